From an optimization exercise on the open Yosys and OpenROAD flow, aimed at small area; shortcuts taken in it are not production practice.
RTL that was checked went through simulation tests only; none was proved equivalent to the original.
Runs are listed by start time; runs that overlapped did not see each other's results, and the first one shown may already differ from the original design.
Some runs may be left out. An edit can pass the tests and still lose a function that they never use.
Only the layout flow was run in runs 1 and 9; the RTL was not checked for function there.
Power figures rest on the tool's default switching activity, not on a simulated workload.

==> run.sh <==
#!/bin/bash
# synth_recipe.tcl (not shown) runs the flow's synth.tcl, then flattens the netlist and writes it again
# the make line also repeats each setting of config.mk as NAME=value (left out here)
make -C /OpenROAD-flow-scripts/flow DESIGN_CONFIG=/design/flow/config.mk WORK_HOME=/design/flow/orfs CLKGATE_MAP_FILE= SYNTH_SCRIPT=/design/flow/synth_recipe.tcl finish
==> config.mk <==
export PLATFORM = sky130hd
export DESIGN_NAME = armDpTop
export DESIGN_NICKNAME = armDpTop
export VERILOG_FILES = /design/flow/design.v
export SDC_FILE = /design/flow/constraint.sdc
export NUM_CORES = 4
export LEC_CHECK = 0
export CAP_MARGIN = 20
export CORE_MARGIN = 2
export CORE_UTILIZATION = 40
export SLEW_MARGIN = 20
export SYNTH_HIERARCHICAL = 1
export SYNTH_MINIMUM_KEEP_SIZE = 0
==> constraint.sdc <==
create_clock -name core_clock -period 6.5 [get_ports {clk}]
set_input_delay 1.3000 -clock core_clock [delete_from_list [all_inputs] [get_ports {clk}]]
set_output_delay 1.3000 -clock core_clock [all_outputs]
set_load 0.01 [all_outputs]
==> design.v <==
`timescale 1ns/1ps
`timescale 1ns/1ps
module regFile (
  input  logic        clk,
  input  logic [15:0] we,
  input  logic [31:0] wd,
  input  logic [15:0] selA,
  input  logic [15:0] selB,
  output logic [31:0] rdA,
  output logic [31:0] rdB
);
  logic [31:0] regs [0:15];
  always_ff @(posedge clk)
  begin
    for (int i = 0; i < 16; i++)
    begin
      if (we[i])
      begin
        regs[i] <= wd;
      end
    end
  end
  always_comb
  begin
    rdA = '0;
    rdB = '0;
    for (int i = 0; i < 16; i++)
    begin
      rdA = rdA | (regs[i] & {32{selA[i]}});
      rdB = rdB | (regs[i] & {32{selB[i]}});
    end
  end
endmodule
`timescale 1ns/1ps
`timescale 1ns/1ps
module executeUnit (
  input  logic [31:0] a,
  input  logic [31:0] b,
  input  logic [3:0]  opc,
  input  logic        cFlag,
  output logic [31:0] result,
  output logic        arith,
  output logic        carry,
  output logic        ovf
);
  logic invA;
  logic invB;
  logic cin;
  always_comb
  begin
    invA  = 1'b0;
    invB  = 1'b0;
    arith = 1'b1;
    cin   = 1'b0;
    case (opc)
      4'd2, 4'd10: begin invB = 1'b1; cin = 1'b1; end
      4'd3:        begin invA = 1'b1; cin = 1'b1; end
      4'd4, 4'd11: begin end
      4'd5:        begin cin = cFlag; end
      4'd6:        begin invB = 1'b1; cin = cFlag; end
      4'd7:        begin invA = 1'b1; cin = cFlag; end
      4'd14, 4'd15: begin invB = 1'b1; arith = 1'b0; end
      default:     begin arith = 1'b0; end
    endcase
  end
  logic [31:0] x;
  logic [31:0] y;
  logic [31:0] p;
  logic [31:0] g;
  logic [32:0] c;
  assign x = a ^ {32{invA}};
  assign y = b ^ {32{invB}};
  assign p = x ^ y;
  assign g = x & y;
  logic [31:0] gg [0:5];
  logic [31:0] pp [0:5];
  always_comb
  begin
    gg[0] = g;
    pp[0] = p;
    gg[0][0] = g[0] | (p[0] & cin);
    for (int l = 0; l < 5; l++)
    begin
      for (int i = 0; i < 32; i++)
      begin
        if ((i >> l) & 1)
        begin
          gg[l+1][i] = gg[l][i] | (pp[l][i] & gg[l][((i >> l) << l) - 1]);
          pp[l+1][i] = pp[l][i] & pp[l][((i >> l) << l) - 1];
        end
        else
        begin
          gg[l+1][i] = gg[l][i];
          pp[l+1][i] = pp[l][i];
        end
      end
    end
  end
  assign c[0]    = cin;
  assign c[32:1] = gg[5];
  logic [31:0] sum;
  logic [31:0] lv;
  assign sum = p ^ c[31:0];
  always_comb
  begin
    case (opc)
      4'd1, 4'd9:   lv = p;        
      4'd12:        lv = p | g;    
      4'd13, 4'd15: lv = y;        
      default:      lv = g;        
    endcase
  end
  assign result = arith ? sum : lv;
  assign carry  = c[32];
  assign ovf    = c[32] ^ c[31];
endmodule
`timescale 1ns/1ps
`timescale 1ns/1ps
module armDpTop (
  input  logic        clk,
  input  logic        rstN,
  input  logic        instrValid,
  input  logic [31:0] instr,
  output logic        resultValid,
  output logic        resultWrote,
  output logic [3:0]  resultRd,
  output logic [31:0] resultData,
  output logic [3:0]  flags
);
  logic [25:0] insQ;
  logic        validQ;
  logic [3:0]  flagsQ;
  always_ff @(posedge clk)
  begin
    insQ   <= instr[25:0];
    validQ <= rstN & instrValid;
    flagsQ <= rstN ? flags : 4'b0;
  end
  logic       immSel;
  logic [3:0] opc;
  logic       setFlags;
  logic [3:0] rn;
  logic [3:0] rd;
  logic [3:0] rot;
  logic [7:0] imm8;
  logic [3:0] rm;
  assign immSel   = insQ[25];
  assign opc      = insQ[24:21];
  assign setFlags = insQ[20];
  assign rn       = insQ[19:16];
  assign rd       = insQ[15:12];
  assign rot      = insQ[11:8];
  assign imm8     = insQ[7:0];
  assign rm       = insQ[3:0];
  logic [15:0] selA;
  logic [15:0] selB;
  logic [15:0] rotHot;
  logic [15:0] we;
  logic        isTest;
  logic [31:0] result;
  assign isTest = (opc[3:2] == 2'b10);
  always_comb
  begin
    for (int i = 0; i < 16; i++)
    begin
      selA[i]   = (rn == i);
      selB[i]   = (rm == i) & ~immSel;
      rotHot[i] = (rot == i) & immSel;
      we[i]     = ~rstN | (validQ & ~isTest & (rd == i));
    end
  end
  logic [31:0] rdA;
  logic [31:0] rdB;
  regFile regFile0 (
    .clk  (clk),
    .we   (we),
    .wd   (result & {32{rstN}}),
    .selA (selA),
    .selB (selB),
    .rdA  (rdA),
    .rdB  (rdB)
  );
  logic [31:0] immOp;
  always_comb
  begin
    for (int j = 0; j < 32; j++)
    begin
      immOp[j] = 1'b0;
      for (int r = 0; r < 16; r++)
      begin
        if (((j + 2*r) % 32) < 8)
        begin
          immOp[j] = immOp[j] | (rotHot[r] & imm8[(j + 2*r) % 32]);
        end
      end
    end
  end
  logic [31:0] a;
  logic [31:0] b;
  assign a = rdA;
  assign b = rdB | immOp;
  logic arith;
  logic carry;
  logic ovf;
  executeUnit executeUnit0 (
    .a      (a),
    .b      (b),
    .opc    (opc),
    .cFlag  (flagsQ[1]),
    .result (result),
    .arith  (arith),
    .carry  (carry),
    .ovf    (ovf)
  );
  logic [3:0] flagsNew;
  assign flagsNew = {result[31], (result == 32'b0),
                     arith ? carry : flagsQ[1],
                     arith ? ovf : flagsQ[0]};
  assign flags       = (validQ & setFlags) ? flagsNew : flagsQ;
  assign resultValid = validQ;
  assign resultWrote = ~isTest;
  assign resultRd    = rd;
  assign resultData  = result;
endmodule
==> results.rst, run 1 <==
.. list-table::
   :header-rows: 1

   * - Metric
     - Value
   * - Run status
     - failed layout checks
   * - Layout check failures
     - negative setup slack
   * - Per-cell routed wire length
     - 30.70 microns
   * - Top post-synthesis cells by count
     - sky130_fd_sc_hd__edfxtp_1, sky130_fd_sc_hd__a221oi_1, sky130_fd_sc_hd__a22o_1, sky130_fd_sc_hd__nand3_1, sky130_fd_sc_hd__nand4_1
   * - Hold buffer count at cts
     - 0
   * - Post-synthesis cell area
     - 27290 sq um
   * - Number of unique standard cell types used by synthesis
     - 74
   * - Unrepaired setup endpoints after global routing
     - true
   * - Category of the most critical setup path
     - reg2out
   * - Antenna violations before repair
     - 2
   * - Type of element capturing the critical path
     - output pin
   * - Max Freq
     - 134.6 MHz
   * - Final hold violation count
     - 0
   * - Critical path arrival
     - 6.13 ns
   * - Number of buffers inserted during clock tree synthesis
     - 59
   * - Sequential fraction of the synthesis area
     - 58.61%
   * - Utilization after layout
     - 51.11%
   * - Max IR drop VDD
     - 220.5 uV
   * - Placed cell areas
     - 31180 sq um
   * - Global router's overall resource usage
     - 28.41%
   * - # rows
     - 95
   * - Share of flip-flops with an asynchronous set or reset
     - 0%
   * - Syn-to-layout area delta
     - 26.21%
   * - Synth area leader
     - sky130_fd_sc_hd__edfxtp_1
   * - Estimated wirelength of the detail-placed design
     - 60780 microns
   * - Clock tree from TritonCTS
     - done
   * - Largest net degree at the start of global routing
     - 37
   * - I/O pin total
     - 77
   * - Mean cell area of the mapped netlist
     - 13.02 sq um
   * - Clock root cell
     - sky130_fd_sc_hd__clkbuf_16
   * - Minimum hold slack
     - 0.4948 ns
   * - Pins over their slew limit
     - 0
   * - Type of element launching the critical path
     - flop
   * - Maximum fanout along the worst path
     - 31
   * - Layout Nets
     - 2538
   * - Final Non-Filler Cells
     - 3351
   * - Worst-path clk slew
     - 0.07 ns
   * - Number of instances in the placed design
     - 3201
   * - Min Clock Period, post-route
     - 7.431 ns
   * - Count of mapped cells out of synthesis
     - 2096
   * - Die height
     - 265.2 microns
   * - Final weighted congestion in routability-driven placement
     - 0.8939
   * - Final setup TNS
     - -9.204 ns
   * - Number of endpoints failing setup at the final stage
     - 26
   * - Classification of the worst-slack hold path
     - reg2reg
   * - Multi-input gate area in the final layout
     - 11160 sq um
   * - Number of antenna-violating nets in the routed design
     - 0
   * - Via count of the first global-routing pass
     - 21990
   * - Count of unresolved DRC violations after routing
     - 0
   * - Worst-skew pair later-pin latency
     - 0.65 ns
   * - Number of register bits inferred by synthesis
     - 543
   * - Sum of overflow across all layers after global routing
     - 0
   * - Final Routed Wirelength
     - 102900 microns
   * - Number of warning messages in the yosys log
     - 12
   * - Worst Tran Pin Value
     - 0.8182 ns
   * - Proportion of netlist area held by the largest area contributor
     - 56.34%
   * - Top area cells in the synthesized netlist
     - sky130_fd_sc_hd__edfxtp_1, sky130_fd_sc_hd__a221oi_1, sky130_fd_sc_hd__a22o_1, sky130_fd_sc_hd__ha_1, sky130_fd_sc_hd__nand4_1
   * - Number of DRC markers in iteration 0
     - 3238
   * - Required time reported for the critical path endpoint
     - 5.20 ns
   * - Setup ws final
     - -0.9306 ns
   * - Nets in the synthesized netlist
     - 2201
   * - Placeable core area
     - 67400 sq um
   * - Number of antenna repair diodes
     - 0
   * - Via total after detailed routing
     - 22750
   * - Clock tree sinks
     - 543
   * - Final Skew
     - 0.03909 ns
   * - Worst slew slack as a fraction of its limit
     - 45.37%
   * - Die W
     - 265.2 microns
   * - Fill cell total of the finished layout
     - 5657
   * - Area of all sequential standard cells
     - 16010 sq um
   * - Maximum number of buffers from clock root to sink
     - 3
   * - Most used DFF post-synth
     - sky130_fd_sc_hd__edfxtp_1
   * - Share of the cycle needed by the critical path after routing
     - 114.3%
   * - DP Worst Slack
     - -1.266 ns
   * - Most common cell in the synthesized netlist
     - sky130_fd_sc_hd__edfxtp_1
   * - Via-per-instance ratio
     - 6.789
   * - Initial standard-cell utilization of the core
     - 40.49%
   * - DRT Pass-1 Iters
     - 6
   * - Post-route design area
     - 34440 sq um
   * - Die outline area
     - 70330 sq um
   * - Global-route wire length before repair
     - 146900 microns
   * - Areal power density over the cells
     - 351.9 nW/um^2
   * - Total leakage power
     - 12.56 nW
   * - Port Buffer Count
     - 70
   * - Maximum Capacitance Violations
     - 0
   * - Number of enable flip-flop cells after synthesis
     - 512
   * - Fraction of final layout cells with drive strength greater than 1
     - 28.89%
   * - H-tree depth
     - 2
   * - Total design power
     - 12.12 mW
==> state kept, by name, summed over array words and instances (netlist names) <==
register	count
insQ	26
regFile0.regs	512
flagsQ	4
validQ	1
==> worst max-delay path, stage by stage, from the launching register on <==
cell	delay, ns
sky130_fd_sc_hd__dfxtp_4	0.36
sky130_fd_sc_hd__nand3b_1	0.15
sky130_fd_sc_hd__buf_12	0.14
sky130_fd_sc_hd__nor3_4	0.04
sky130_fd_sc_hd__buf_6	0.25
sky130_fd_sc_hd__a22o_1	0.25
sky130_fd_sc_hd__a221oi_1	0.26
sky130_fd_sc_hd__nand4_1	0.28
sky130_fd_sc_hd__a31oi_1	0.25
sky130_fd_sc_hd__nand4_1	0.17
sky130_fd_sc_hd__xnor2_2	0.19
sky130_fd_sc_hd__fa_2	0.41
sky130_fd_sc_hd__a211oi_2	0.23
sky130_fd_sc_hd__buf_4	0.17
sky130_fd_sc_hd__o211ai_4	0.07
sky130_fd_sc_hd__and3_4	0.21
sky130_fd_sc_hd__o211ai_4	0.25
sky130_fd_sc_hd__buf_6	0.18
sky130_fd_sc_hd__nand2_4	0.06
sky130_fd_sc_hd__a211oi_1	0.33
sky130_fd_sc_hd__o31ai_2	0.13
sky130_fd_sc_hd__nor4_2	0.30
sky130_fd_sc_hd__buf_4	0.15
sky130_fd_sc_hd__nand4_1	0.10
sky130_fd_sc_hd__buf_6	0.18
sky130_fd_sc_hd__o31ai_4	0.23
sky130_fd_sc_hd__buf_6	0.14
==> logic make-up (layout without fill, tap and decap cells) <==
kind of cell / Yosys count / in the layout / synth area share, %
AOI/OAI and AO/OA: 740 / 740 / 22.39
muxes: 4 / 4 / 0.1788
adders and majority gates: 70 / 70 / 3.374
xor gates and xnor gates: 77 / 77 / 2.471
and+or+nand+nor: 400 / 400 / 8.032
buffers and inverters: 262 / 644 / 4.947
DFF: 543 / 543 / 58.61
==> Yosys stat by module, one instance, submodules excluded <==
module       copies in the design  area [sq um]  cells
regFile                         1         20910   1184
armDpTop                        1          2600    383
executeUnit                     1          3777    529
==> power by group <==
part	total (mW)	leakage [nW]	switching (mW)	internal, mW
clock	3.44	0.943	1.44	2.00
combinational	3.63	6.11	2.02	1.61
sequential	5.05	5.50	0.335	4.72
==> per-layer routing <==
layer / track usage [%] / share of wire, % / vias up
li1: - / - / 9403
met1: 37.57 / 39 / 11380
met2: 45.07 / 45 / 1613
met3: 6.406 / 11 / 351
met4: 12.11 / 4.7 / 0
met5: 0 / 0 / -
==> repair_timing <==
action	in CTS	in global routing
hold endpoints to repair	0	0
endpoints found under the setup margin	32	32
setup buffers	22	30
pin swaps	50	45
resized for setup	189	114
==> final timing paths <==
kind | from | cells after the start | slack, ns | to
setup / recovery | insQ[25]$_DFF_P_ | 26 | -0.93 | flags[2]
hold / removal | flagsQ[2]$_SDFF_PN0_ | 2 | 0.49 | flagsQ[2]$_SDFF_PN0_
setup reg to reg | insQ[25]$_DFF_P_ | 25 | 0.75 | regFile0.regs[6][27]$_DFFE_PP_
hold reg to reg | flagsQ[2]$_SDFF_PN0_ | 2 | 0.49 | flagsQ[2]$_SDFF_PN0_
==> layout by cell type (no fill, tap or decap), types with 6 or more instances in the layout <==
master | Yosys | routed
sky130_fd_sc_hd__xnor2_2 | 0 | 12
sky130_fd_sc_hd__inv_1 | 77 | 76
sky130_fd_sc_hd__o211ai_1 | 16 | 16
sky130_fd_sc_hd__nand3_1 | 108 | 105
sky130_fd_sc_hd__nand2_1 | 30 | 26
sky130_fd_sc_hd__nor2_1 | 56 | 33
sky130_fd_sc_hd__nor3_2 | 0 | 9
sky130_fd_sc_hd__a221oi_1 | 284 | 262
sky130_fd_sc_hd__a21oi_1 | 41 | 25
sky130_fd_sc_hd__edfxtp_1 | 512 | 512
sky130_fd_sc_hd__nand4_1 | 101 | 101
sky130_fd_sc_hd__o21ai_2 | 2 | 6
sky130_fd_sc_hd__nand2b_1 | 9 | 8
sky130_fd_sc_hd__buf_12 | 0 | 11
sky130_fd_sc_hd__buf_4 | 6 | 341
sky130_fd_sc_hd__xnor2_1 | 69 | 55
sky130_fd_sc_hd__clkbuf_16 | 0 | 60
sky130_fd_sc_hd__clkbuf_1 | 88 | 7
sky130_fd_sc_hd__o31ai_4 | 0 | 7
sky130_fd_sc_hd__bufinv_16 | 0 | 8
sky130_fd_sc_hd__xor2_1 | 8 | 7
sky130_fd_sc_hd__a22o_1 | 221 | 221
sky130_fd_sc_hd__nor2_4 | 0 | 21
sky130_fd_sc_hd__clkdlybuf4s50_1 | 0 | 42
sky130_fd_sc_hd__ha_1 | 64 | 63
sky130_fd_sc_hd__o21ai_0 | 45 | 23
sky130_fd_sc_hd__a22o_2 | 35 | 35
sky130_fd_sc_hd__a31oi_1 | 37 | 32
sky130_fd_sc_hd__buf_6 | 38 | 57
sky130_fd_sc_hd__a21oi_2 | 0 | 14
sky130_fd_sc_hd__and2_1 | 38 | 38
sky130_fd_sc_hd__a221oi_2 | 0 | 20
sky130_fd_sc_hd__o21ai_4 | 0 | 17
sky130_fd_sc_hd__dfxtp_1 | 31 | 26
sky130_fd_sc_hd__a21o_1 | 9 | 9
sky130_fd_sc_hd__clkinv_1 | 0 | 13
==> layout make-up <==
class,count,area share [%]
clock buffers,67,4.435
clock inverters,39,1.250
inverters,77,0.8391
multi-input cells,1291,32.39
flip-flops and latches,543,46.47
well taps,873,3.171
repair buffers,461,11.44
==> run 2, diff against run 1 <==
==> design.v (replaced) <==
`timescale 1ns/1ps
`timescale 1ns/1ps
module regFile (
  input  logic        clk,
  input  logic [15:0] we,
  input  logic [31:0] wd,
  input  logic [15:0] selA,
  input  logic [15:0] selB,
  output logic [31:0] rdA,
  output logic [31:0] rdB
);
  logic [31:0] regs [0:15];
  always_ff @(posedge clk)
  begin
    for (int i = 0; i < 16; i++)
    begin
      if (we[i])
      begin
        regs[i] <= wd;
      end
    end
  end
  always_comb
  begin
    rdA = '0;
    rdB = '0;
    for (int i = 0; i < 16; i++)
    begin
      rdA = rdA | (regs[i] & {32{selA[i]}});
      rdB = rdB | (regs[i] & {32{selB[i]}});
    end
  end
endmodule
`timescale 1ns/1ps
`timescale 1ns/1ps
module executeUnit (
  input  logic        en,
  input  logic [31:0] a,
  input  logic [31:0] b,
  input  logic [3:0]  opc,
  input  logic        cFlag,
  output logic [31:0] result,
  output logic        arith,
  output logic        carry,
  output logic        ovf
);
  logic invA;
  logic invB;
  logic cin;
  always_comb
  begin
    invA  = 1'b0;
    invB  = 1'b0;
    arith = 1'b1;
    cin   = 1'b0;
    case (opc)
      4'd2, 4'd10:  begin invB = 1'b1; cin = 1'b1; end
      4'd3:         begin invA = 1'b1; cin = 1'b1; end
      4'd4, 4'd11:  begin end
      4'd5:         begin cin = cFlag; end
      4'd6:         begin invB = 1'b1; cin = cFlag; end
      4'd7:         begin invA = 1'b1; cin = cFlag; end
      4'd14, 4'd15: begin invB = 1'b1; arith = 1'b0; end
      default:      begin arith = 1'b0; end
    endcase
  end
  logic [31:0] x;
  logic [31:0] y;
  logic [31:0] p;
  logic [31:0] g;
  assign x = a ^ {32{invA}};
  assign y = b ^ {32{invB}};
  assign p = x ^ y;
  assign g = x & y;
  logic [31:0] gp;
  logic [31:0] pp;
  always_comb
  begin
    gp = g;
    pp = p;
    gp[0] = p[0] ? cin : g[0];
    for (int l = 1; l < 32; l = l * 2)
    begin
      for (int i = 2*l - 1; i < 32; i = i + 2*l)
      begin
        gp[i] = pp[i] ? gp[i-l] : gp[i];
        pp[i] = pp[i] & pp[i-l];
      end
    end
    for (int l = 8; l >= 1; l = l / 2)
    begin
      for (int i = 3*l - 1; i < 32; i = i + 2*l)
      begin
        gp[i] = pp[i] ? gp[i-l] : gp[i];
        pp[i] = pp[i] & pp[i-l];
      end
    end
  end
  logic [32:0] c;
  logic [31:0] sum;
  logic [31:0] lv;
  assign c   = {gp, cin};
  assign sum = p ^ c[31:0];
  always_comb
  begin
    case (opc)
      4'd1, 4'd9:   lv = p;        
      4'd12:        lv = p | g;    
      4'd13, 4'd15: lv = y;        
      default:      lv = g;        
    endcase
  end
  assign result = (sum & {32{en & arith}}) | (lv & {32{en & ~arith}});
  assign carry  = c[32];
  assign ovf    = c[32] ^ c[31];
endmodule
`timescale 1ns/1ps
`timescale 1ns/1ps
module armDpTop (
  input  logic        clk,
  input  logic        rstN,
  input  logic        instrValid,
  input  logic [31:0] instr,
  output logic        resultValid,
  output logic        resultWrote,
  output logic [3:0]  resultRd,
  output logic [31:0] resultData,
  output logic [3:0]  flags
);
  logic       immSel;
  logic [3:0] opc;
  logic       setFlags;
  logic [3:0] rn;
  logic [3:0] rd;
  logic [3:0] rot;
  logic [7:0] imm8;
  logic [3:0] rm;
  assign immSel   = instr[25];
  assign opc      = instr[24:21];
  assign setFlags = instr[20];
  assign rn       = instr[19:16];
  assign rd       = instr[15:12];
  assign rot      = instr[11:8];
  assign imm8     = instr[7:0];
  assign rm       = instr[3:0];
  logic        validQ;
  logic        wroteQ;
  logic [3:0]  rdQ;
  logic [31:0] dataQ;
  logic [3:0]  flagsQ;
  logic [15:0] selA;
  logic [15:0] selB;
  logic [15:0] rotHot;
  logic [15:0] we;
  logic        isTest;
  assign isTest = (opc[3:2] == 2'b10);
  always_comb
  begin
    for (int i = 0; i < 16; i++)
    begin
      selA[i]   = (rn == i);
      selB[i]   = (rm == i) & ~immSel;
      rotHot[i] = (rot == i) & immSel;
      we[i]     = ~rstN | (instrValid & ~isTest & (rd == i));
    end
  end
  logic [31:0] rdA;
  logic [31:0] rdB;
  logic [31:0] result;
  regFile regFile0 (
    .clk  (clk),
    .we   (we),
    .wd   (result),
    .selA (selA),
    .selB (selB),
    .rdA  (rdA),
    .rdB  (rdB)
  );
  logic [31:0] immOp;
  always_comb
  begin
    for (int j = 0; j < 32; j++)
    begin
      immOp[j] = 1'b0;
      for (int r = 0; r < 16; r++)
      begin
        if (((j + 2*r) % 32) < 8)
        begin
          immOp[j] = immOp[j] | (rotHot[r] & imm8[(j + 2*r) % 32]);
        end
      end
    end
  end
  logic arith;
  logic carry;
  logic ovf;
  executeUnit executeUnit0 (
    .en     (rstN),
    .a      (rdA),
    .b      (rdB | immOp),
    .opc    (opc),
    .cFlag  (flagsQ[1]),
    .result (result),
    .arith  (arith),
    .carry  (carry),
    .ovf    (ovf)
  );
  logic [3:0] flagsNew;
  assign flagsNew = {result[31], (result == 32'b0),
                     arith ? carry : flagsQ[1],
                     arith ? ovf : flagsQ[0]};
  always_ff @(posedge clk)
  begin
    validQ <= rstN & instrValid;
    wroteQ <= ~isTest;
    rdQ    <= rd;
    dataQ  <= result;
    if (!rstN)
    begin
      flagsQ <= 4'b0;
    end
    else if (instrValid & setFlags)
    begin
      flagsQ <= flagsNew;
    end
  end
  assign resultValid = validQ;
  assign resultWrote = wroteQ;
  assign resultRd    = rdQ;
  assign resultData  = dataQ;
  assign flags       = flagsQ;
endmodule
==> results.rst, run 2 <==
.. list-table::
   :header-rows: 1

   * - Metric
     - Value
   * - Run status
     - timing/DRC/antenna clean
   * - Category of the most critical setup path
     - in2reg
   * - Type of element launching the critical path
     - input pin
   * - Most used DFF post-synth
     - sky130_fd_sc_hd__edfxtp_1
   * - Largest net degree at the start of global routing
     - 47
   * - Fraction of synthesized area in multiplexers
     - 0.4655%
   * - Top post-synthesis cells by count
     - sky130_fd_sc_hd__edfxtp_1, sky130_fd_sc_hd__a221oi_1, sky130_fd_sc_hd__a22o_1, sky130_fd_sc_hd__clkbuf_1, sky130_fd_sc_hd__nand4_1
   * - Port Buffer Count
     - 70
   * - Clock tree from TritonCTS
     - done
   * - Die height
     - 264.5 microns
   * - # rows
     - 95
   * - Number of warning messages in the yosys log
     - 10
   * - Final weighted congestion in routability-driven placement
     - 0.8865
   * - Final Non-Filler Cells
     - 3260
   * - Worst Tran Pin Value
     - 1.120 ns
   * - Die W
     - 264.5 microns
   * - Via total after detailed routing
     - 21950
   * - Clock tree sinks
     - 554
   * - Relative contribution of the clock network to total power
     - 28.9%
   * - Number of antenna repair diodes
     - 0
   * - Number of instances in the placed design
     - 3145
   * - Global router's overall resource usage
     - 27.57%
   * - Mean cell area of the mapped netlist
     - 13.12 sq um
   * - Final Skew
     - 0.03053 ns
   * - Top area cells in the synthesized netlist
     - sky130_fd_sc_hd__edfxtp_1, sky130_fd_sc_hd__a221oi_1, sky130_fd_sc_hd__a22o_1, sky130_fd_sc_hd__dfxtp_1, sky130_fd_sc_hd__ha_1
   * - Flip-flop count of the largest register, all copies and words added
     - 512
   * - Per-cell routed wire length
     - 30.43 microns
   * - Worst-path clk slew
     - 0.06 ns
   * - Share of synthesized cell area in full adder, half adder and majority cells
     - 4.204%
   * - Number of antenna-violating nets in the routed design
     - 0
   * - Nets in the synthesized netlist
     - 2185
   * - Number of register bits inferred by synthesis
     - 554
   * - Number of endpoints failing setup at the final stage
     - 0
   * - Worst slew slack as a fraction of its limit
     - 25.03%
   * - Initial standard-cell utilization of the core
     - 40.42%
   * - Layout Nets
     - 2454
   * - Total design power
     - 11.67 mW
   * - Simple-Gate Fraction of Synth Area
     - 7.416%
   * - Areal power density over the cells
     - 350.2 nW/um^2
   * - Placeable core area
     - 67160 sq um
   * - Xor/xnor cell area share of the yosys netlist
     - 2.581%
   * - Number of unique standard cell types used by synthesis
     - 59
   * - Final Routed Wirelength
     - 99200 microns
   * - Global-route wire length before repair
     - 142200 microns
   * - Most common cell in the synthesized netlist
     - sky130_fd_sc_hd__edfxtp_1
   * - Utilization after layout
     - 49.61%
   * - Post-synthesis cell area
     - 27140 sq um
   * - Count of mapped cells out of synthesis
     - 2069
   * - Max Freq
     - 159.8 MHz
   * - Met2 Usage GRT
     - 43.16%
   * - Net switching component of the power
     - 3.581 mW
   * - Pins over their slew limit
     - 0
   * - Sequential fraction of the synthesis area
     - 59.74%
   * - Number of DRC markers in iteration 0
     - 2974
   * - Highest-count cells in the layout ignoring fill and taps
     - sky130_fd_sc_hd__edfxtp_1, sky130_fd_sc_hd__buf_4, sky130_fd_sc_hd__a221oi_1, sky130_fd_sc_hd__a22o_1, sky130_fd_sc_hd__nand4_1
   * - Sum of overflow across all layers after global routing
     - 0
   * - Compound-cell area share of the yosys netlist
     - 21.24%
   * - Share of flip-flops with an asynchronous set or reset
     - 0%
   * - Top register by number of flip-flops
     - regFile0.regs
   * - Type of element capturing the critical path
     - flop
   * - Number of buffers inserted during clock tree synthesis
     - 58
   * - Number of enable flip-flop cells after synthesis
     - 512
   * - Met1 Usage GRT
     - 37.07%
   * - Maximum number of buffers from clock root to sink
     - 3
   * - Largest registers
     - regFile0.regs (512), dataQ (32)
   * - Estimated wirelength of the detail-placed design
     - 65550 microns
   * - Antenna violations before repair
     - 2
   * - Proportion of netlist area held by the largest area contributor
     - 56.64%
   * - Internal power summed over all cells
     - 8.087 mW
   * - Switching share of total power
     - 30.69%
   * - Clock root cell
     - sky130_fd_sc_hd__clkbuf_16
   * - Max IR drop VDD
     - 221.1 uV
   * - Hold buffer count at cts
     - 0
   * - Classification of the worst-slack hold path
     - reg2reg
   * - Largest family of logic cells by synthesized area
     - compound AO/OA/AOI/OAI gates
   * - Worst-skew pair later-pin latency
     - 0.65 ns
   * - Synth area leader
     - sky130_fd_sc_hd__edfxtp_1
   * - Most common library cell in the layout ignoring fill and taps
     - sky130_fd_sc_hd__edfxtp_1
   * - Count of unresolved DRC violations after routing
     - 0
   * - Via count of the first global-routing pass
     - 21570
   * - Via-per-instance ratio
     - 6.732
   * - Die outline area
     - 69960 sq um
   * - Maximum fanout along the worst path
     - 10
   * - Grt met3 use
     - 5.750%
   * - Total leakage power
     - 12.06 nW
   * - Fill cell total of the finished layout
     - 5770
   * - Min Clock Period, post-route
     - 6.258 ns
   * - Maximum Capacitance Violations
     - 0
   * - DRT Pass-1 Iters
     - 8
   * - Share of power burned in registers
     - 45.6%
   * - Required time reported for the critical path endpoint
     - 7.04 ns
   * - Share of the cycle needed by the critical path after routing
     - 96.28%
   * - H-tree depth
     - 2
   * - Highest-utilization routing layer at the global route stage
     - met2
   * - Syn-to-layout area delta
     - 22.75%
   * - Logic pwr share
     - 25.6%
   * - Fraction of final layout cells with drive strength greater than 1
     - 24.05%
   * - Final hold violation count
     - 0
   * - Critical path arrival
     - 6.80 ns
   * - I/O pin total
     - 77
## run 2: cell count changes in the layout (fill, tap and decap cells not counted), sizes merged, moves of 10 or more
cell           before  now
buf               413  315
and2               38    2
o21ai              48   72
nand2              30   53
clkdlybuf4s50      42   61
o211ai             19    1
dfxtp              31   42
fa                  6   17
a21o               10    0
mux2i               0   10
nor2               57   67
## run 2: path summary, 6_finish.rpt
path / from / end / slack, ns / cells after the start
setup / recovery: instr[16] / flagsQ[2]$_SDFFE_PN0P_ / 0.24 / 24
hold / removal: flagsQ[2]$_SDFFE_PN0P_ / flagsQ[2]$_SDFFE_PN0P_ / 0.59 / 2
setup reg to reg: regFile0.regs[5][0]$_DFFE_PP_ / flagsQ[2]$_SDFFE_PN0P_ / 1.02 / 25
hold reg to reg: flagsQ[2]$_SDFFE_PN0P_ / flagsQ[2]$_SDFFE_PN0P_ / 0.59 / 2
## run 2: layout make-up
class	instances	area (sq um)	area share (%)
clock buffer	75	1535	4.608
tap	873	1092	3.278
timing repair buffer	384	3231	9.696
clock inverter	34	362.8	1.089
multi-input combinational	1269	10620	31.86
inverter	71	266.5	0.7998
sequential	554	16220	48.67
## run 2: metal layers
| metal | wire length, microns | share of wire [%] |
|---|---|---|
| met5 | 0 | 0 |
| met4 | 4897 | 4.9 |
| met3 | 11720 | 12 |
| met2 | 44500 | 45 |
| met1 | 38080 | 38 |
## run 2: power by group through the flow
stage / clock network (mW) / registers [mW] / logic, mW
2_1_floorplan: 0 / 5.29 / 1.48
3_3_place_gp: 0 / 5.31 / 2.79
3_5_place_dp: 0 / 5.35 / 2.86
4_1_cts: 3.40 / 5.29 / 2.90
5_1_grt: 3.53 / 5.38 / 3.21
6_report: 3.37 / 5.32 / 2.98
## run 2: logic make-up after synthesis
family,after synthesis
muxes,12
buffers and inverters,246
DFF,554
and+or+nand+nor,387
AOI/OAI and AO/OA,709
xor gates and xnor gates,80
adders and majority gates,81
## run 2: per-module statistics from Yosys, one instance, submodules excluded
module       flip-flops and latches  times used  cells  area, sq um
armDpTop                         42           1    352         2469
executeUnit                       0           1    533         3762
regFile                         512           1   1184        20910
## run 2: stage by stage
step	cell area [sq um]	setup TNS, ns	setup slack, ns	hold slack, ns
CTS	32940	0	0.002156	0.5867
global placement	30880	-160.04	-0.9725	0.5941
finish	33320	0	0.2420	0.5857
floorplan	27200	0	0.01242	0.4876
detailed placement	30880	-184.00	-0.9678	0.5755
global route	33320	-0.02898	-0.01926	0.6214
## run 2: worst max-delay path, stage by stage
cell                              delay (ns)
sky130_fd_sc_hd__clkdlybuf4s50_1        0.53
sky130_fd_sc_hd__buf_4                  0.18
sky130_fd_sc_hd__nor3_2                 0.07
sky130_fd_sc_hd__buf_4                  0.20
sky130_fd_sc_hd__buf_4                  0.21
sky130_fd_sc_hd__a22o_1                 0.24
sky130_fd_sc_hd__a221oi_1               0.24
sky130_fd_sc_hd__nand4_1                0.34
sky130_fd_sc_hd__xnor2_2                0.28
sky130_fd_sc_hd__ha_4                   0.32
sky130_fd_sc_hd__nand2_1                0.05
sky130_fd_sc_hd__a311o_1                0.38
sky130_fd_sc_hd__a2111oi_4              0.29
sky130_fd_sc_hd__buf_4                  0.19
sky130_fd_sc_hd__o31ai_2                0.08
sky130_fd_sc_hd__nand4_1                0.16
sky130_fd_sc_hd__o21ai_1                0.12
sky130_fd_sc_hd__fa_1                   0.47
sky130_fd_sc_hd__xor2_1                 0.17
sky130_fd_sc_hd__o21ai_0                0.17
sky130_fd_sc_hd__nor2_1                 0.12
sky130_fd_sc_hd__nor4b_2                0.29
sky130_fd_sc_hd__nand4_1                0.14
sky130_fd_sc_hd__o31ai_2                0.24
## run 2: what timing repair did
action / CTS / global route
pin swaps: 19 / 36
endpoints found under the setup margin: 101 / 84
gates resized for setup: 39 / 71
setup buffers: 3 / 2
==> run 3, diff against run 2 <==
--- a/config.mk
+++ b/config.mk
@@ -8,6 +8,7 @@
 export CAP_MARGIN = 20
 export CORE_MARGIN = 2
 export CORE_UTILIZATION = 40
+export GPL_TIMING_DRIVEN = 0
 export SLEW_MARGIN = 20
 export SYNTH_HIERARCHICAL = 1
 export SYNTH_MINIMUM_KEEP_SIZE = 0
==> results.rst, run 3 <==
.. list-table::
   :header-rows: 1

   * - Metric
     - Value
   * - Run status
     - failed layout checks
   * - Layout check failures
     - negative setup slack
   * - Number of register bits inferred by synthesis
     - 554
   * - Sequential fraction of the synthesis area
     - 59.74%
   * - Number of endpoints failing setup at the final stage
     - 1
   * - Estimated wirelength of the detail-placed design
     - 73090 microns
   * - Final weighted congestion in routability-driven placement
     - 0.9550
   * - Min Clock Period, post-route
     - 6.724 ns
   * - Clock tree sinks
     - 554
   * - Hold buffer count at cts
     - 0
   * - Number of DRC markers in iteration 0
     - 2835
   * - Mean cell area of the mapped netlist
     - 13.12 sq um
   * - Type of element launching the critical path
     - input pin
   * - Die height
     - 264.5 microns
   * - Via total after detailed routing
     - 21350
   * - Share of the cycle needed by the critical path after routing
     - 103.4%
   * - Clock root cell
     - sky130_fd_sc_hd__clkbuf_16
   * - Flip-flop count of the largest register, all copies and words added
     - 512
   * - Sum of overflow across all layers after global routing
     - 0
   * - Count of mapped cells out of synthesis
     - 2069
   * - Final Skew
     - 0.04552 ns
   * - Most used DFF post-synth
     - sky130_fd_sc_hd__edfxtp_1
   * - Top post-synthesis cells by count
     - sky130_fd_sc_hd__edfxtp_1, sky130_fd_sc_hd__a221oi_1, sky130_fd_sc_hd__a22o_1, sky130_fd_sc_hd__clkbuf_1, sky130_fd_sc_hd__nand4_1
   * - Via-per-instance ratio
     - 6.717
   * - Syn-to-layout area delta
     - 20.24%
   * - Compound-cell area share of the yosys netlist
     - 21.24%
   * - Port Buffer Count
     - 66
   * - Total leakage power
     - 11.41 nW
   * - Number of unique standard cell types used by synthesis
     - 59
   * - Fraction of final layout cells with drive strength greater than 1
     - 17.20%
   * - Utilization after layout
     - 48.60%
   * - Per-cell routed wire length
     - 31.84 microns
   * - Number of buffers inserted during clock tree synthesis
     - 59
   * - Max Freq
     - 148.7 MHz
   * - Die W
     - 264.5 microns
   * - Largest family of logic cells by synthesized area
     - compound AO/OA/AOI/OAI gates
   * - Synth area leader
     - sky130_fd_sc_hd__edfxtp_1
   * - Post-synthesis cell area
     - 27140 sq um
   * - Nets in the synthesized netlist
     - 2185
   * - Die outline area
     - 69960 sq um
   * - # rows
     - 95
   * - Via count of the first global-routing pass
     - 20260
   * - Share of flip-flops with an asynchronous set or reset
     - 0%
   * - Number of antenna-violating nets in the routed design
     - 0
   * - Maximum number of buffers from clock root to sink
     - 3
   * - Classification of the worst-slack hold path
     - reg2reg
   * - Worst Tran Pin Value
     - 1.109 ns
   * - DRT Pass-1 Iters
     - 6
   * - Category of the most critical setup path
     - in2reg
   * - Pins over their slew limit
     - 0
   * - H-tree depth
     - 2
   * - Worst-skew pair later-pin latency
     - 0.66 ns
   * - Type of element capturing the critical path
     - flop
   * - Maximum fanout along the worst path
     - 10
   * - Highest-count cells in the layout ignoring fill and taps
     - sky130_fd_sc_hd__edfxtp_1, sky130_fd_sc_hd__a221oi_1, sky130_fd_sc_hd__a22o_1, sky130_fd_sc_hd__nand4_1, sky130_fd_sc_hd__nand3_1
   * - Areal power density over the cells
     - 347.4 nW/um^2
   * - Most frequent cell on the critical path
     - sky130_fd_sc_hd__nand4_1
   * - Largest net degree at the start of global routing
     - 21
   * - Top register by number of flip-flops
     - regFile0.regs
   * - Final hold violation count
     - 0
   * - I/O pin total
     - 77
   * - Count of unresolved DRC violations after routing
     - 0
   * - Worst-path clk slew
     - 0.06 ns
   * - Antenna violations before repair
     - 3
   * - Worst-path cell chain
     - dlygate4sd2_1, nand2_1, nor2_1, buf_2, a22o_1, a221oi_1, nand4_1, xnor2_1, inv_1, fa_2, nand2_2, a311o_1, a2111oi_4, buf_4, o31ai_4, nand4_1, and3_4, fa_2, nand2_1, nand2_2, nor2_4, nor4_4, nand4_1, o31ai_2
   * - Most common cell in the synthesized netlist
     - sky130_fd_sc_hd__edfxtp_1
   * - Critical path arrival
     - 7.30 ns
   * - Most common library cell in the layout ignoring fill and taps
     - sky130_fd_sc_hd__edfxtp_1
   * - Final Routed Wirelength
     - 101200 microns
   * - Largest registers
     - regFile0.regs (512), dataQ (32)
   * - Proportion of netlist area held by the largest area contributor
     - 56.64%
   * - Slowest CP cell
     - sky130_fd_sc_hd__nor2_1
   * - Layout Nets
     - 2368
   * - Top area cells in the synthesized netlist
     - sky130_fd_sc_hd__edfxtp_1, sky130_fd_sc_hd__a221oi_1, sky130_fd_sc_hd__a22o_1, sky130_fd_sc_hd__dfxtp_1, sky130_fd_sc_hd__ha_1
   * - Unrepaired setup endpoints after global routing
     - true
   * - Final setup TNS
     - -0.2240 ns
   * - Placeable core area
     - 67160 sq um
   * - Max IR drop VDD
     - 280.3 uV
   * - Initial standard-cell utilization of the core
     - 40.42%
   * - Global router's overall resource usage
     - 28.24%
   * - Simple-Gate Fraction of Synth Area
     - 7.416%
   * - Share of synthesized cell area in full adder, half adder and majority cells
     - 4.204%
   * - Number of enable flip-flop cells after synthesis
     - 512
   * - Fraction of synthesized area in multiplexers
     - 0.4655%
   * - Maximum Capacitance Violations
     - 0
   * - Number of warning messages in the yosys log
     - 10
   * - Worst slew slack as a fraction of its limit
     - 26.10%
   * - Required time reported for the critical path endpoint
     - 7.08 ns
   * - Global-route wire length before repair
     - 143600 microns
   * - Clock tree from TritonCTS
     - done
   * - Crit-path max cell delay
     - 0.59 ns
   * - Setup ws final
     - -0.2240 ns
   * - Minimum hold slack
     - 0.5733 ns
   * - Xor/xnor cell area share of the yosys netlist
     - 2.581%
## run 3: final timing paths
| path | to | slack [ns] | cells past startpoint | start |
|---|---|---|---|---|
| worst min-delay path | flagsQ[3]$_SDFFE_PN0P_ | 0.57 | 2 | flagsQ[3]$_SDFFE_PN0P_ |
| worst max-delay path | flagsQ[2]$_SDFFE_PN0P_ | -0.22 | 24 | instr[16] |
| worst min register to register | flagsQ[3]$_SDFFE_PN0P_ | 0.57 | 2 | flagsQ[3]$_SDFFE_PN0P_ |
| worst max register to register | flagsQ[2]$_SDFFE_PN0P_ | 0.70 | 23 | regFile0.regs[4][0]$_DFFE_PP_ |
## run 3: logic make-up (layout without fill, tap and decap cells)
| group | after synthesis | after routing |
|---|---|---|
| mux | 12 | 12 |
| buf+inv | 246 | 479 |
| fa+ha+maj | 81 | 81 |
| xor+xnor | 80 | 80 |
| compound gates | 709 | 709 |
| simple gates | 387 | 387 |
| flops | 554 | 554 |
| other cells | 0 | 4 |
## run 3: per-layer routing
layer / vias to the layer above / track usage (%) / routed length (microns)
met3: 258 / 5.509 / 9996
li1: 8954 / - / -
met4: 4 / 13.76 / 5390
met5: - / 0 / 22
met1: 10820 / 38.75 / 40900
met2: 1317 / 43.00 / 44900
## run 3: final cells by class
| class | count | area, sq um |
|---|---|---|
| diodes | 4 | 10.01 |
| fillers | 5808 | 34520 |
| well taps | 873 | 1092 |
| clock inverters | 23 | 182.7 |
| clock buffers | 88 | 1685 |
| inverters | 71 | 266.5 |
| repair buffers | 123 | 1647 |
| plain buffers | 174 | 1044 |
| multi-input cells | 1269 | 10500 |
| flip-flops and latches | 554 | 16220 |
## run 3: where the power goes
group          switching (mW)  internal (mW)
Sequential              0.366           4.93
Clock                    1.44           1.83
Combinational            1.77          0.998
## run 3: worst max-delay path: cells and delay by family
family                     cells  cell delay, ns
AOI/OAI and AO/OA              6            1.14
xor gates and xnor gates       1            0.20
adders and majority gates      2            0.98
buffers and inverters          4            1.15
and+or+nand+nor               11            2.51
## run 3: what timing repair did
item,CTS,global route
gates resized for setup,144,42
setup buffers,19,5
pin swaps,32,9
endpoints found under the setup margin,427,275
## run 3: Yosys stat by module, one instance, submodules excluded
module / copies in the design / area [sq um]
regFile: 1 / 20910
executeUnit: 1 / 3762
armDpTop: 1 / 2469
## run 3: metrics by stage
step	instance area [sq um]	std cells	setup slack [ns]	total power [mW]
6_report	32640	3179	-0.2240	11.34
5_1_grt	32630	3175	-0.3511	11.77
4_1_cts	32470	3171	-0.1841	11.27
3_5_place_dp	30010	3041	-2.755	7.891
3_3_place_gp	28950	3008	-2.755	7.722
2_1_floorplan	27200	2069	0.01242	6.770
==> run 4, diff against run 3 <==
--- a/config.mk
+++ b/config.mk
@@ -7,8 +7,7 @@
 export LEC_CHECK = 0
 export CAP_MARGIN = 20
 export CORE_MARGIN = 2
-export CORE_UTILIZATION = 40
-export GPL_TIMING_DRIVEN = 0
+export CORE_UTILIZATION = 60
 export SLEW_MARGIN = 20
 export SYNTH_HIERARCHICAL = 1
 export SYNTH_MINIMUM_KEEP_SIZE = 0
==> results.rst, run 4 <==
.. list-table::
   :header-rows: 1

   * - Metric
     - Value
   * - Total leakage power
     - 12.28 nW
   * - Clock tree sinks
     - 554
   * - Antenna violations before repair
     - 3
   * - Classification of the worst-slack hold path
     - reg2reg
   * - Number of unique standard cell types used by synthesis
     - 59
   * - Most used DFF post-synth
     - sky130_fd_sc_hd__edfxtp_1
   * - Utilization after layout
     - 75.02%
   * - Top post-synthesis cells by count
     - sky130_fd_sc_hd__edfxtp_1, sky130_fd_sc_hd__a221oi_1, sky130_fd_sc_hd__a22o_1, sky130_fd_sc_hd__clkbuf_1, sky130_fd_sc_hd__nand4_1
   * - Proportion of netlist area held by the largest area contributor
     - 56.64%
   * - Global router's overall resource usage
     - 40.97%
   * - Clock root cell
     - sky130_fd_sc_hd__clkbuf_16
   * - Placed cell areas
     - 30910 sq um
   * - Estimated wirelength of the detail-placed design
     - 62850 microns
   * - Initial standard-cell utilization of the core
     - 61.12%
   * - Syn-to-layout area delta
     - 22.75%
   * - Final Routed Wirelength
     - 96900 microns
   * - Post-synthesis cell area
     - 27140 sq um
   * - Number of instances in the placed design
     - 2908
   * - Worst slew slack as a fraction of its limit
     - 28.11%
   * - Type of element capturing the critical path
     - flop
   * - Critical path arrival
     - 6.87 ns
   * - Die W
     - 216.7 microns
   * - Post-route design area
     - 33320 sq um
   * - Highest-count cells in the layout ignoring fill and taps
     - sky130_fd_sc_hd__edfxtp_1, sky130_fd_sc_hd__buf_4, sky130_fd_sc_hd__a221oi_1, sky130_fd_sc_hd__a22o_1, sky130_fd_sc_hd__nand4_1
   * - Global-route wire length before repair
     - 139200 microns
   * - Number of register bits inferred by synthesis
     - 554
   * - Layout Nets
     - 2490
   * - Final weighted congestion in routability-driven placement
     - 0.9305
   * - Top register by number of flip-flops
     - regFile0.regs
   * - Worst-skew pair later-pin latency
     - 0.64 ns
   * - Die outline area
     - 46960 sq um
   * - Nets in the synthesized netlist
     - 2185
   * - I/O pin total
     - 77
   * - Mean cell area of the mapped netlist
     - 13.12 sq um
   * - Areal power density over the cells
     - 353.0 nW/um^2
   * - Final hold violation count
     - 0
   * - DRT Pass-1 Iters
     - 7
   * - Via-per-instance ratio
     - 7.385
   * - Count of mapped cells out of synthesis
     - 2069
   * - Max Freq
     - 158.3 MHz
   * - Maximum Capacitance Violations
     - 0
   * - Count of unresolved DRC violations after routing
     - 0
   * - Largest registers
     - regFile0.regs (512), dataQ (32)
   * - Fraction of final layout cells with drive strength greater than 1
     - 25.62%
   * - H-tree depth
     - 2
   * - Most common cell in the synthesized netlist
     - sky130_fd_sc_hd__edfxtp_1
   * - Final Skew
     - 0.02640 ns
   * - Largest net degree at the start of global routing
     - 38
   * - Run status
     - timing/DRC/antenna clean
   * - Maximum number of buffers from clock root to sink
     - 3
   * - Category of the most critical setup path
     - in2reg
   * - Share of flip-flops with an asynchronous set or reset
     - 0%
   * - Sum of overflow across all layers after global routing
     - 0
   * - Number of antenna-violating nets in the routed design
     - 0
   * - Worst Tran Pin Value
     - 1.074 ns
   * - Required time reported for the critical path endpoint
     - 7.05 ns
   * - Final Non-Filler Cells
     - 3013
   * - Number of endpoints failing setup at the final stage
     - 0
   * - Port Buffer Count
     - 70
   * - Max IR drop VDD
     - 296.5 uV
   * - Worst-path clk slew
     - 0.07 ns
   * - Number of enable flip-flop cells after synthesis
     - 512
   * - Per-cell routed wire length
     - 32.16 microns
   * - Die height
     - 216.7 microns
   * - Share of the cycle needed by the critical path after routing
     - 97.21%
   * - Pins over their slew limit
     - 0
   * - Sequential fraction of the synthesis area
     - 59.74%
   * - Number of buffers inserted during clock tree synthesis
     - 55
   * - Placeable core area
     - 44410 sq um
   * - Flip-flop count of the largest register, all copies and words added
     - 512
   * - Via total after detailed routing
     - 22250
   * - Clock tree from TritonCTS
     - done
   * - Number of DRC markers in iteration 0
     - 2874
   * - Via count of the first global-routing pass
     - 21830
   * - Type of element launching the critical path
     - input pin
   * - Fill cell total of the finished layout
     - 2937
   * - # rows
     - 77
   * - Min Clock Period, post-route
     - 6.319 ns
   * - Top area cells in the synthesized netlist
     - sky130_fd_sc_hd__edfxtp_1, sky130_fd_sc_hd__a221oi_1, sky130_fd_sc_hd__a22o_1, sky130_fd_sc_hd__dfxtp_1, sky130_fd_sc_hd__ha_1
   * - Maximum fanout along the worst path
     - 16
   * - Number of warning messages in the yosys log
     - 10
   * - Synth area leader
     - sky130_fd_sc_hd__edfxtp_1
   * - Minimum hold slack
     - 0.5255 ns
   * - Most common library cell in the layout ignoring fill and taps
     - sky130_fd_sc_hd__edfxtp_1
-- run 4: changes by cell type in the layout (fill, tap and decap cells not counted), moves of 18 or more --
cell                       change
sky130_fd_sc_hd__buf_2        -28
sky130_fd_sc_hd__buf_6        -21
sky130_fd_sc_hd__buf_16       -25
sky130_fd_sc_hd__buf_4       +306
sky130_fd_sc_hd__nor2_1       +18
sky130_fd_sc_hd__clkbuf_1     -87
sky130_fd_sc_hd__nor2_2       -20
-- run 4: report_power, final --
part	leakage [nW]	internal (mW)	total [mW]	switching (mW)
clock	0.945	2.00	3.40	1.40
sequential	5.59	4.93	5.33	0.396
combinational	5.75	1.28	3.03	1.75
-- run 4: kinds of logic (layout without fill, tap and decap cells) --
logic type / Yosys count / after routing / share of synthesized area (%)
other: 0 / 1 / 0
AOI/OAI and AO/OA: 709 / 709 / 21.24
muxes: 12 / 12 / 0.4655
xor gates and xnor gates: 80 / 80 / 2.581
adders and majority gates: 81 / 81 / 4.204
buffers and inverters: 246 / 597 / 4.351
DFF: 554 / 554 / 59.74
and+or+nand+nor: 387 / 387 / 7.416
-- run 4: final cells by class --
type                            instances  area (sq um)  area share [%]
Tap cell                              592         740.7           2.223
Timing Repair Buffer                  423          3527           10.59
Clock inverter                         29         416.7           1.250
Multi-Input combinational cell       1269         10640           31.94
Inverter                               71         266.5          0.7998
Clock buffer                           74          1508           4.525
Sequential cell                       554         16220           48.67
Antenna cell                            1         2.502        0.007510
-- run 4: critical path, cell delays in order --
cell	delay, ns
sky130_fd_sc_hd__clkdlybuf4s50_1	0.56
sky130_fd_sc_hd__buf_4	0.18
sky130_fd_sc_hd__nor3_4	0.06
sky130_fd_sc_hd__buf_4	0.13
sky130_fd_sc_hd__buf_4	0.21
sky130_fd_sc_hd__a22o_1	0.28
sky130_fd_sc_hd__a221oi_2	0.23
sky130_fd_sc_hd__nand4_1	0.29
sky130_fd_sc_hd__xnor2_2	0.24
sky130_fd_sc_hd__inv_1	0.12
sky130_fd_sc_hd__fa_2	0.24
sky130_fd_sc_hd__nand2_2	0.07
sky130_fd_sc_hd__a311o_1	0.38
sky130_fd_sc_hd__a2111oi_4	0.46
sky130_fd_sc_hd__o31ai_1	0.11
sky130_fd_sc_hd__buf_4	0.15
sky130_fd_sc_hd__nand4_1	0.12
sky130_fd_sc_hd__buf_4	0.15
sky130_fd_sc_hd__o21ai_4	0.06
sky130_fd_sc_hd__fa_1	0.45
sky130_fd_sc_hd__xor2_1	0.17
sky130_fd_sc_hd__o21ai_0	0.15
sky130_fd_sc_hd__nor2_1	0.09
sky130_fd_sc_hd__nor4b_2	0.23
sky130_fd_sc_hd__nand4_1	0.17
sky130_fd_sc_hd__o31ai_4	0.23
-- run 4: repair_timing --
item	4_1_cts	5_1_grt
pin swaps	7	37
gates resized for setup	20	88
endpoints found under the setup margin	35	130
hold endpoints to repair	0	0
setup buffers	0	1
hold buffers	0	0
-- run 4: path summary, 6_finish.rpt --
check                                              startpoint                endpoint  slack (ns)  depth (start not counted)
worst max-delay path                                instr[18]  flagsQ[2]$_SDFFE_PN0P_        0.18                         26
worst max register to register  regFile0.regs[5][0]$_DFFE_PP_  flagsQ[2]$_SDFFE_PN0P_        1.01                         21
worst min-delay path                   flagsQ[3]$_SDFFE_PN0P_  flagsQ[3]$_SDFFE_PN0P_        0.53                          2
worst min register to register         flagsQ[3]$_SDFFE_PN0P_  flagsQ[3]$_SDFFE_PN0P_        0.53                          2
-- run 4: layer usage --
layer  GRT usage [%]  part of all wire [%]
met4           28.77                   7.9
met2           64.22                    46
met1           51.43                    34
met3           8.182                    12
met5               0                 0.017
-- run 4: modules after synthesis, one instance, submodules excluded --
module       cells  copies in the design  area, sq um
regFile       1184                     1        20910
executeUnit    533                     1         3762
armDpTop       352                     1         2469
-- run 4: through the flow --
step	power (mW)	TNS [ns]	worst slack, ns
floorplan	6.770	0	0.01242
global placement	8.117	-139.90	-0.9350
detailed placement	8.235	-173.22	-0.9970
CTS	11.60	0	0.002149
global route	12.19	-0.008184	-0.004267
finish	11.76	0	0.1813
==> run 5, diff against run 4 <==
==> flow/run.sh (new file) <==
#!/bin/bash
# The standard layout (standard.sh, unchanged synthesis) with two extra ORFS settings:
# port buffers are buf_2 cells instead of the default delay-buffer pick, and after
# global routing non-critical cells are sized down (ORFS's RECOVER_POWER step).
# make's full output goes to standard_make.log; each ORFS step also keeps its own
# log under orfs/logs/.
set -euo pipefail
bash standard.sh \
  "BUFFER_PORTS_ARGS=-buffer_cell sky130_fd_sc_hd__buf_2" \
  "RECOVER_POWER=100" \
  finish > standard_make.log 2>&1
==> standard.sh (new file) <==
#!/bin/bash
# synth_recipe.tcl (not shown) runs the flow's synth.tcl, then flattens the netlist and writes it again
# the make line also repeats each setting of config.mk as NAME=value (left out here)
make -C /OpenROAD-flow-scripts/flow DESIGN_CONFIG=/design/flow/config.mk WORK_HOME=/design/flow/orfs CLKGATE_MAP_FILE= SYNTH_SCRIPT=/design/flow/synth_recipe.tcl "${@:-finish}"
--- a/config.mk
+++ b/config.mk
@@ -7,7 +7,7 @@
 export LEC_CHECK = 0
 export CAP_MARGIN = 20
 export CORE_MARGIN = 2
-export CORE_UTILIZATION = 60
+export CORE_UTILIZATION = 40
 export SLEW_MARGIN = 20
 export SYNTH_HIERARCHICAL = 1
 export SYNTH_MINIMUM_KEEP_SIZE = 0
removed: run.sh
==> results.rst, run 5 <==
.. list-table::
   :header-rows: 1

   * - Metric
     - Value
   * - Run status
     - failed layout checks
   * - Layout check failures
     - max-capacitance violations, max-slew violations
   * - Via count of the first global-routing pass
     - 20980
   * - Max Freq
     - 158.2 MHz
   * - Die W
     - 264.5 microns
   * - Maximum Capacitance Violations
     - 16
   * - Met2 Usage GRT
     - 42.52%
   * - Estimated wirelength of the detail-placed design
     - 65130 microns
   * - Share of the cycle needed by the critical path after routing
     - 97.22%
   * - Number of antenna repair diodes
     - 0
   * - Most common library cell in the layout ignoring fill and taps
     - sky130_fd_sc_hd__edfxtp_1
   * - Maximum fanout along the worst path
     - 5
   * - Synth area leader
     - sky130_fd_sc_hd__edfxtp_1
   * - Pins over their slew limit
     - 358
   * - Global router's overall resource usage
     - 27.45%
   * - Critical path arrival
     - 6.86 ns
   * - Post-synthesis cell area
     - 27140 sq um
   * - Hold path endpoint
     - flagsQ[2]$_SDFFE_PN0P_
   * - Min Clock Period, post-route
     - 6.319 ns
   * - Largest registers
     - regFile0.regs (512), dataQ (32)
   * - Via-per-instance ratio
     - 6.663
   * - Required time reported for the critical path endpoint
     - 7.05 ns
   * - Top register by number of flip-flops
     - regFile0.regs
   * - Max IR drop VDD
     - 245.6 uV
   * - Hold path start
     - flagsQ[2]$_SDFFE_PN0P_
   * - Category of the most critical setup path
     - in2reg
   * - Number of unique standard cell types used by synthesis
     - 59
   * - Clock tree sinks
     - 554
   * - Unrepaired setup endpoints after global routing
     - true
   * - Crit path max-delay family
     - compound AO/OA/AOI/OAI gates
   * - # rows
     - 95
   * - Buffer and inverter count on the worst path
     - 6
   * - Share of flip-flops with an asynchronous set or reset
     - 0%
   * - Number of antenna-violating nets in the routed design
     - 0
   * - Post-route design area
     - 31950 sq um
   * - Layout Nets
     - 2429
   * - Area of all sequential standard cells
     - 16220 sq um
   * - Most common cell in the synthesized netlist
     - sky130_fd_sc_hd__edfxtp_1
   * - Top area cells in the synthesized netlist
     - sky130_fd_sc_hd__edfxtp_1, sky130_fd_sc_hd__a221oi_1, sky130_fd_sc_hd__a22o_1, sky130_fd_sc_hd__dfxtp_1, sky130_fd_sc_hd__ha_1
   * - I/O pin total
     - 77
   * - DRT Pass-1 Iters
     - 7
   * - Count of unresolved DRC violations after routing
     - 0
   * - Maximum number of buffers from clock root to sink
     - 3
   * - Final Non-Filler Cells
     - 3233
   * - Highest-utilization routing layer at the global route stage
     - met2
   * - Hold buffer count at cts
     - 0
   * - Final setup TNS
     - 0 ns
   * - Sum of overflow across all layers after global routing
     - 0
   * - Flip-flop count of the largest register, all copies and words added
     - 512
   * - Type of element capturing the critical path
     - flop
   * - Proportion of netlist area held by the largest area contributor
     - 56.64%
   * - Sequential fraction of the synthesis area
     - 59.74%
   * - Multi-input gate area in the final layout
     - 10150 sq um
   * - Worst-path clk slew
     - 0.06 ns
   * - Worst Tran Pin Value
     - 4.218 ns
   * - Final Skew
     - 0.02559 ns
   * - R2r startpoint
     - regFile0.regs[0][0]$_DFFE_PP_
   * - Die outline area
     - 69960 sq um
   * - Number of instances in the placed design
     - 3124
   * - H-tree depth
     - 2
   * - Antenna violations before repair
     - 2
   * - Hold Path Stages
     - 2
   * - Number of DRC markers in iteration 0
     - 2839
   * - Worst-skew pair later-pin latency
     - 0.63 ns
   * - Die height
     - 264.5 microns
   * - Count of mapped cells out of synthesis
     - 2069
   * - Via total after detailed routing
     - 21540
   * - Clock tree from TritonCTS
     - done
   * - Final Routed Wirelength
     - 97790 microns
   * - Crit-path max cell delay
     - 0.53 ns
   * - Met1 Usage GRT
     - 37.08%
   * - Total leakage power
     - 11.44 nW
   * - Worst Reg2Reg Path Length in Cells
     - 25
   * - Total design power
     - 11.22 mW
   * - Global-route wire length before repair
     - 140500 microns
   * - Placeable core area
     - 67160 sq um
   * - Per-cell routed wire length
     - 30.25 microns
   * - Number of warning messages in the yosys log
     - 10
   * - Final hold violation count
     - 0
   * - Worst slew slack as a fraction of its limit
     - -184.2%
   * - Worst reg-to-reg setup slack
     - 0.91 ns
   * - Syn-to-layout area delta
     - 17.70%
   * - Setup ws final
     - 0.1809 ns
   * - Port Buffer Count
     - 70
   * - Clock root cell
     - sky130_fd_sc_hd__clkbuf_16
   * - Top post-synthesis cells by count
     - sky130_fd_sc_hd__edfxtp_1, sky130_fd_sc_hd__a221oi_1, sky130_fd_sc_hd__a22o_1, sky130_fd_sc_hd__clkbuf_1, sky130_fd_sc_hd__nand4_1
   * - Mean cell area of the mapped netlist
     - 13.12 sq um
   * - Final weighted congestion in routability-driven placement
     - 0.8956
   * - Fraction of final layout cells with drive strength greater than 1
     - 20.17%
   * - Number of enable flip-flop cells after synthesis
     - 512
   * - Initial standard-cell utilization of the core
     - 40.42%
   * - Highest-count cells in the layout ignoring fill and taps
     - sky130_fd_sc_hd__edfxtp_1, sky130_fd_sc_hd__a221oi_1, sky130_fd_sc_hd__buf_4, sky130_fd_sc_hd__a22o_1, sky130_fd_sc_hd__nand4_1
   * - Type of element launching the critical path
     - input pin
   * - Grt met3 use
     - 5.388%
   * - Areal power density over the cells
     - 351.3 nW/um^2
   * - Slowest CP cell
     - sky130_fd_sc_hd__fa_1
   * - Most used DFF post-synth
     - sky130_fd_sc_hd__edfxtp_1
   * - Number of buffers inserted during clock tree synthesis
     - 59
   * - Largest net degree at the start of global routing
     - 45
   * - Number of register bits inferred by synthesis
     - 554
   * - Classification of the worst-slack hold path
     - reg2reg
   * - Number of endpoints failing setup at the final stage
     - 0
   * - Placed cell areas
     - 30360 sq um
   * - Fill cell total of the finished layout
     - 5869
   * - DP Worst Slack
     - -0.7708 ns
   * - Nets in the synthesized netlist
     - 2185
   * - Crit Reg-Reg Endpoint
     - flagsQ[2]$_SDFFE_PN0P_
## run 5: modules after synthesis (local to each module, per instance)
module	area (sq um)	copies in the design	flops+latches	cells
armDpTop	2469	1	42	352
executeUnit	3762	1	0	533
regFile	20910	1	512	1184
## run 5: cell type report
cell class,instances,area share (%)
Sequential cell,554,50.76
Multi-Input combinational cell,1269,31.76
Timing Repair Buffer,358,7.649
Clock buffer,73,4.786
Tap cell,873,3.419
Inverter,71,0.8342
Clock inverter,35,0.7989
## run 5: logic make-up (layout without fill, tap and decap cells)
kind of cell             count (synthesis)  in the layout  share of synthesized area, %
buffers and inverters                  246            537                         4.351
multiplexers                            12             12                        0.4655
AO/OA/AOI/OAI                          709            709                         21.24
adder cells (fa/ha/maj)                 81             81                         4.204
XOR/XNOR                                80             80                         2.581
AND/OR/NAND/NOR                        387            387                         7.416
flip-flops                             554            554                         59.74
## run 5: routing by layer
metal	vias to the layer above	share of wire, %	routed length [microns]
met5	-	0	0
met4	0	5.2	5112
met3	252	11	10290
met2	1378	45	44040
met1	10850	39	38340
li1	9064	-	-
## run 5: how the worst max path moves through the flow
stage,start,to,slack [ns],cells after the start
global placement,instr[25],flagsQ[2]$_SDFFE_PN0P_,-0.77,26
detailed placement,instr[25],flagsQ[2]$_SDFFE_PN0P_,-0.77,26
global route,instr[25],flagsQ[2]$_SDFFE_PN0P_,-0.04,27
CTS,instr[25],flagsQ[2]$_SDFFE_PN0P_,0.04,26
floorplan,instr[2],flagsQ[2]$_SDFFE_PN0P_,0.01,24
finish,instr[25],flagsQ[2]$_SDFFE_PN0P_,0.18,29
## run 5: timing repair
action                     in CTS  in global routing
setup endpoints to repair       1                  2
gates resized for setup         2                 10
pin swaps                       1                  6
setup buffers                   0                  1
## run 5: where the power goes
part	internal, mW	total (mW)	switching (mW)	leakage, nW
sequential	4.94	5.31	0.364	5.59
combinational	1.05	2.74	1.70	5.01
clock	1.78	3.17	1.40	0.853
## run 5: worst register-to-register path, delay by kind of cell, from the launching register on
family,cells,cell delay [ns]
DFF,1,0.40
and+or+nand+nor,9,1.28
buffers and inverters,4,0.56
adders and majority gates,3,1.33
xor gates and xnor gates,1,0.20
AOI/OAI and AO/OA,8,1.77
## run 5: through the flow
stage               utilization, %  hold WS (ns)
floorplan                        -        0.4876
global placement             45.21        0.5468
detailed placement           45.21        0.5677
CTS                          47.89        0.5874
global route                 47.57        0.6009
finish                       47.57        0.6000
==> run 6, diff against run 5 <==
--- a/design.v
+++ b/design.v
@@ -147,7 +147,9 @@
   logic        wroteQ;
   logic [3:0]  rdQ;
   logic [31:0] dataQ;
-  logic [3:0]  flagsQ;
+  logic        nQ;
+  logic        cQ;
+  logic        vQ;
   logic [15:0] selA;
   logic [15:0] selB;
   logic [15:0] rotHot;
@@ -199,16 +201,20 @@
     .a      (rdA),
     .b      (rdB | immOp),
     .opc    (opc),
-    .cFlag  (flagsQ[1]),
+    .cFlag  (cQ),
     .result (result),
     .arith  (arith),
     .carry  (carry),
     .ovf    (ovf)
   );
-  logic [3:0] flagsNew;
-  assign flagsNew = {result[31], (result == 32'b0),
-                     arith ? carry : flagsQ[1],
-                     arith ? ovf : flagsQ[0]};
+  logic zFromData;
+  logic zQ;
+  logic zOut;
+  logic [2:0] ncvNew;
+  assign zOut   = zFromData ? (dataQ == 32'b0) : zQ;
+  assign ncvNew = {result[31],
+                   arith ? carry : cQ,
+                   arith ? ovf : vQ};
   always_ff @(posedge clk)
   begin
     validQ <= rstN & instrValid;
@@ -217,16 +223,31 @@
     dataQ  <= result;
     if (!rstN)
     begin
-      flagsQ <= 4'b0;
-    end
-    else if (instrValid & setFlags)
-    begin
-      flagsQ <= flagsNew;
+      nQ        <= 1'b0;
+      cQ        <= 1'b0;
+      vQ        <= 1'b0;
+      zFromData <= 1'b0;
+      zQ        <= 1'b0;
+    end
+    else
+    begin
+      if (instrValid & setFlags)
+      begin
+        nQ        <= ncvNew[2];
+        cQ        <= ncvNew[1];
+        vQ        <= ncvNew[0];
+        zFromData <= 1'b1;
+      end
+      else
+      begin
+        zFromData <= 1'b0;
+        zQ        <= zOut;
+      end
     end
   end
   assign resultValid = validQ;
   assign resultWrote = wroteQ;
   assign resultRd    = rdQ;
   assign resultData  = dataQ;
-  assign flags       = flagsQ;
+  assign flags       = {nQ, zOut, cQ, vQ};
 endmodule
==> run.sh (new file) <==
#!/bin/bash
# synth_recipe.tcl (not shown) runs the flow's synth.tcl, then flattens the netlist and writes it again
# the make line also repeats each setting of config.mk as NAME=value (left out here)
make -C /OpenROAD-flow-scripts/flow DESIGN_CONFIG=/design/flow/config.mk WORK_HOME=/design/flow/orfs CLKGATE_MAP_FILE= SYNTH_SCRIPT=/design/flow/synth_recipe.tcl finish
--- a/config.mk
+++ b/config.mk
@@ -8,6 +8,8 @@
 export CAP_MARGIN = 20
 export CORE_MARGIN = 2
 export CORE_UTILIZATION = 40
+export CTS_CLUSTER_DIAMETER = 120
+export CTS_CLUSTER_SIZE = 26
 export SLEW_MARGIN = 20
 export SYNTH_HIERARCHICAL = 1
 export SYNTH_MINIMUM_KEEP_SIZE = 0
removed: flow/run.sh
removed: standard.sh
==> results.rst, run 6 <==
.. list-table::
   :header-rows: 1

   * - Metric
     - Value
   * - Run status
     - timing/DRC/antenna clean
   * - Placeable core area
     - 67040 sq um
   * - Buffer and inverter count on the worst path
     - 8
   * - Flip-flop count of the largest register, all copies and words added
     - 512
   * - Fill cell total of the finished layout
     - 5897
   * - Max Freq
     - 157.2 MHz
   * - Multi-input gate area in the final layout
     - 10300 sq um
   * - Critical path arrival
     - 6.71 ns
   * - Number of DRC markers in iteration 0
     - 3104
   * - Sum of overflow across all layers after global routing
     - 0
   * - Final hold violation count
     - 0
   * - DP Worst Slack
     - -1.153 ns
   * - Number of warning messages in the yosys log
     - 10
   * - Minimum hold slack
     - 0.4857 ns
   * - Crit-path max cell delay
     - 0.53 ns
   * - Maximum Capacitance Violations
     - 0
   * - Placed cell areas
     - 30780 sq um
   * - Die outline area
     - 69590 sq um
   * - Port Buffer Count
     - 70
   * - Hold Path Stages
     - 2
   * - Layout Nets
     - 2395
   * - Share of the cycle needed by the critical path after routing
     - 97.84%
   * - Classification of the worst-slack hold path
     - reg2reg
   * - Top post-synthesis cells by count
     - sky130_fd_sc_hd__edfxtp_1, sky130_fd_sc_hd__a221oi_1, sky130_fd_sc_hd__a22o_1, sky130_fd_sc_hd__nand2_1, sky130_fd_sc_hd__clkbuf_1
   * - Count of unresolved DRC violations after routing
     - 0
   * - Max IR drop VDD
     - 236.7 uV
   * - Most frequent cell on the critical path
     - sky130_fd_sc_hd__buf_4
   * - Worst slew slack as a fraction of its limit
     - 11.80%
   * - Worst Reg2Reg Path Length in Cells
     - 22
   * - Slowest CP cell
     - sky130_fd_sc_hd__or3_2
   * - Type of element capturing the critical path
     - flop
   * - Number of endpoints failing setup at the final stage
     - 0
   * - Pins over their slew limit
     - 0
   * - Number of enable flip-flop cells after synthesis
     - 512
   * - Post-synthesis cell area
     - 27000 sq um
   * - Number of register bits inferred by synthesis
     - 555
   * - Estimated wirelength of the detail-placed design
     - 63180 microns
   * - Category of the most critical setup path
     - in2reg
   * - Worst-skew pair later-pin latency
     - 0.61 ns
   * - Maximum number of buffers from clock root to sink
     - 3
   * - Area of all sequential standard cells
     - 16240 sq um
   * - Largest net degree at the start of global routing
     - 38
   * - Top register by number of flip-flops
     - regFile0.regs
   * - Type of element launching the critical path
     - input pin
   * - Syn-to-layout area delta
     - 18.10%
   * - Post-route design area
     - 31890 sq um
   * - Logic depth of the worst setup path including buffers
     - 26
   * - Worst reg-to-reg setup slack
     - 1.32 ns
   * - Final weighted congestion in routability-driven placement
     - 0.9416
   * - Share of flip-flops with an asynchronous set or reset
     - 0%
   * - Mean cell area of the mapped netlist
     - 13.27 sq um
   * - Via count of the first global-routing pass
     - 20690
   * - Die height
     - 263.8 microns
   * - Most used DFF post-synth
     - sky130_fd_sc_hd__edfxtp_1
   * - Proportion of netlist area held by the largest area contributor
     - 56.95%
   * - Via total after detailed routing
     - 21530
   * - Final Routed Wirelength
     - 102300 microns
   * - Number of unique standard cell types used by synthesis
     - 62
   * - Most common cell in the synthesized netlist
     - sky130_fd_sc_hd__edfxtp_1
   * - Antenna violations before repair
     - 6
   * - Nets in the synthesized netlist
     - 2151
   * - Final Non-Filler Cells
     - 3171
   * - Setup ws final
     - 0.1406 ns
   * - Fraction of final layout cells with drive strength greater than 1
     - 20.68%
   * - Min Clock Period, post-route
     - 6.359 ns
   * - Maximum fanout along the worst path
     - 17
   * - Number of antenna-violating nets in the routed design
     - 0
   * - Number of buffers inserted during clock tree synthesis
     - 25
   * - # rows
     - 95
   * - Areal power density over the cells
     - 320.3 nW/um^2
   * - Number of instances in the placed design
     - 3118
   * - Total leakage power
     - 11.38 nW
   * - Initial standard-cell utilization of the core
     - 40.27%
   * - Crit path max-delay family
     - buffers and inverters
   * - Per-cell routed wire length
     - 32.27 microns
   * - Global router's overall resource usage
     - 28.41%
   * - Clock root cell
     - sky130_fd_sc_hd__clkbuf_16
   * - Utilization after layout
     - 47.56%
   * - Clock tree sinks
     - 555
   * - Worst-path clk slew
     - 0.12 ns
   * - Highest-count cells in the layout ignoring fill and taps
     - sky130_fd_sc_hd__edfxtp_1, sky130_fd_sc_hd__a221oi_1, sky130_fd_sc_hd__buf_4, sky130_fd_sc_hd__a22o_1, sky130_fd_sc_hd__nand2_1
   * - Total design power
     - 10.21 mW
   * - Global-route wire length before repair
     - 143400 microns
   * - Count of mapped cells out of synthesis
     - 2035
   * - Via-per-instance ratio
     - 6.788
   * - Top area cells in the synthesized netlist
     - sky130_fd_sc_hd__edfxtp_1, sky130_fd_sc_hd__a221oi_1, sky130_fd_sc_hd__a22o_1, sky130_fd_sc_hd__dfxtp_1, sky130_fd_sc_hd__ha_1
   * - Clock tree from TritonCTS
     - done
   * - Final Skew
     - 0.02805 ns
   * - Largest registers
     - regFile0.regs (512), dataQ (32), rdQ (4)
   * - DRT Pass-1 Iters
     - 6
   * - H-tree depth
     - 1
   * - Unrepaired setup endpoints after global routing
     - true
   * - Sequential fraction of the synthesis area
     - 60.14%
   * - I/O pin total
     - 77
   * - Required time reported for the critical path endpoint
     - 6.85 ns
   * - Die W
     - 263.8 microns
   * - Synth area leader
     - sky130_fd_sc_hd__edfxtp_1
   * - Final setup TNS
     - 0 ns
   * - Worst Tran Pin Value
     - 1.311 ns
   * - Most common library cell in the layout ignoring fill and taps
     - sky130_fd_sc_hd__edfxtp_1
run 6: cell count changes in the layout (fill, tap and decap cells not counted), moves of 18 or more:
cell | before | now
sky130_fd_sc_hd__buf_6 | 0 | 21
sky130_fd_sc_hd__nand3_1 | 100 | 35
sky130_fd_sc_hd__clkbuf_16 | 59 | 25
sky130_fd_sc_hd__buf_2 | 24 | 1
sky130_fd_sc_hd__clkinv_1 | 18 | 0
sky130_fd_sc_hd__nand2_1 | 51 | 81
sky130_fd_sc_hd__a21oi_1 | 38 | 71
sky130_fd_sc_hd__nand4_1 | 104 | 73
sky130_fd_sc_hd__clkdlybuf4s50_1 | 0 | 65
sky130_fd_sc_hd__a31oi_1 | 34 | 2
sky130_fd_sc_hd__a22oi_1 | 0 | 32
sky130_fd_sc_hd__clkbuf_1 | 79 | 19
run 6: power by group:
part / switching (mW) / total (mW) / internal (mW)
combinational: 1.72 / 3.02 / 1.30
clock: 1.12 / 1.86 / 0.743
sequential: 0.405 / 5.33 / 4.93
total: 3.24 / 10.2 / 6.97
run 6: final cells by class:
type,count,share of cell area [%]
flip-flops and latches,555,50.92
multi-input cells,1258,32.32
repair buffers,367,10.25
well taps,873,3.426
clock buffers,44,2.186
inverters,72,0.8476
clock inverters,1,0.05101
diodes,1,0.007848
run 6: what timing repair did:
action | in CTS | in global routing
gates resized for setup | 16 | 67
endpoints found under the setup margin | 271 | 338
setup buffers | 3 | 3
gates cloned | 0 | 2
endpoints found under the hold margin | 0 | 0
pin swaps | 6 | 20
hold buffers | 0 | 0
run 6: per-module statistics from Yosys, one instance, submodules excluded:
module / times used / area (sq um)
executeUnit: 1 / 3762
armDpTop: 1 / 2322
regFile: 1 / 20910
run 6: worst min-delay path: cells and delay by family (launching register included):
| kind | cells | cell delay, ns |
|---|---|---|
| DFF | 1 | 0.33 |
| AOI/OAI and AO/OA | 1 | 0.07 |
| and+or+nand+nor | 1 | 0.05 |
run 6: metal layers:
metal | global-route usage (%) | wire, microns
met1 | 41.06 | 42220
met2 | 43.70 | 45080
met3 | 4.856 | 11370
met4 | 8.922 | 3629
met5 | 0 | 13
run 6: cell families (layout without fill, tap and decap cells):
group	Yosys count	count (layout)	share of synthesized area, %
simple gates	342	342	6.354
compound gates	743	743	22.13
flops	555	555	60.14
mux	12	12	0.4681
fa+ha+maj	81	81	4.227
other cells	0	1	0
xor+xnor	80	80	2.595
buf+inv	222	484	4.088
run 6: path summary, 6_finish.rpt:
check / startpoint / to
hold reg to reg: nQ$_SDFFE_PN0P_ / nQ$_SDFFE_PN0P_
setup reg to reg: regFile0.regs[4][0]$_DFFE_PP_ / regFile0.regs[2][28]$_DFFE_PP_
setup / recovery: instr[0] / regFile0.regs[2][28]$_DFFE_PP_
hold / removal: nQ$_SDFFE_PN0P_ / nQ$_SDFFE_PN0P_
==> run 7, diff against run 6 <==
==> flow/run.sh (new file) <==
#!/bin/bash
# The standard layout (standard.sh, unchanged synthesis) with extra ORFS settings:
# port buffers are buf_2 cells instead of the default delay-buffer pick; after
# global routing non-critical cells are sized down (ORFS's RECOVER_POWER step) and
# flow/post_grt.tcl then repairs slew, capacitance and setup again.
# make's full output goes to standard_make.log; each ORFS step also keeps its own
# log under orfs/logs/.
set -euo pipefail
bash standard.sh \
  "BUFFER_PORTS_ARGS=-buffer_cell sky130_fd_sc_hd__buf_2" \
  "RECOVER_POWER=100" \
  "POST_GLOBAL_ROUTE_TCL=$PWD/flow/post_grt.tcl" \
  finish > standard_make.log 2>&1
==> flow/post_grt.tcl (new file) <==
# Runs at the end of ORFS's global-route step, after its power recovery has sized
# cells down: repair the slew and capacitance that left, then setup, with the same
# incremental re-route and legalisation the step uses around its own repairs.
log_cmd global_route -start_incremental
repair_design_helper
log_cmd detailed_placement
log_cmd global_route -end_incremental \
  -congestion_report_file $::env(REPORTS_DIR)/congestion_post_bench_repair.rpt
log_cmd estimate_parasitics -global_routing
log_cmd global_route -start_incremental
repair_timing_helper -setup
log_cmd detailed_placement
log_cmd global_route -end_incremental \
  -congestion_report_file $::env(REPORTS_DIR)/congestion_post_bench_timing.rpt
log_cmd estimate_parasitics -global_routing
report_metrics 5 "global route after bench repair"
==> standard.sh (new file) <==
#!/bin/bash
# synth_recipe.tcl (not shown) runs the flow's synth.tcl, then flattens the netlist and writes it again
# the make line also repeats each setting of config.mk as NAME=value (left out here)
make -C /OpenROAD-flow-scripts/flow DESIGN_CONFIG=/design/flow/config.mk WORK_HOME=/design/flow/orfs CLKGATE_MAP_FILE= SYNTH_SCRIPT=/design/flow/synth_recipe.tcl "${@:-finish}"
--- a/config.mk
+++ b/config.mk
@@ -10,6 +10,7 @@
 export CORE_UTILIZATION = 40
 export CTS_CLUSTER_DIAMETER = 120
 export CTS_CLUSTER_SIZE = 26
+export SETUP_SLACK_MARGIN = 0.1
 export SLEW_MARGIN = 20
 export SYNTH_HIERARCHICAL = 1
 export SYNTH_MINIMUM_KEEP_SIZE = 0
removed: run.sh
==> results.rst, run 7 <==
.. list-table::
   :header-rows: 1

   * - Metric
     - Value
   * - Clock tree sinks
     - 555
   * - Via total after detailed routing
     - 21390
   * - Number of buffers inserted during clock tree synthesis
     - 25
   * - Most used DFF post-synth
     - sky130_fd_sc_hd__edfxtp_1
   * - Crit-path max cell delay
     - 0.46 ns
   * - Highest-count cells in the layout ignoring fill and taps
     - sky130_fd_sc_hd__edfxtp_1, sky130_fd_sc_hd__a221oi_1, sky130_fd_sc_hd__a22o_1, sky130_fd_sc_hd__buf_4, sky130_fd_sc_hd__nand2_1
   * - Worst-path cell chain
     - buf_2, nand3b_1, buf_12, nor2_4, buf_4, a22o_2, a221oi_1, nand4_1, a21oi_1, nand3_1, xnor2_1, ha_1, or2_1, a311o_1, a2111oi_4, nor3_2, mux2_4, mux2i_1, fa_1, nand2_1, nand2_1, nor2_1, clkbuf_2
   * - Port Buffer Count
     - 70
   * - Worst-path clk slew
     - 0.10 ns
   * - Per-cell routed wire length
     - 32.08 microns
   * - Post-synthesis cell area
     - 27000 sq um
   * - Maximum fanout along the worst path
     - 17
   * - # rows
     - 95
   * - Nets in the synthesized netlist
     - 2151
   * - Number of DRC markers in iteration 0
     - 3075
   * - Layout Nets
     - 2381
   * - Areal power density over the cells
     - 318.5 nW/um^2
   * - Sum of overflow across all layers after global routing
     - 0
   * - Hold buffer count at cts
     - 0
   * - Worst-skew pair later-pin latency
     - 0.61 ns
   * - Number of antenna-violating nets in the routed design
     - 0
   * - Most common library cell in the layout ignoring fill and taps
     - sky130_fd_sc_hd__edfxtp_1
   * - Placed cell areas
     - 30100 sq um
   * - Min Clock Period, post-route
     - 6.246 ns
   * - Maximum number of buffers from clock root to sink
     - 3
   * - Top area cells in the synthesized netlist
     - sky130_fd_sc_hd__edfxtp_1, sky130_fd_sc_hd__a221oi_1, sky130_fd_sc_hd__a22o_1, sky130_fd_sc_hd__dfxtp_1, sky130_fd_sc_hd__ha_1
   * - Required time reported for the critical path endpoint
     - 6.85 ns
   * - I/O pin total
     - 77
   * - Final Skew
     - 0.02943 ns
   * - Placeable core area
     - 67040 sq um
   * - Count of mapped cells out of synthesis
     - 2035
   * - Sequential fraction of the synthesis area
     - 60.14%
   * - Pins over their slew limit
     - 0
   * - Final setup TNS
     - 0 ns
   * - Global router's overall resource usage
     - 28.23%
   * - Syn-to-layout area delta
     - 15.42%
   * - Max Freq
     - 160.1 MHz
   * - Largest net degree at the start of global routing
     - 35
   * - Count of cells resized by post-cts repair
     - 10
   * - Die W
     - 263.8 microns
   * - Max IR drop VDD
     - 322.7 uV
   * - Largest registers
     - regFile0.regs (512), dataQ (32), rdQ (4)
   * - Synth area leader
     - sky130_fd_sc_hd__edfxtp_1
   * - Share of flip-flops with an asynchronous set or reset
     - 0%
   * - Number of setup buffers added after CTS
     - 0
   * - Maximum Capacitance Violations
     - 0
   * - Antenna violations before repair
     - 10
   * - Clock tree from TritonCTS
     - done
   * - Number of endpoints failing setup at the final stage
     - 0
   * - Slowest CP cell
     - sky130_fd_sc_hd__a2111oi_4
   * - Mean cell area of the mapped netlist
     - 13.27 sq um
   * - Share of the cycle needed by the critical path after routing
     - 96.09%
   * - Count of unresolved DRC violations after routing
     - 0
   * - DRT Pass-1 Iters
     - 6
   * - Initial standard-cell utilization of the core
     - 40.27%
   * - Global-route wire length before repair
     - 143000 microns
   * - Run status
     - timing/DRC/antenna clean
   * - Most frequent cell on the critical path
     - sky130_fd_sc_hd__nand2_1
   * - Number of enable flip-flop cells after synthesis
     - 512
   * - Top post-synthesis cells by count
     - sky130_fd_sc_hd__edfxtp_1, sky130_fd_sc_hd__a221oi_1, sky130_fd_sc_hd__a22o_1, sky130_fd_sc_hd__nand2_1, sky130_fd_sc_hd__clkbuf_1
   * - Flip-flop count of the largest register, all copies and words added
     - 512
   * - Total leakage power
     - 11.07 nW
   * - Estimated wirelength of the detail-placed design
     - 64510 microns
   * - Final weighted congestion in routability-driven placement
     - 0.9743
   * - Fraction of final layout cells with drive strength greater than 1
     - 19.67%
   * - Via count of the first global-routing pass
     - 20630
   * - Number of unique standard cell types used by synthesis
     - 62
   * - Via-per-instance ratio
     - 6.766
   * - Final hold violation count
     - 0
   * - Critical path arrival
     - 6.60 ns
   * - Clock root cell
     - sky130_fd_sc_hd__clkbuf_16
   * - Most common cell in the synthesized netlist
     - sky130_fd_sc_hd__edfxtp_1
   * - Crit path max-delay family
     - compound AO/OA/AOI/OAI gates
   * - H-tree depth
     - 1
   * - Die height
     - 263.8 microns
   * - Top register by number of flip-flops
     - regFile0.regs
   * - Worst slew slack as a fraction of its limit
     - 30.00%
   * - Number of register bits inferred by synthesis
     - 555
   * - Type of element launching the critical path
     - input pin
   * - Worst Tran Pin Value
     - 1.049 ns
   * - Buffer and inverter count on the worst path
     - 4
   * - Number of warning messages in the yosys log
     - 10
   * - Die outline area
     - 69590 sq um
   * - Category of the most critical setup path
     - in2reg
   * - Type of element capturing the critical path
     - flop
   * - Classification of the worst-slack hold path
     - reg2reg
   * - Post-route design area
     - 31160 sq um
   * - Proportion of netlist area held by the largest area contributor
     - 56.95%
   * - Final Routed Wirelength
     - 101400 microns
==> run 7: final timing paths <==
kind | slack [ns] | cells after the start | to | from
min reg2reg | 0.48 | 2 | nQ$_SDFFE_PN0P_ | nQ$_SDFFE_PN0P_
max reg2reg | 0.99 | 19 | regFile0.regs[14][17]$_DFFE_PP_ | regFile0.regs[4][0]$_DFFE_PP_
min | 0.48 | 2 | nQ$_SDFFE_PN0P_ | nQ$_SDFFE_PN0P_
max | 0.25 | 23 | regFile0.regs[6][18]$_DFFE_PP_ | instr[25]
==> run 7: power by group <==
group	total, mW	leakage [nW]	switching (mW)	internal (mW)
sequential	5.34	5.59	0.405	4.93
clock	1.90	0.349	1.13	0.766
combinational	2.69	5.13	1.67	1.02
==> run 7: Yosys stat by module, one instance, submodules excluded <==
module / cell area, sq um / flops+latches
armDpTop: 2322 / 43
regFile: 20910 / 512
executeUnit: 3762 / 0
==> run 7: cell families after synthesis <==
| family | count (synthesis) | synth area share (%) |
|---|---|---|
| multiplexers | 12 | 0.4681 |
| AND/OR/NAND/NOR | 342 | 6.354 |
| XOR/XNOR | 80 | 2.595 |
| buffers and inverters | 222 | 4.088 |
| AO/OA/AOI/OAI | 743 | 22.13 |
| flip-flops | 555 | 60.14 |
| adder cells (fa/ha/maj) | 81 | 4.227 |
==> run 7: stage by stage <==
stage                     instances  hold slack, ns  total power, mW  worst slack (ns)  util [%]
final                          3161          0.4832            9.926            0.2544     46.48
after detailed placement       3085          0.4612            7.996           -0.9627     44.89
after floorplan                2035          0.4438            6.754            0.1041         -
after CTS                      3130          0.4756            9.846            0.1178     46.03
after global placement         3083          0.4493            7.868            -1.068     44.86
==> run 7: metal layers <==
layer  GRT usage, %  up-vias  routed length, microns  part of all wire [%]
li1               -     8833                       -                     -
met1          38.20    10780                   39970                    39
met2          44.05     1470                   44710                    44
met3          6.199      294                   11560                    11
met4          11.73       10                    5115                   5.0
met5              0        -                      57                 0.056
==> run 7: area by class of cell <==
type | count | area (sq um)
Fill cell | 5998 | 35880
Sequential cell | 555 | 16240
Multi-Input combinational cell | 1258 | 10190
Timing Repair Buffer | 353 | 2628
Tap cell | 873 | 1092
Clock buffer | 44 | 718.2
Inverter | 72 | 270.3
Clock inverter | 1 | 16.27
Antenna cell | 5 | 12.51
==> run 7: worst reg2reg max path: stages, from the launching register on <==
cell	delay, ns
sky130_fd_sc_hd__edfxtp_1	0.44
sky130_fd_sc_hd__a22o_2	0.28
sky130_fd_sc_hd__a221oi_1	0.28
sky130_fd_sc_hd__nand4_1	0.18
sky130_fd_sc_hd__a21oi_1	0.16
sky130_fd_sc_hd__nand3_1	0.11
sky130_fd_sc_hd__xnor2_1	0.23
sky130_fd_sc_hd__inv_1	0.11
sky130_fd_sc_hd__fa_1	0.43
sky130_fd_sc_hd__fa_1	0.46
sky130_fd_sc_hd__nand2_1	0.10
sky130_fd_sc_hd__a311o_1	0.40
sky130_fd_sc_hd__a2111oi_4	0.17
sky130_fd_sc_hd__nor3_2	0.36
sky130_fd_sc_hd__inv_1	0.11
sky130_fd_sc_hd__fa_1	0.46
sky130_fd_sc_hd__xnor2_1	0.16
sky130_fd_sc_hd__o21ai_0	0.10
sky130_fd_sc_hd__nor2_1	0.36
sky130_fd_sc_hd__clkbuf_2	0.39
==> run 8, diff against run 7 <==
==> flow/run.sh (replaced) <==
#!/bin/bash
# The standard layout (standard.sh, unchanged synthesis) with one extra ORFS setting:
# port buffers are buf_2 cells instead of the default delay-buffer pick.
# make's full output goes to standard_make.log; each ORFS step also keeps its own
# log under orfs/logs/.
set -euo pipefail
bash standard.sh \
  "BUFFER_PORTS_ARGS=-buffer_cell sky130_fd_sc_hd__buf_2" \
  finish > standard_make.log 2>&1
--- a/config.mk
+++ b/config.mk
@@ -10,7 +10,6 @@
 export CORE_UTILIZATION = 40
 export CTS_CLUSTER_DIAMETER = 120
 export CTS_CLUSTER_SIZE = 26
-export SETUP_SLACK_MARGIN = 0.1
 export SLEW_MARGIN = 20
 export SYNTH_HIERARCHICAL = 1
 export SYNTH_MINIMUM_KEEP_SIZE = 0
removed: flow/post_grt.tcl
==> results.rst, run 8 <==
.. list-table::
   :header-rows: 1

   * - Metric
     - Value
   * - Run status
     - timing/DRC/antenna clean
   * - Die height
     - 263.8 microns
   * - Number of DRC markers in iteration 0
     - 3010
   * - Share of flip-flops with an asynchronous set or reset
     - 0%
   * - Die outline area
     - 69590 sq um
   * - Final Non-Filler Cells
     - 3097
   * - Slowest CP cell
     - sky130_fd_sc_hd__fa_1
   * - Minimum hold slack
     - 0.4839 ns
   * - Layout Nets
     - 2320
   * - Buffer and inverter count on the worst path
     - 5
   * - Worst-path clk slew
     - 0.10 ns
   * - Crit-path max cell delay
     - 0.47 ns
   * - H-tree depth
     - 1
   * - Total leakage power
     - 10.95 nW
   * - Initial standard-cell utilization of the core
     - 40.27%
   * - Type of element capturing the critical path
     - flop
   * - Die W
     - 263.8 microns
   * - Type of element launching the critical path
     - input pin
   * - Placeable core area
     - 67040 sq um
   * - I/O pin total
     - 77
   * - Via total after detailed routing
     - 20920
   * - Internal power summed over all cells
     - 6.678 mW
   * - R2r startpoint
     - regFile0.regs[4][0]$_DFFE_PP_
   * - Top post-synthesis cells by count
     - sky130_fd_sc_hd__edfxtp_1, sky130_fd_sc_hd__a221oi_1, sky130_fd_sc_hd__a22o_1, sky130_fd_sc_hd__nand2_1, sky130_fd_sc_hd__clkbuf_1
   * - Number of warning messages in the yosys log
     - 10
   * - Most frequent cell on the critical path
     - sky130_fd_sc_hd__fa_1
   * - Sum of overflow across all layers after global routing
     - 0
   * - Worst-skew pair later-pin latency
     - 0.62 ns
   * - Final hold violation count
     - 0
   * - Relative contribution of the clock network to total power
     - 19.1%
   * - Highest-count cells in the layout ignoring fill and taps
     - sky130_fd_sc_hd__edfxtp_1, sky130_fd_sc_hd__a221oi_1, sky130_fd_sc_hd__a22o_1, sky130_fd_sc_hd__buf_4, sky130_fd_sc_hd__nand2_1
   * - Fraction of final layout cells with drive strength greater than 1
     - 19.75%
   * - Global router's overall resource usage
     - 27.49%
   * - Final Skew
     - 0.02148 ns
   * - Estimated wirelength of the detail-placed design
     - 60700 microns
   * - Required time reported for the critical path endpoint
     - 6.86 ns
   * - Max IR drop VDD
     - 201.6 uV
   * - DRT Pass-1 Iters
     - 6
   * - Number of endpoints failing setup at the final stage
     - 0
   * - Worst slew slack as a fraction of its limit
     - 20.61%
   * - Clock tree sinks
     - 555
   * - Number of enable flip-flop cells after synthesis
     - 512
   * - Maximum fanout along the worst path
     - 17
   * - Classification of the worst-slack hold path
     - reg2reg
   * - Port Buffer Count
     - 70
   * - Final weighted congestion in routability-driven placement
     - 0.9387
   * - Count of unresolved DRC violations after routing
     - 0
   * - Number of unique standard cell types used by synthesis
     - 62
   * - Synth area leader
     - sky130_fd_sc_hd__edfxtp_1
   * - Global-route wire length before repair
     - 139300 microns
   * - Hold buffer count at cts
     - 0
   * - Worst Tran Pin Value
     - 1.186 ns
   * - Final setup TNS
     - 0 ns
   * - Min Clock Period, post-route
     - 6.240 ns
   * - Critical path arrival
     - 6.60 ns
   * - Areal power density over the cells
     - 317.8 nW/um^2
   * - Via count of the first global-routing pass
     - 20390
   * - Count of mapped cells out of synthesis
     - 2035
   * - Pins over their slew limit
     - 0
   * - Hold path start
     - nQ$_SDFFE_PN0P_
   * - Largest net degree at the start of global routing
     - 56
   * - Most used DFF post-synth
     - sky130_fd_sc_hd__edfxtp_1
   * - Maximum Capacitance Violations
     - 0
   * - Largest registers
     - regFile0.regs (512), dataQ (32), rdQ (4)
   * - Final Routed Wirelength
     - 98440 microns
   * - Clock root cell
     - sky130_fd_sc_hd__clkbuf_16
   * - Most common library cell in the layout ignoring fill and taps
     - sky130_fd_sc_hd__edfxtp_1
   * - Net switching component of the power
     - 3.090 mW
   * - Share of power burned in registers
     - 54.4%
   * - Beginning of the critical path
     - instr[25]
   * - Category of the most critical setup path
     - in2reg
   * - Most common cell in the synthesized netlist
     - sky130_fd_sc_hd__edfxtp_1
   * - Via-per-instance ratio
     - 6.754
   * - Max Freq
     - 160.3 MHz
   * - Crit path max-delay family
     - compound AO/OA/AOI/OAI gates
   * - Maximum number of buffers from clock root to sink
     - 3
   * - Syn-to-layout area delta
     - 13.86%
   * - Logic pwr share
     - 26.5%
   * - Antenna violations before repair
     - 8
   * - Mean cell area of the mapped netlist
     - 13.27 sq um
   * - Share of the cycle needed by the critical path after routing
     - 96.00%
   * - Number of register bits inferred by synthesis
     - 555
   * - Top register by number of flip-flops
     - regFile0.regs
   * - Nets in the synthesized netlist
     - 2151
   * - Proportion of netlist area held by the largest area contributor
     - 56.95%
   * - Per-cell routed wire length
     - 31.79 microns
   * - Flip-flop count of the largest register, all copies and words added
     - 512
   * - Fill cell total of the finished layout
     - 6033
   * - Number of buffers inserted during clock tree synthesis
     - 25
   * - Switching share of total power
     - 31.63%
   * - Post-synthesis cell area
     - 27000 sq um
   * - # rows
     - 95
   * - Number of instances in the placed design
     - 3046
   * - Clock tree from TritonCTS
     - done
   * - Sequential fraction of the synthesis area
     - 60.14%
   * - Top area cells in the synthesized netlist
     - sky130_fd_sc_hd__edfxtp_1, sky130_fd_sc_hd__a221oi_1, sky130_fd_sc_hd__a22o_1, sky130_fd_sc_hd__dfxtp_1, sky130_fd_sc_hd__ha_1
   * - Number of antenna-violating nets in the routed design
     - 0
-- run 8: metrics by stage --
step                      utilization, %  worst slack [ns]  area (sq um)  total power [mW]
after floorplan                        -           0.01181         27000             6.754
after CTS                          45.61            0.1171         30580             9.709
after global routing               45.85         -0.001278         30740             10.21
after global placement             44.35           -0.4696         29730             7.761
final                              45.85            0.2600         30740             9.768
after detailed placement           44.53           -0.4757         29850             7.892
-- run 8: kinds of logic (layout without fill, tap and decap cells) --
group	count (synthesis)	after routing	share of synthesized area (%)
other	0	1	0
buffers and inverters	222	410	4.088
flip-flops	555	555	60.14
adder cells (fa/ha/maj)	81	81	4.227
XOR/XNOR	80	80	2.595
AO/OA/AOI/OAI	743	743	22.13
AND/OR/NAND/NOR	342	342	6.354
multiplexers	12	12	0.4681
-- run 8: repair_timing --
action                     in CTS  in global routing
resized for setup               0                 23
setup buffers                   0                  2
setup endpoints to repair       0                197
-- run 8: worst register-to-register path, delay by kind of cell (launching register included) --
family	cells	cell delay [ns]
buf+inv	3	0.43
xor+xnor	2	0.34
flops	1	0.43
simple gates	5	0.70
compound gates	8	1.98
fa+ha+maj	3	1.34
-- run 8: path summary, 6_finish.rpt --
check,end,slack (ns),depth (start not counted)
max,regFile0.regs[8][29]$_DFFE_PP_,0.26,25
min,nQ$_SDFFE_PN0P_,0.48,2
max reg2reg,regFile0.regs[8][29]$_DFFE_PP_,1.04,21
min reg2reg,nQ$_SDFFE_PN0P_,0.48,2
-- run 8: final cells by class --
cell class | instances | area, sq um | area share [%]
clock inverters | 2 | 28.78 | 0.09361
flip-flops and latches | 555 | 16240 | 52.81
inverters | 72 | 270.3 | 0.8792
well taps | 873 | 1092 | 3.553
clock buffers | 44 | 696.9 | 2.267
multi-input cells | 1258 | 10140 | 33.00
repair buffers | 292 | 2271 | 7.387
diodes | 1 | 2.502 | 0.008140
-- run 8: power by group through the flow --
| stage | clock network [mW] | registers [mW] | logic (mW) |
|---|---|---|---|
| 2_1_floorplan | 0 | 5.31 | 1.44 |
| 3_3_place_gp | 0 | 5.33 | 2.44 |
| 3_5_place_dp | 0 | 5.38 | 2.51 |
| 4_1_cts | 1.89 | 5.30 | 2.52 |
| 5_1_grt | 2.00 | 5.39 | 2.83 |
| 6_report | 1.87 | 5.31 | 2.59 |
-- run 8: metal layers --
metal / part of all wire, % / vias up / GRT usage [%]
li1: - / 8707 / -
met1: 39 / 10510 / 36.82
met2: 45 / 1379 / 43.24
met3: 11 / 316 / 6.124
met4: 4.7 / 8 / 11.49
met5: 0.048 / - / 0
-- run 8: per-module statistics from Yosys, one instance, submodules excluded --
module | flops+latches | copies in the design | area [sq um]
executeUnit | 0 | 1 | 3762
regFile | 512 | 1 | 20910
armDpTop | 43 | 1 | 2322
==> run 9, diff against run 8 <==
--- a/design.v
+++ b/design.v
@@ -78,23 +78,14 @@
   begin
     gp = g;
     pp = p;
-    gp[0] = p[0] ? cin : g[0];
-    for (int l = 1; l < 32; l = l * 2)
-    begin
-      for (int i = 2*l - 1; i < 32; i = i + 2*l)
-      begin
-        gp[i] = pp[i] ? gp[i-l] : gp[i];
-        pp[i] = pp[i] & pp[i-l];
-      end
-    end
-    for (int l = 8; l >= 1; l = l / 2)
-    begin
-      for (int i = 3*l - 1; i < 32; i = i + 2*l)
-      begin
-        gp[i] = pp[i] ? gp[i-l] : gp[i];
-        pp[i] = pp[i] & pp[i-l];
-      end
-    end
+    gp[0] = g[0] | (p[0] & cin);
+    for (int l = 0; l < 5; l++)
+      for (int i = 31; i >= 0; i--)
+        if ((i >> l) & 1)
+        begin
+          gp[i] = gp[i] | (pp[i] & gp[((i >> l) << l) - 1]);
+          pp[i] = pp[i] & pp[((i >> l) << l) - 1];
+        end
   end
   logic [32:0] c;
   logic [31:0] sum;
==> flow/run.sh (replaced) <==
#!/bin/bash
# The standard layout (standard.sh, unchanged synthesis) with extra ORFS settings:
# port buffers are buf_2 cells instead of the default delay-buffer pick, and
# clock tree synthesis gets larger sink clusters and no dummy loads.
# make's full output goes to standard_make.log; each ORFS step also keeps its own
# log under orfs/logs/.
set -euo pipefail
bash standard.sh \
  "BUFFER_PORTS_ARGS=-buffer_cell sky130_fd_sc_hd__buf_2" \
  "CTS_ARGS=-sink_clustering_enable -repair_clock_nets -sink_clustering_size 26 -sink_clustering_max_diameter 120 -dont_use_dummy_load" \
  finish > standard_make.log 2>&1
==> results.rst, run 9 <==
.. list-table::
   :header-rows: 1

   * - Metric
     - Value
   * - Maximum Capacitance Violations
     - 0
   * - Share of synthesized cell area in full adder, half adder and majority cells
     - 3.429%
   * - Via total after detailed routing
     - 21030
   * - Sum of overflow across all layers after global routing
     - 0
   * - Hold Path Stages
     - 2
   * - Classification of the worst-slack hold path
     - reg2reg
   * - # rows
     - 94
   * - Area of all sequential standard cells
     - 16240 sq um
   * - Switching share of total power
     - 31.89%
   * - H-tree depth
     - 1
   * - Fill cell total of the finished layout
     - 5956
   * - Areal power density over the cells
     - 321.7 nW/um^2
   * - Xor/xnor cell area share of the yosys netlist
     - 2.674%
   * - Number of unique standard cell types used by synthesis
     - 71
   * - Per-cell routed wire length
     - 33.00 microns
   * - Largest net degree at the start of global routing
     - 40
   * - Top area cells in the synthesized netlist
     - sky130_fd_sc_hd__edfxtp_1, sky130_fd_sc_hd__a221oi_1, sky130_fd_sc_hd__a22o_1, sky130_fd_sc_hd__dfxtp_1, sky130_fd_sc_hd__ha_1
   * - Most common library cell in the layout ignoring fill and taps
     - sky130_fd_sc_hd__edfxtp_1
   * - Pins over their slew limit
     - 0
   * - Internal power summed over all cells
     - 6.656 mW
   * - Placeable core area
     - 66100 sq um
   * - Estimated wirelength of the detail-placed design
     - 62390 microns
   * - Final Skew
     - 0.03549 ns
   * - Count of mapped cells out of synthesis
     - 2020
   * - Share of flip-flops with an asynchronous set or reset
     - 0%
   * - Crit path max-delay family
     - simple AND/OR/NAND/NOR gates
   * - Most used DFF post-synth
     - sky130_fd_sc_hd__edfxtp_1
   * - Maximum number of buffers from clock root to sink
     - 3
   * - Number of antenna-violating nets in the routed design
     - 0
   * - Category of the most critical setup path
     - in2reg
   * - Worst slew slack as a fraction of its limit
     - 19.14%
   * - Sequential fraction of the synthesis area
     - 60.45%
   * - Layout Nets
     - 2294
   * - Initial standard-cell utilization of the core
     - 40.63%
   * - Global router's overall resource usage
     - 28.15%
   * - Clock tree sinks
     - 555
   * - Final Routed Wirelength
     - 100800 microns
   * - Min Clock Period, post-route
     - 6.122 ns
   * - Via count of the first global-routing pass
     - 19970
   * - Synth area leader
     - sky130_fd_sc_hd__edfxtp_1
   * - Die W
     - 263.1 microns
   * - DRT Pass-1 Iters
     - 6
   * - Buffer and inverter count on the worst path
     - 3
   * - Max IR drop VDD
     - 170.1 uV
   * - Multi-input gate area in the final layout
     - 10020 sq um
   * - I/O pin total
     - 77
   * - Hold path start
     - nQ$_SDFFE_PN0P_
   * - Clock root cell
     - sky130_fd_sc_hd__clkbuf_16
   * - Final weighted congestion in routability-driven placement
     - 0.9425
   * - Worst-path clk slew
     - 0.10 ns
   * - Maximum fanout along the worst path
     - 31
   * - Hold path endpoint
     - nQ$_SDFFE_PN0P_
   * - Final hold violation count
     - 0
   * - Proportion of netlist area held by the largest area contributor
     - 57.25%
   * - Number of buffers inserted during clock tree synthesis
     - 25
   * - Port Buffer Count
     - 70
   * - Top post-synthesis cells by count
     - sky130_fd_sc_hd__edfxtp_1, sky130_fd_sc_hd__a221oi_1, sky130_fd_sc_hd__a22o_1, sky130_fd_sc_hd__nand2_1, sky130_fd_sc_hd__clkbuf_1
   * - Type of element launching the critical path
     - input pin
   * - Top register by number of flip-flops
     - regFile0.regs
   * - Type of element capturing the critical path
     - flop
   * - Crit-path max cell delay
     - 0.77 ns
   * - Simple-Gate Fraction of Synth Area
     - 6.294%
   * - Worst Reg2Reg Path Length in Cells
     - 21
   * - Relative contribution of the clock network to total power
     - 18.3%
   * - Compound-cell area share of the yosys netlist
     - 22.87%
   * - Crit Reg-Reg Endpoint
     - regFile0.regs[12][22]$_DFFE_PP_
   * - Number of endpoints failing setup at the final stage
     - 0
   * - Count of unresolved DRC violations after routing
     - 0
   * - Required time reported for the critical path endpoint
     - 6.77 ns
   * - Final Non-Filler Cells
     - 3054
   * - Number of instances in the placed design
     - 3026
   * - Syn-to-layout area delta
     - 13.09%
   * - Highest-count cells in the layout ignoring fill and taps
     - sky130_fd_sc_hd__edfxtp_1, sky130_fd_sc_hd__a221oi_1, sky130_fd_sc_hd__a22o_1, sky130_fd_sc_hd__buf_4, sky130_fd_sc_hd__nand2_1
   * - Post-synthesis cell area
     - 26860 sq um
   * - Max Freq
     - 163.3 MHz
   * - Slowest CP cell
     - sky130_fd_sc_hd__nor2_1
   * - Worst Tran Pin Value
     - 1.202 ns
   * - Net switching component of the power
     - 3.116 mW
   * - Unrepaired setup endpoints after global routing
     - false
   * - Global-route wire length before repair
     - 142100 microns
   * - Via-per-instance ratio
     - 6.885
   * - Share of the cycle needed by the critical path after routing
     - 94.19%
   * - Die outline area
     - 69230 sq um
   * - Nets in the synthesized netlist
     - 2125
   * - Die height
     - 263.1 microns
   * - Flip-flop count of the largest register, all copies and words added
     - 512
   * - Total design power
     - 9.772 mW
   * - DP Worst Slack
     - -0.3593 ns
   * - Share of power burned in registers
     - 55.7%
   * - Fraction of final layout cells with drive strength greater than 1
     - 20.07%
   * - Mean cell area of the mapped netlist
     - 13.29 sq um
   * - Largest registers
     - regFile0.regs (512), dataQ (32), rdQ (4)
   * - Run status
     - timing/DRC/antenna clean
   * - Clock tree from TritonCTS
     - done
   * - Most common cell in the synthesized netlist
     - sky130_fd_sc_hd__edfxtp_1
   * - Antenna violations before repair
     - 6
   * - Number of enable flip-flop cells after synthesis
     - 512
   * - Logic pwr share
     - 26.0%
   * - Fraction of synthesized area in multiplexers
     - 0.1910%
   * - Worst-skew pair later-pin latency
     - 0.62 ns
   * - Number of warning messages in the yosys log
     - 10
   * - Setup ws final
     - 0.3776 ns
   * - Number of register bits inferred by synthesis
     - 555
   * - Number of DRC markers in iteration 0
     - 2835
   * - Total leakage power
     - 10.89 nW
   * - Critical path arrival
     - 6.39 ns
   * - R2r startpoint
     - regFile0.regs[0][0]$_DFFE_PP_
   * - Worst-path cell chain
     - buf_2, nand3b_1, buf_4, nor2_4, buf_4, a22o_2, a221oi_1, nand4_1, a21oi_1, nand3_1, xnor2_1, ha_1, a21oi_1, nand2_1, o2111ai_1, nand2_1, fa_1, o21ai_0, nor2_1
   * - Worst reg-to-reg setup slack
     - 1.26 ns
   * - Largest family of logic cells by synthesized area
     - compound AO/OA/AOI/OAI gates
[run 9: changes by cell type in the layout (fill, tap and decap cells not counted), moves of 10 or more]
cell                       previous run  this run
sky130_fd_sc_hd__buf_4              197       209
sky130_fd_sc_hd__buf_6               11         0
sky130_fd_sc_hd__clkbuf_1            19         0
sky130_fd_sc_hd__fa_1                17         6
sky130_fd_sc_hd__nor2_1              43        22
sky130_fd_sc_hd__o21ai_0             54        44
sky130_fd_sc_hd__xnor2_1             78        67
sky130_fd_sc_hd__xor2_1               2        15
[run 9: metrics by stage]
| step | cell area, sq um | util, % | hold slack [ns] | TNS, ns |
|---|---|---|---|---|
| global route | 30360 | 45.94 | 0.5346 | 0 |
| floorplan | 26860 | - | 0.4438 | 0 |
| global placement | 29660 | 44.87 | 0.4575 | -10.70 |
| detailed placement | 29690 | 44.92 | 0.4779 | -23.61 |
| CTS | 30320 | 45.87 | 0.4924 | 0 |
| finish | 30370 | 45.95 | 0.4896 | 0 |
[run 9: timing repair]
item,4_1_cts,5_1_grt
endpoints found under the hold margin,0,0
gates resized for setup,0,1
endpoints found under the setup margin,0,16
hold buffers,0,0
setup buffers,0,0
[run 9: logic make-up after synthesis]
logic type | after synthesis
and+or+nand+nor | 329
DFF | 555
muxes | 5
AOI/OAI and AO/OA | 759
xor gates and xnor gates | 82
adders and majority gates | 70
buffers and inverters | 220
[run 9: cell type report]
cell class,count,area share (%)
tap,864,3.559
timing repair buffer,289,7.003
antenna,3,0.02472
clock buffer,25,2.060
multi-input combinational,1245,32.99
sequential,555,53.46
inverter,73,0.9022
[run 9: routing by layer]
layer / vias to the layer above / track usage (%) / part of all wire (%)
li1: 8670 / - / -
met1: 10630 / 38.83 / 40
met2: 1452 / 43.64 / 44
met3: 264 / 5.912 / 12
met4: 8 / 10.73 / 4.7
met5: - / 0 / 0.049
[run 9: Yosys stat by module (local to each module, per instance)]
| module | cells inside | flip-flops and latches | cell area [sq um] |
|---|---|---|---|
| armDpTop | 318 | 43 | 2322 |
| executeUnit | 518 | 0 | 3620 |
| regFile | 1184 | 512 | 20910 |
[run 9: how the worst max path moves through the flow]
stage,from,endpoint,slack [ns],cells past startpoint
2_1_floorplan,instr[0],regFile0.regs[0][21]$_DFFE_PP_,0.18,19
3_3_place_gp,instr[25],regFile0.regs[15][8]$_DFFE_PP_,-0.20,22
3_5_place_dp,instr[25],regFile0.regs[15][8]$_DFFE_PP_,-0.36,22
4_1_cts,instr[25],regFile0.regs[12][8]$_DFFE_PP_,0.27,22
5_1_grt,instr[25],nQ$_SDFFE_PN0P_,0.12,27
6_report,instr[25],regFile0.regs[6][16]$_DFFE_PP_,0.38,19
[run 9: power groups by stage]
| stage | Sequential, mW | Clock, mW | Combinational, mW |
|---|---|---|---|
| after floorplan | 5.41 | 0 | 1.38 |
| after global placement | 5.45 | 0 | 2.40 |
| after detailed placement | 5.51 | 0 | 2.46 |
| after CTS | 5.42 | 1.82 | 2.47 |
| after global routing | 5.52 | 1.91 | 2.72 |
| final | 5.44 | 1.79 | 2.54 |
[run 9: tightest hold or removal path, delay by kind of cell, from the launching register on]
kind / cells / cell delay [ns]
AND/OR/NAND/NOR: 1 / 0.05
flip-flops: 1 / 0.33
AO/OA/AOI/OAI: 1 / 0.07

re-timing with driven ports:
No port has a modelled driver above. Below, the same layouts with a new extraction and two added sets of constraints.
Step 1 (the two cells are an assumption about what drives the block):
set clk [get_ports {clk}]
set_driving_cell -lib_cell sky130_fd_sc_hd__clkbuf_16 $clk
set_driving_cell -lib_cell sky130_fd_sc_hd__buf_2 [delete_from_list [all_inputs] $clk]
Step 2 times the ports against the registers' clock, not the clock port: input delays grow and output delays shrink by t, the midpoint of the rising clock arrivals with the driver on.
a / b / c = ideal / step 1 / step 2; a / b = the first two.
| run | t, ns | slack for setup (ns) | worst data-port slew with drivers (ns) | pins driven straight from the clock port |
|---|---|---|---|---|
| run 1 | 0.688 | -0.931 / -0.992 / -0.305 | 0.05 | 1 |
| run 2 | 0.690 | 0.242 / 0.265 / -0.424 | 0.07 | 1 |
| run 3 | 0.694 | -0.224 / -0.195 / -0.888 | 0.07 | 1 |
| run 4 | 0.685 | 0.181 / 0.219 / -0.466 | 0.16 | 1 |
| run 5 | 0.677 | 0.181 / 0.218 / -0.460 | 0.09 | 1 |
| run 6 | 0.660 | 0.141 / 0.182 / -0.478 | 0.04 | 1 |
| run 7 | 0.655 | 0.254 / 0.206 / -0.449 | 0.16 | 1 |
| run 8 | 0.671 | 0.260 / 0.288 / -0.382 | 0.12 | 1 |
| run 9 | 0.663 | 0.378 / 0.402 / -0.262 | 0.15 | 1 |
The setup slack of run 7, which loses most, moves by -0.048 ns with the drivers and by -0.703 ns with both steps.
